From an optimization exercise on the open Yosys and OpenROAD flow, aimed at small area, a short achievable clock period and few clock cycles per item; shortcuts taken in it are not production practice. Only simulation tests tie the RTL to the original design; equivalence was not proved. Runs are listed by start time; runs that overlapped did not see each other's results, and the first one shown may already differ from the original design. Some runs may be left out. An edit can pass the tests and still lose a function that they never use. Power and IR drop assume default switching activity.

File: flow/design.v
package lpht_pkg;
  localparam int TABLE_SLOTS = 64;
  localparam int SLOT_BITS   = (TABLE_SLOTS > 1) ? $clog2(TABLE_SLOTS) : 1;
  localparam bit HOME_POW2   = ((TABLE_SLOTS & (TABLE_SLOTS - 1)) == 0);
  localparam int KEY_BITS    = 32;
  localparam int VALUE_BITS  = 32;
  localparam int KV_BITS     = KEY_BITS + VALUE_BITS;
  localparam int NIB_BITS    = 4;
  localparam int KEY_NIBBLES = KEY_BITS / NIB_BITS;
  localparam int STEP_BITS   = $clog2(KEY_NIBBLES + 1);
  localparam int OUT_SLOT_BITS = 6;
  localparam logic [SLOT_BITS-1:0] LAST_SLOT = SLOT_BITS'(TABLE_SLOTS - 1);
  localparam logic [1:0] CMD_INSERT     = 2'd0;
  localparam logic [1:0] CMD_FIND       = 2'd1;
  localparam logic [1:0] CMD_ERASE      = 2'd2;
  localparam logic [1:0] CMD_LOOKUP_ADD = 2'd3;
  localparam logic [1:0] RES_OK       = 2'd0;
  localparam logic [1:0] RES_NOTFOUND = 2'd1;
  localparam logic [1:0] RES_DUP      = 2'd2;
  localparam logic [1:0] RES_FULL     = 2'd3;
  localparam logic [1:0] ST_EMPTY = 2'd0;
  localparam logic [1:0] ST_LIVE  = 2'd1;
  localparam logic [1:0] ST_TOMB  = 2'd2;
  localparam logic [2:0] ENG_CLEAR = 3'd0;
  localparam logic [2:0] ENG_IDLE  = 3'd1;
  localparam logic [2:0] ENG_PROBE = 3'd2;
  localparam logic [2:0] ENG_MOVE  = 3'd3;
  localparam logic [2:0] ENG_REPLY = 3'd4;
  localparam int JOB_BITS  = 2 + KEY_BITS + VALUE_BITS + SLOT_BITS;
  localparam int JOB_HOME  = 0;
  localparam int JOB_VALUE = SLOT_BITS;
  localparam int JOB_KEY   = SLOT_BITS + VALUE_BITS;
  localparam int JOB_CMD   = SLOT_BITS + VALUE_BITS + KEY_BITS;
  localparam int RES_BITS  = 2 + VALUE_BITS + SLOT_BITS;
  localparam int RES_SLOT  = 0;
  localparam int RES_VALUE = SLOT_BITS;
  localparam int RES_STAT  = SLOT_BITS + VALUE_BITS;
endpackage
module lpht_front (
  input  logic                               clk,
  input  logic                               rst_n,
  input  logic                               enable,
  input  logic                               in_tvalid,
  output logic                               in_tready,
  input  logic [1:0]                         in_cmd,
  input  logic [lpht_pkg::KEY_BITS-1:0]      in_key,
  input  logic [lpht_pkg::VALUE_BITS-1:0]    in_value,
  output logic                               push_valid,
  output logic [lpht_pkg::JOB_BITS-1:0]      push_job,
  input  logic                               push_ready
);
  logic                                 hold_valid_r, hold_valid_nxt;
  logic [1:0]                           cmd_r, cmd_nxt;
  logic [lpht_pkg::KEY_BITS-1:0]        key_r, key_nxt;
  logic [lpht_pkg::VALUE_BITS-1:0]      value_r, value_nxt;
  logic [lpht_pkg::SLOT_BITS-1:0]       home_r, home_nxt;
  logic                                 done;
  logic                                 push;
  logic                                 take;
  assign done       = hold_valid_r;
  assign push       = done && push_ready;
  assign in_tready  = enable && (!hold_valid_r || push);
  assign take       = in_tvalid && in_tready;
  assign push_valid = done;
  assign push_job   = {cmd_r, key_r, value_r, home_r};
  always_comb begin
    hold_valid_nxt = hold_valid_r;
    cmd_nxt        = cmd_r;
    key_nxt        = key_r;
    value_nxt      = value_r;
    home_nxt       = home_r;
    if (push) begin
      hold_valid_nxt = 1'b0;
    end
    if (take) begin
      hold_valid_nxt = 1'b1;
      cmd_nxt        = in_cmd;
      key_nxt        = in_key;
      value_nxt      = in_value;
      home_nxt       = in_key[lpht_pkg::SLOT_BITS-1:0];
    end
  end
  always_ff @(posedge clk) begin
    if (!rst_n) begin
      hold_valid_r <= 1'b0;
    end else begin
      hold_valid_r <= hold_valid_nxt;
    end
    cmd_r    <= cmd_nxt;
    key_r    <= key_nxt;
    value_r  <= value_nxt;
    home_r   <= home_nxt;
  end
endmodule
module lpht_queue (
  input  logic                          clk,
  input  logic                          rst_n,
  input  logic                          push_valid,
  input  logic [lpht_pkg::JOB_BITS-1:0] push_job,
  output logic                          push_ready,
  output logic                          pop_valid,
  output logic [lpht_pkg::JOB_BITS-1:0] pop_job,
  input  logic                          pop
);
  logic [lpht_pkg::JOB_BITS-1:0] q0_r;
  logic [lpht_pkg::JOB_BITS-1:0] q1_r;
  logic           wr_ptr_r, wr_ptr_nxt;
  logic           rd_ptr_r, rd_ptr_nxt;
  logic [1:0]     count_r, count_nxt;
  logic           do_push;
  logic           do_pop;
  assign push_ready = (count_r != 2'd2);
  assign pop_valid  = (count_r != 2'd0);
  assign pop_job    = rd_ptr_r ? q1_r : q0_r;
  assign do_push    = push_valid && push_ready;
  assign do_pop     = pop && pop_valid;
  always_comb begin
    wr_ptr_nxt = do_push ? !wr_ptr_r : wr_ptr_r;
    rd_ptr_nxt = do_pop  ? !rd_ptr_r : rd_ptr_r;
    count_nxt  = count_r;
    if (do_push && !do_pop) begin
      count_nxt = count_r + 2'd1;
    end else if (do_pop && !do_push) begin
      count_nxt = count_r - 2'd1;
    end
  end
  always_ff @(posedge clk) begin
    if (!rst_n) begin
      wr_ptr_r <= 1'b0;
      rd_ptr_r <= 1'b0;
      count_r  <= 2'd0;
    end else begin
      wr_ptr_r <= wr_ptr_nxt;
      rd_ptr_r <= rd_ptr_nxt;
      count_r  <= count_nxt;
    end
    if (do_push && !wr_ptr_r) begin
      q0_r <= push_job;
    end
    if (do_push && wr_ptr_r) begin
      q1_r <= push_job;
    end
  end
endmodule
module lpht_back (
  input  logic                          clk,
  input  logic                          rst_n,
  output logic                          clearing,
  input  logic                          job_valid,
  input  logic [lpht_pkg::JOB_BITS-1:0] job_in,
  output logic                          job_pop,
  output logic                          res_valid,
  output logic [lpht_pkg::RES_BITS-1:0] res,
  input  logic                          res_ready
);
  localparam int SB = lpht_pkg::SLOT_BITS;
  localparam int KB = lpht_pkg::KEY_BITS;
  localparam int VB = lpht_pkg::VALUE_BITS;
  logic [1:0]                   st_mem [lpht_pkg::TABLE_SLOTS];
  logic [lpht_pkg::KV_BITS-1:0] kv_mem [lpht_pkg::TABLE_SLOTS];
  logic [1:0]                   rd_st_r;
  logic [lpht_pkg::KV_BITS-1:0] rd_kv_r;
  logic [SB-1:0]                rd_addr;
  logic                         st_we;
  logic [SB-1:0]                st_waddr;
  logic [1:0]                   st_wdata;
  logic                         kv_we;
  logic [SB-1:0]                kv_waddr;
  logic [lpht_pkg::KV_BITS-1:0] kv_wdata;
  logic [2:0]                   state_r, state_nxt;
  logic [SB-1:0]                clr_idx_r, clr_idx_nxt;
  logic [lpht_pkg::JOB_BITS-1:0] job_r, job_nxt;
  logic [SB-1:0]                pidx_r, pidx_nxt;
  logic [SB-1:0]                n_r, n_nxt;
  logic                         have_tomb_r, have_tomb_nxt;
  logic [SB-1:0]                tomb_r, tomb_nxt;
  logic [lpht_pkg::RES_BITS-1:0] res_r, res_nxt;
  logic [1:0]                   job_cmd;
  logic [KB-1:0]                job_key;
  logic [VB-1:0]                job_value;
  logic [SB-1:0]                in_home;
  logic                         live, empty, key_eq, hit, last;
  logic                         first_tomb, have_now;
  logic [SB-1:0]                tomb_now;
  logic [SB-1:0]                pidx_next;
  logic [VB-1:0]                rd_value;
  assign job_cmd    = job_r[lpht_pkg::JOB_CMD +: 2];
  assign job_key    = job_r[lpht_pkg::JOB_KEY +: KB];
  assign job_value  = job_r[lpht_pkg::JOB_VALUE +: VB];
  assign in_home    = job_in[lpht_pkg::JOB_HOME +: SB];
  assign live       = (rd_st_r == lpht_pkg::ST_LIVE);
  assign empty      = (rd_st_r == lpht_pkg::ST_EMPTY);
  assign key_eq     = (rd_kv_r[KB-1:0] == job_key);
  assign hit        = live && key_eq;
  assign last       = (n_r == lpht_pkg::LAST_SLOT);
  assign first_tomb = !live && !empty && !have_tomb_r;
  assign have_now   = have_tomb_r || first_tomb;
  assign tomb_now   = have_tomb_r ? tomb_r : pidx_r;
  assign pidx_next  = (pidx_r == lpht_pkg::LAST_SLOT) ? '0 : pidx_r + 1'b1;
  assign rd_value   = rd_kv_r[lpht_pkg::KV_BITS-1:KB];
  assign clearing  = (state_r == lpht_pkg::ENG_CLEAR);
  assign res_valid = (state_r == lpht_pkg::ENG_REPLY);
  assign res       = res_r;
  always_comb begin
    state_nxt     = state_r;
    clr_idx_nxt   = clr_idx_r;
    job_nxt       = job_r;
    pidx_nxt      = pidx_r;
    n_nxt         = n_r;
    have_tomb_nxt = have_tomb_r;
    tomb_nxt      = tomb_r;
    res_nxt       = res_r;
    job_pop       = 1'b0;
    rd_addr       = pidx_r;
    st_we         = 1'b0;
    st_waddr      = pidx_r;
    st_wdata      = lpht_pkg::ST_TOMB;
    kv_we         = 1'b0;
    kv_waddr      = pidx_r;
    kv_wdata      = {job_value, job_key};
    case (state_r)
      lpht_pkg::ENG_CLEAR: begin
        st_we    = 1'b1;
        st_waddr = clr_idx_r;
        st_wdata = lpht_pkg::ST_EMPTY;
        clr_idx_nxt = clr_idx_r + 1'b1;
        if (clr_idx_r == lpht_pkg::LAST_SLOT) begin
          clr_idx_nxt = '0;
          state_nxt   = lpht_pkg::ENG_IDLE;
        end
      end
      lpht_pkg::ENG_IDLE: begin
        rd_addr = in_home;
        if (job_valid) begin
          job_pop       = 1'b1;
          job_nxt       = job_in;
          pidx_nxt      = in_home;
          n_nxt         = '0;
          have_tomb_nxt = 1'b0;
          state_nxt     = lpht_pkg::ENG_PROBE;
        end
      end
      lpht_pkg::ENG_PROBE: begin
        rd_addr  = pidx_next;
        pidx_nxt = pidx_next;
        n_nxt    = n_r + 1'b1;
        res_nxt  = {lpht_pkg::RES_OK, {VB{1'b0}}, {SB{1'b0}}};
        if (job_cmd == lpht_pkg::CMD_INSERT) begin
          if (hit) begin
            res_nxt[lpht_pkg::RES_STAT +: 2] = lpht_pkg::RES_DUP;
            state_nxt = lpht_pkg::ENG_REPLY;
          end else if (!live) begin
            st_we     = 1'b1;
            st_wdata  = lpht_pkg::ST_LIVE;
            kv_we     = 1'b1;
            res_nxt   = {lpht_pkg::RES_OK, job_value, pidx_r};
            state_nxt = lpht_pkg::ENG_REPLY;
          end else if (last) begin
            res_nxt[lpht_pkg::RES_STAT +: 2] = lpht_pkg::RES_FULL;
            state_nxt = lpht_pkg::ENG_REPLY;
          end
        end else if (hit) begin
          state_nxt = lpht_pkg::ENG_REPLY;
          if (job_cmd == lpht_pkg::CMD_ERASE) begin
            st_we   = 1'b1;
            res_nxt = {lpht_pkg::RES_OK, rd_value, tomb_now};
          end else if (have_tomb_r) begin
            st_we     = 1'b1;
            st_waddr  = tomb_r;
            st_wdata  = lpht_pkg::ST_LIVE;
            kv_we     = 1'b1;
            kv_waddr  = tomb_r;
            kv_wdata  = rd_kv_r;
            pidx_nxt  = pidx_r;
            res_nxt   = {lpht_pkg::RES_OK, rd_value, tomb_r};
            state_nxt = lpht_pkg::ENG_MOVE;
          end else begin
            res_nxt = {lpht_pkg::RES_OK, rd_value, pidx_r};
          end
        end else if (empty || last) begin
          state_nxt = lpht_pkg::ENG_REPLY;
          if (job_cmd == lpht_pkg::CMD_LOOKUP_ADD) begin
            if (have_now || empty) begin
              st_we    = 1'b1;
              st_waddr = tomb_now;
              st_wdata = lpht_pkg::ST_LIVE;
              kv_we    = 1'b1;
              kv_waddr = tomb_now;
              kv_wdata = {{VB{1'b0}}, job_key};
              res_nxt  = {lpht_pkg::RES_OK, {VB{1'b0}}, tomb_now};
            end else begin
              res_nxt[lpht_pkg::RES_STAT +: 2] = lpht_pkg::RES_FULL;
            end
          end else begin
            res_nxt[lpht_pkg::RES_STAT +: 2] = lpht_pkg::RES_NOTFOUND;
          end
        end else if (first_tomb) begin
          have_tomb_nxt = 1'b1;
          tomb_nxt      = pidx_r;
        end
      end
      lpht_pkg::ENG_MOVE: begin
        st_we     = 1'b1;
        state_nxt = lpht_pkg::ENG_REPLY;
      end
      lpht_pkg::ENG_REPLY: begin
        if (res_ready) begin
          state_nxt = lpht_pkg::ENG_IDLE;
        end
      end
      default: begin
        state_nxt = lpht_pkg::ENG_IDLE;
      end
    endcase
  end
  always_ff @(posedge clk) begin
    if (!rst_n) begin
      state_r   <= lpht_pkg::ENG_CLEAR;
      clr_idx_r <= '0;
    end else begin
      state_r   <= state_nxt;
      clr_idx_r <= clr_idx_nxt;
    end
    job_r       <= job_nxt;
    pidx_r      <= pidx_nxt;
    n_r         <= n_nxt;
    have_tomb_r <= have_tomb_nxt;
    tomb_r      <= tomb_nxt;
    res_r       <= res_nxt;
  end
  always_ff @(posedge clk) begin
    if (st_we) begin
      st_mem[st_waddr] <= st_wdata;
    end
    rd_st_r <= st_mem[rd_addr];
  end
  always_ff @(posedge clk) begin
    if (kv_we) begin
      kv_mem[kv_waddr] <= kv_wdata;
    end
    rd_kv_r <= kv_mem[rd_addr];
  end
endmodule
module linear_probe_hash_table (
  input  logic        clk,
  input  logic        rst_n,
  input  logic        in_tvalid,
  output logic        in_tready,
  input  logic [63:0] in_tdata,    
  input  logic [1:0]  in_tuser,    
  output logic        out_tvalid,
  input  logic        out_tready,
  output logic [39:0] out_tdata,   
  output logic [1:0]  out_tuser    
);
  logic              clearing;
  logic              push_valid;
  logic              push_ready;
  logic [lpht_pkg::JOB_BITS-1:0] push_job;
  logic              job_valid;
  logic [lpht_pkg::JOB_BITS-1:0] job_head;
  logic              job_pop;
  logic              res_valid;
  logic              res_ready;
  logic [lpht_pkg::RES_BITS-1:0] res;
  logic                                 out_valid_r, out_valid_nxt;
  logic [1:0]                           out_status_r;
  logic [lpht_pkg::VALUE_BITS-1:0]      out_value_r;
  logic [lpht_pkg::OUT_SLOT_BITS-1:0]   out_slot_r;
  lpht_front u_front (
    .clk        (clk),
    .rst_n      (rst_n),
    .enable     (!clearing),
    .in_tvalid  (in_tvalid),
    .in_tready  (in_tready),
    .in_cmd     (in_tuser),
    .in_key     (in_tdata[31:0]),
    .in_value   (in_tdata[63:32]),
    .push_valid (push_valid),
    .push_job   (push_job),
    .push_ready (push_ready)
  );
  lpht_queue u_queue (
    .clk        (clk),
    .rst_n      (rst_n),
    .push_valid (push_valid),
    .push_job   (push_job),
    .push_ready (push_ready),
    .pop_valid  (job_valid),
    .pop_job    (job_head),
    .pop        (job_pop)
  );
  lpht_back u_back (
    .clk       (clk),
    .rst_n     (rst_n),
    .clearing  (clearing),
    .job_valid (job_valid),
    .job_in    (job_head),
    .job_pop   (job_pop),
    .res_valid (res_valid),
    .res       (res),
    .res_ready (res_ready)
  );
  assign res_ready = !out_valid_r || out_tready;
  always_comb begin
    out_valid_nxt = out_valid_r;
    if (res_valid && res_ready) begin
      out_valid_nxt = 1'b1;
    end else if (out_tready) begin
      out_valid_nxt = 1'b0;
    end
  end
  always_ff @(posedge clk) begin
    if (!rst_n) begin
      out_valid_r <= 1'b0;
    end else begin
      out_valid_r <= out_valid_nxt;
    end
    if (res_valid && res_ready) begin
      out_status_r <= res[lpht_pkg::RES_STAT +: 2];
      out_value_r  <= res[lpht_pkg::RES_VALUE +: lpht_pkg::VALUE_BITS];
      out_slot_r   <= lpht_pkg::OUT_SLOT_BITS'(res[lpht_pkg::RES_SLOT +: lpht_pkg::SLOT_BITS]);
    end
  end
  assign out_tvalid = out_valid_r;
  assign out_tdata  = {2'b00, out_slot_r, out_value_r};
  assign out_tuser  = out_status_r;
endmodule
File: flow/config.mk
export PLATFORM = sky130hd
export DESIGN_NAME = linear_probe_hash_table
export DESIGN_NICKNAME = linear_probe_hash_table
export VERILOG_FILES = /design/flow/design.v
export SDC_FILE = /design/flow/constraint.sdc
export NUM_CORES = 4
export LEC_CHECK = 0
export CAP_MARGIN = 20
export CORE_MARGIN = 2
export CORE_UTILIZATION = 45
export PLACE_DENSITY = 0.6
export SLEW_MARGIN = 20
File: flow/constraint.sdc
create_clock -name core_clock -period 10.0 [get_ports {clk}]
set_input_delay 2.0000 -clock core_clock [delete_from_list [all_inputs] [get_ports {clk}]]
set_output_delay 2.0000 -clock core_clock [all_outputs]
set_load 0.01 [all_outputs]
File: flow/run.sh
#!/bin/bash
# synth_recipe.tcl (not shown) runs the flow's synth.tcl, then flattens the netlist and writes it again
# the make line also repeats each setting of config.mk as NAME=value (left out here)
make -C /OpenROAD-flow-scripts/flow DESIGN_CONFIG=/design/flow/config.mk WORK_HOME=/design/flow/orfs CLKGATE_MAP_FILE= SYNTH_SCRIPT=/design/flow/synth_recipe.tcl finish
==> results of run 1 <==
[sequential cells by signal, indices dropped and copies added, names as in the netlist, 2 cells and up]
| signal | cells |
|---|---|
| out_slot_r | 6 |
| out_status_r | 2 |
| out_value_r | 32 |
| u_back.clr_idx_r | 6 |
| u_back.job_r | 66 |
| u_back.kv_mem | 4096 |
| u_back.n_r | 6 |
| u_back.pidx_r | 6 |
| u_back.rd_kv_r | 64 |
| u_back.rd_st_r | 2 |
| u_back.res_r | 40 |
| u_back.st_mem | 128 |
| u_back.state_r | 3 |
| u_back.tomb_r | 6 |
| u_front.cmd_r | 2 |
| u_front.home_r | 5 |
| u_front.key_r | 27 |
| u_front.value_r | 32 |
| u_queue.count_r | 2 |
| u_queue.q0_r | 66 |
| u_queue.q1_r | 66 |
[worst reg2reg max path, cell delays in order (launching register included)]
cell,delay [ns]
edfxtp_1,0.36
buf_4,0.33
xnor2_1,0.88
nand4_1,0.24
or4_1,0.76
nor3_2,0.87
mux2i_1,0.31
o21ai_4,0.19
buf_4,0.58
nand3_1,0.96
nor2_4,0.63
buf_4,0.55
buf_4,0.61
[per-layer routing]
layer / vias to the layer above / wire length, µm / share of wire (%)
li1: 40690 / - / -
met1: 53070 / 210000 / 37
met2: 5961 / 266300 / 47
met3: 1195 / 51270 / 9.1
met4: 16 / 33540 / 6.0
met5: - / 117 / 0.021
[stage by stage]
stage	util [%]	std cells	setup slack, ns	hold slack (ns)	instance area (µm²)
after global placement	47.31	15010	2.404	0.4077	187200
after floorplan	-	9964	2.206	0.4003	178700
after global routing	51.07	15930	2.204	0.4187	202100
after CTS	51.01	15870	2.392	0.4186	201800
final	51.08	15940	2.254	0.3995	202100
after detailed placement	47.33	15010	2.398	0.4045	187300
[cells in the final DEF (no fill, tap or decap), types with 37 or more instances in the layout]
| cell type | synthesis | layout |
|---|---|---|
| a21oi_1 | 155 | 154 |
| a221o_1 | 66 | 65 |
| a221oi_1 | 92 | 92 |
| a22o_1 | 70 | 46 |
| a22oi_1 | 153 | 153 |
| a31o_2 | 38 | 38 |
| a31oi_1 | 149 | 148 |
| a32o_1 | 80 | 80 |
| buf_12 | 0 | 44 |
| buf_4 | 52 | 302 |
| clkbuf_1 | 353 | 123 |
| clkbuf_16 | 0 | 461 |
| clkdlybuf4s50_1 | 0 | 111 |
| clkinv_1 | 0 | 95 |
| clkinv_2 | 1 | 83 |
| dfxtp_1 | 81 | 80 |
| diode_2 | 0 | 66 |
| edfxtp_1 | 4587 | 4587 |
| mux2_2 | 115 | 115 |
| mux2i_1 | 427 | 427 |
| mux4_2 | 452 | 452 |
| nand2_1 | 1251 | 1250 |
| nand3_1 | 487 | 484 |
| nand4_1 | 99 | 99 |
| nor2_1 | 194 | 116 |
| nor2_4 | 1 | 81 |
| nor3_1 | 70 | 67 |
| o2111ai_1 | 54 | 53 |
| o211ai_1 | 109 | 109 |
| o21ai_0 | 135 | 131 |
| xnor2_1 | 37 | 37 |
[final timing paths]
kind                               from  depth (start not counted)  slack, ns                         endpoint
max          u_back.job_r[56]$_DFFE_PP_                         12       2.25  u_back.kv_mem[18][44]$_DFFE_PP_
max reg2reg  u_back.job_r[56]$_DFFE_PP_                         12       2.25  u_back.kv_mem[18][44]$_DFFE_PP_
min          u_back.res_r[34]$_DFFE_PP_                          0       0.40        out_value_r[28]$_DFFE_PP_
min reg2reg  u_back.res_r[34]$_DFFE_PP_                          0       0.40        out_value_r[28]$_DFFE_PP_
[cell type report]
type                    instances  area (µm²)  share of cell area, %
diodes                         66       165.2                0.08171
well taps                    5242        6559                  3.245
clock inverters               248        2291                  1.133
flip-flops and latches       4668      139400                  68.95
repair buffers                461        4320                  2.138
inverters                      24       92.59                0.04581
multi-input cells            4627       37040                  18.33
clock buffers                 605       12290                  6.079
[cells by family after synthesis]
| family | share of synthesized area, % |
|---|---|
| adders and majority gates | 0.02800 |
| DFF | 77.98 |
| muxes | 8.820 |
| buffers and inverters | 1.774 |
| and+or+nand+nor | 5.705 |
| other | 0.002098 |
| xor gates and xnor gates | 0.2156 |
| AOI/OAI and AO/OA | 5.478 |
==> run summary, run 1 <==
* Async set-or-reset flop fraction in the synthesized netlist at 0%
* M2 GR Usage at 44.04%
* Synth cell count leaders: edfxtp_1, nand2_1, nand3_1
* DP HPWL at 319100 µm
* Fin. Hold Viols at 0
* Die Ht at 634.2 µm
* DRT Pass-1 Iters at 11
* Slew @ Worst Pin at 1.241 ns
* Setup TNS at 0 ns
* Hold WC Path Type: reg2reg
* Clk root buf: clkbuf_16
* Area grow syn2layout at 13.09%
* Crit. End Element: flop
* Post-synth top area share at 77.07%
* GR Util met1 at 36.11%
* Startpoint Class: flop
* GRT overflow at 0
* CP delay by family, top: simple AND/OR/NAND/NOR gates
* Final Max Slew Viols at 0
* Synth area leader: edfxtp_1
* Port Buffers at 111
* DR vias/cell at 6.331
* Status: complete, no violations
* Synth warn at 4
* Most common flop cell mapped by yosys: edfxtp_1
* # IOs at 114
* Busiest grt layer: met2
* Clock tree from TritonCTS: done
* CORE AREA at 395700 µm²
* Initial Utilization at 45.17%
* Number of synthesized register bits at 4668
* Met3 usage at 4.609%
* CP max stage delay at 0.95 ns
* Final Wtd Congestion at 0.9426
* CP Cell Sequence: buf_4 > xnor2_1 > nand4_1 > or4_1 > nor3_2 > mux2i_1 > o21ai_4 > buf_4 > nand3_1 > nor2_4 > buf_4 > buf_4
* Clock Skews at 0.09578 ns
* Synth top area cells: edfxtp_1, mux4_2, nand2_1
* Critical Path AT at 8.36 ns
* First-pass GRT wire length at 773400 µm
* Crit path top cell by count: buf_4
* Count leader, synth: edfxtp_1
* Hold_buf cts at 0
* Vias in the first global route at 97740
* Worst-path clk slew at 0.06 ns
* Filler Cell Count at 31460
* Avg WL per Cell at 35.21 µm
* CTS resizes at 0
* All-Layer GR Usage at 27.47%
* Nets at 10320
* Clock latency on the worst-skew pair at 1.04 ns
* H-tree Lvls at 5
* Number of synthesized flops with an enable pin at 4587
* Post-synth cell types at 87
* Register area share after synthesis at 77.98%
* CTS Sinks at 4668
* Initial antenna violation count at 45
* Post-Route WL at 561300 µm
* Post-Syn Area at 178700 µm²
* Worst path bufs/invs at 4
* Synthesized area per cell at 17.94 µm²
* Fraction of the cycle the final worst path needs at 77.46%
* Vias at 100900
* Cell Rows at 231
* Post-Synthesis Cells at 9963
* Relative max-transition margin at 17.25%
* Max-Cap Viols at 0
* Iter 0 DRT Violations at 14680
* Crit path kind: reg2reg
* Critical Path Fanout Max at 69
* Highest achievable clock rate at 129.1 MHz
* Post-route ant nets at 0
* CP max stage cell: nand3_1
* RSZ-0062 raised after global routing: false
* CP Data Required Time at 10.61 ns
* Largest net degree at the start of global routing at 115
* Setup Fix Bufs, Post-CTS at 0
* Drc violations at 0
* Setup violators final at 0
* Share of cells above drive strength 1 at 16.47%
* Chip Width at 634.2 µm
* Die ar. at 402200 µm²
* Minimum clock period at 7.746 ns
* Clock tree buffer depth at 4
* Number of CTS-inserted buffers at 460
Testbench counts, summed over its fixed seeds: cycles 61,131, items 12,000.
Power of run 1 is not shown: the default activity estimate is doubtful for this run.
==> inputs of run 2 (changes only) <==
==> flow/design.v (replaced) <==
package lpht_pkg;
  localparam int TABLE_SLOTS = 64;
  localparam int SLOT_BITS   = 6;
  localparam int KEY_BITS    = 32;
  localparam int VALUE_BITS  = 32;
  localparam logic [1:0] CMD_INSERT     = 2'd0;
  localparam logic [1:0] CMD_FIND       = 2'd1;
  localparam logic [1:0] CMD_ERASE      = 2'd2;
  localparam logic [1:0] CMD_LOOKUP_ADD = 2'd3;
  localparam logic [1:0] RES_OK       = 2'd0;
  localparam logic [1:0] RES_NOTFOUND = 2'd1;
  localparam logic [1:0] RES_DUP      = 2'd2;
  localparam logic [1:0] RES_FULL     = 2'd3;
endpackage
module linear_probe_hash_table (
  input  logic        clk,
  input  logic        rst_n,
  input  logic        in_tvalid,
  output logic        in_tready,
  input  logic [63:0] in_tdata,    
  input  logic [1:0]  in_tuser,    
  output logic        out_tvalid,
  input  logic        out_tready,
  output logic [39:0] out_tdata,   
  output logic [1:0]  out_tuser    
);
  localparam int N  = 64;
  localparam int QD = 4;    
  function automatic logic [N-1:0] pre_or(input logic [N-1:0] x);
    logic [N-1:0] p;
    p = x;
    for (int d = 1; d < N; d = d * 2) begin
      p = p | (p << d);
    end
    pre_or = p;
  endfunction
  function automatic logic [N-1:0] ffs_circ(input logic [N-1:0] v, input logic [5:0] h);
    logic [N-1:0] m, w, pw, pv;
    for (int i = 0; i < N; i++) m[i] = (i >= h);
    w  = v & m;
    pw = pre_or(w);
    pv = pre_or(v);
    ffs_circ = (w & ~(pw << 1)) | (v & ~(pv << 1) & {N{!pw[N-1]}});
  endfunction
  logic [31:0]  key_m [N];
  logic [31:0]  val_m [N];
  logic [N-1:0] live_r;
  logic [N-1:0] tomb_r;
  logic         v2_r;
  logic [1:0]   cmd2_r;
  logic [31:0]  key2_r, val2_r;
  logic [N-1:0] match_r;      
  logic         eqp_r;        
  logic         v3_r;
  logic [N-1:0] wr3_r;        
  logic [N-1:0] p3_r;         
  logic [31:0]  key3_r, val3_r;
  logic [1:0]   st3_r;
  logic [5:0]   sidx3_r;
  logic         ins3_r, hit3_r;
  logic [39:0]  e_r [QD];
  logic [2:0]   cnt_r;
  logic         rdy_r;
  logic         take;
  logic [31:0]  in_key;
  logic [N-1:0] match1;
  logic         eqw1;
  assign in_tready = rdy_r;
  assign take      = in_tvalid && rdy_r;
  assign in_key    = in_tdata[31:0];
  assign eqw1      = (in_key == key3_r);
  always_comb begin
    for (int i = 0; i < N; i++) match1[i] = wr3_r[i] ? eqw1 : (key_m[i] == in_key);
  end
  always_ff @(posedge clk) begin
    match_r <= match1;
    eqp_r   <= (in_key == key2_r);
    cmd2_r  <= in_tuser;
    key2_r  <= in_key;
    val2_r  <= in_tdata[63:32];
  end
  logic [N-1:0] match2, a_vec, n_vec, e_vec, s_oh, p_oh, live_set, tomb_set;
  logic         any_s, s_hit, hit, ok;
  logic         c_ins, c_find, c_era, c_lad;
  logic [1:0]   status;
  logic [5:0]   sidx;
  assign match2 = (wr3_r & {N{eqp_r}}) | (~wr3_r & match_r);
  assign a_vec  = live_r & match2;
  assign n_vec  = ~live_r;
  assign e_vec  = ~live_r & ~tomb_r;
  assign s_oh   = ffs_circ(a_vec | n_vec, key2_r[5:0]);
  assign p_oh   = ffs_circ(a_vec | e_vec, key2_r[5:0]);
  assign any_s  = |(a_vec | n_vec);
  assign s_hit  = |(s_oh & a_vec);
  assign hit    = |(p_oh & a_vec);
  assign c_ins  = (cmd2_r == lpht_pkg::CMD_INSERT);
  assign c_find = (cmd2_r == lpht_pkg::CMD_FIND);
  assign c_era  = (cmd2_r == lpht_pkg::CMD_ERASE);
  assign c_lad  = (cmd2_r == lpht_pkg::CMD_LOOKUP_ADD);
  assign live_set = {N{v2_r && (c_ins || c_lad || (c_find && hit))}} & s_oh & ~a_vec;
  assign tomb_set = {N{v2_r && !c_ins}} & p_oh & a_vec & ({N{c_era}} | ~s_oh);
  always_comb begin
    if (c_ins) begin
      status = !any_s ? lpht_pkg::RES_FULL : (s_hit ? lpht_pkg::RES_DUP : lpht_pkg::RES_OK);
    end else if (hit) begin
      status = lpht_pkg::RES_OK;
    end else if (c_lad) begin
      status = any_s ? lpht_pkg::RES_OK : lpht_pkg::RES_FULL;
    end else begin
      status = lpht_pkg::RES_NOTFOUND;
    end
  end
  assign ok = (status == lpht_pkg::RES_OK);
  always_comb begin
    sidx = '0;
    for (int i = 0; i < N; i++) sidx = sidx | (6'(i) & {6{s_oh[i]}});
  end
  always_ff @(posedge clk) begin
    if (!rst_n) begin
      live_r <= '0;
      tomb_r <= '0;
      wr3_r  <= '0;
    end else begin
      live_r <= (live_r & ~tomb_set) | live_set;
      tomb_r <= (tomb_r & ~live_set) | tomb_set;
      wr3_r  <= live_set;
    end
    p3_r    <= p_oh;
    key3_r  <= key2_r;
    val3_r  <= val2_r;
    st3_r   <= status;
    sidx3_r <= ok ? sidx : 6'd0;
    ins3_r  <= c_ins;
    hit3_r  <= hit;
  end
  logic [31:0] rval, wval;
  logic        ok3;
  always_comb begin
    rval = '0;
    for (int i = 0; i < N; i++) rval = rval | (val_m[i] & {32{p3_r[i]}});
  end
  assign wval = ins3_r ? val3_r : (hit3_r ? rval : 32'd0);
  assign ok3  = (st3_r == lpht_pkg::RES_OK);
  always_ff @(posedge clk) begin
    for (int i = 0; i < N; i++) begin
      if (wr3_r[i]) begin
        key_m[i] <= key3_r;
        val_m[i] <= wval;
      end
    end
  end
  logic        pop;
  logic [2:0]  cnt_nxt, pos;
  logic [39:0] res;
  assign res     = {st3_r, sidx3_r, ok3 ? wval : 32'd0};
  assign pop     = (cnt_r != 3'd0) && out_tready;
  assign pos     = cnt_r - {2'b0, pop};
  assign cnt_nxt = pos + {2'b0, v3_r};
  always_ff @(posedge clk) begin
    if (!rst_n) begin
      v2_r  <= 1'b0;
      v3_r  <= 1'b0;
      cnt_r <= 3'd0;
      rdy_r <= 1'b1;
    end else begin
      v2_r  <= take;
      v3_r  <= v2_r;
      cnt_r <= cnt_nxt;
      rdy_r <= (cnt_nxt + {2'b0, v2_r} + {2'b0, take}) < 3'(QD);
    end
    for (int k = 0; k < QD; k++) begin
      if (v3_r && pos == 3'(k)) e_r[k] <= res;
      else if (pop && k < QD - 1) e_r[k] <= e_r[(k + 1) % QD];
    end
  end
  assign out_tvalid = (cnt_r != 3'd0);
  assign out_tdata  = {2'b00, e_r[0][37:0]};
  assign out_tuser  = e_r[0][39:38];
endmodule
--- a/flow/config.mk
+++ b/flow/config.mk
@@ -10,3 +10,4 @@
 export CORE_UTILIZATION = 45
 export PLACE_DENSITY = 0.6
+export SETUP_SLACK_MARGIN = 5
 export SLEW_MARGIN = 20
==> run 2 against run 1 <==
Register-to-register slack better by 2.5 ns. Hold slack worse by 0.085 ns. Die area up 5.5%. Setup slack better by 2.5 ns. Critical path type unchanged.
==> run summary, run 2 <==
* Fin area at 223100 µm² (+10%)
* Seq. cell area at 137600 µm² (-1.3%)
* Clock tree buffer depth at 4 (unchanged)
* CP Data Required Time at 10.97 ns (+0.36 ns)
* Initial antenna violation count at 114 (+150%)
* Setup violators final at 0 (unchanged)
* WHS at 0.3141 ns (-0.08536 ns)
* Clock tree from TritonCTS: done
* Post-Syn Area at 188600 µm² (+5.5%)
* Status: complete, no violations
* Relative max-transition margin at 11.00% (-6.2 points)
* Dpl cell area at 199500 µm² (+6.5%)
* Hold_buf cts at 0 (unchanged)
* Synth warn at 4 (unchanged)
* Most common flop cell mapped by yosys: edfxtp_1
* Filler Cell Count at 33390 (+6.1%)
* CP max stage delay at 0.89 ns (-0.06 ns)
* Worst-path clk slew at 0.06 ns (about the same)
* Crit path kind: reg2reg
* DRT Pass-1 Iters at 7 (-4)
* Synth top area cells: edfxtp_1, xnor2_1, dfxtp_1
* Final Wtd Congestion at 1.042 (+11%)
* CP max stage cell: a2111oi_1
* Power Density at 190.4 nW/µm²
* Final Max Slew Viols at 0 (unchanged)
* Area grow syn2layout at 18.29%
* Vias in the first global route at 120700 (+24%)
* Die Ht at 651.4 µm (+2.7%)
* Post-Route WL at 911800 µm (+62%)
* Number of synthesized flops with an enable pin at 4256 (-7.2%)
* Commonest non-fill, non-tap cells in the layout: edfxtp_1, xnor2_1, buf_4
* RSZ-0062 raised after global routing: true
* Async set-or-reset flop fraction in the synthesized netlist at 0% (unchanged)
* Setup TNS at 0 ns (unchanged)
* Post-route ant nets at 0 (unchanged)
* Count leader, synth: edfxtp_1
* DP HPWL at 514200 µm (+61%)
* Chip Width at 651.4 µm (+2.7%)
* Crit path top cell by count: buf_4
* Cell Rows at 237 (+2.6%)
* Hold WC Path Type: reg2reg
* CP Cell Sequence: buf_12 > buf_16 > mux2i_4 > buf_12 > buf_4 > a221oi_2 > a21oi_1 > nand4_1 > nor2_2 > buf_4 > and4_4 > buf_4 > a21oi_1 > inv_1 > a2111oi_1 > o221a_4
* Crit. End Element: flop
* Register area share after synthesis at 72.71% (-5.3 points)
* Minimum clock period at 5.283 ns (-2.463 ns)
* Static leakage at 70.16 nW
* All-Layer GR Usage at 41.91% (+14 points)
* Post-synth top area share at 67.76% (-9.3 points)
* Clock latency on the worst-skew pair at 1.09 ns (+0.05 ns)
* Slew @ Worst Pin at 1.335 ns (+0.09375 ns)
* Post-Synthesis Cells at 12010 (+21%)
* Initial Utilization at 45.24% (+0.072 points)
* Synth cell count leaders: edfxtp_1, xnor2_1, nand4_1
* Tot Pwr at 42.48 mW
* # IOs at 114 (unchanged)
* GRT overflow at 0 (unchanged)
* CORE AREA at 416900 µm² (+5.4%)
* Port Buffers at 111 (unchanged)
* CTS Sinks at 4723 (+1.2%)
* Synth area leader: edfxtp_1
* Clock Skews at 0.09702 ns (+0.001243 ns)
* Vias at 131800 (+31%)
* Highest achievable clock rate at 189.3 MHz (+47%)
* Largest regs: key_m (2048), val_m (2048), e_r (160)
* Post-synth cell types at 104 (+20%)
* Number of synthesized register bits at 4723 (+1.2%)
* Area of the multi-input gates at 52210 µm² (+41%)
* Iter 0 DRT Violations at 27880 (+90%)
* Avg WL per Cell at 48.32 µm (+37%)
* Fraction of the cycle the final worst path needs at 52.83% (-25 points)
* Synthesized area per cell at 15.71 µm² (-12%)
* Largest net degree at the start of global routing at 66 (-43%)
* Startpoint Class: flop
* Clk root buf: clkbuf_16
* Critical Path AT at 6.25 ns (-2.11 ns)
* Nets at 12970 (+26%)
* Most common cell after layout, fill and taps aside: edfxtp_1
* H-tree Lvls at 5 (unchanged)
* Fin. Hold Viols at 0 (unchanged)
* DR vias/cell at 6.984 (+10%)
* Die ar. at 424400 µm² (+5.5%)
* Critical Path Fanout Max at 8 (-88%)
* First-pass GRT wire length at 1174000 µm (+52%)
* Drc violations at 0 (unchanged)
* Share of cells above drive strength 1 at 18.69% (+2.2 points)
* Max-Cap Viols at 0 (unchanged)
* Number of CTS-inserted buffers at 480 (+4.3%)
* VDD IR-drop max at 0.0002014 V
==> run 2: path summary, 6_finish.rpt <==
| path | start | endpoint | slack (ns) | depth (start not counted) |
|---|---|---|---|---|
| max | eqp_r$_DFF_P_ | tomb_r[12]$_SDFF_PN0_ | 4.72 | 16 |
| max reg2reg | eqp_r$_DFF_P_ | tomb_r[12]$_SDFF_PN0_ | 4.72 | 16 |
| min | val2_r[30]$_DFF_P_ | val3_r[30]$_DFF_P_ | 0.31 | 0 |
| min reg2reg | val2_r[30]$_DFF_P_ | val3_r[30]$_DFF_P_ | 0.31 | 0 |
==> run 2: where the power goes <==
part | internal, mW | switching (mW) | leakage (nW)
Combinational | 0.793 | 1.71 | 20.0
Sequential | 21.8 | 0.189 | 42.6
Clock | 10.1 | 7.92 | 7.55
==> run 2: routing by layer <==
metal	share of wire [%]	up-vias	track usage (%)
met5	0.044	-	0
met4	6.1	32	20.52
met3	14	2387	12.25
met2	42	12370	60.53
met1	37	68240	57.96
li1	-	48770	-
==> run 2: final cells by class <==
type	count	share of cell area, %
Antenna cell	65	0.07290
Clock buffer	647	5.859
Clock inverter	252	1.125
Inverter	59	0.09926
Multi-Input combinational cell	6604	23.40
Sequential cell	4723	61.68
Tap cell	5497	3.083
Timing Repair Buffer	1025	4.684
==> run 2: logic make-up (layout without fill, tap and decap cells) <==
logic type	after synthesis	count (layout)	synth area share, %
other	1	67	0.001988
adders and majority gates	9	9	0.05970
AOI/OAI and AO/OA	1859	1859	7.595
muxes	228	228	1.355
xor gates and xnor gates	2102	2102	9.760
buffers and inverters	681	1983	1.483
DFF	4723	4723	72.71
and+or+nand+nor	2404	2404	7.034
==> run 2: critical path, delay by kind of cell (launching register included) <==
family / cells / cell delay [ns]
buffers and inverters: 7 / 1.51
and+or+nand+nor: 3 / 0.67
DFF: 1 / 0.38
muxes: 1 / 0.11
AOI/OAI and AO/OA: 5 / 2.53
==> run 2: stage by stage <==
stage	worst slack [ns]	utilization [%]	cells
floorplan	5.090	-	12010
global placement	0.3361	47.80	17530
detailed placement	1.459	47.85	17540
CTS	4.891	53.19	18760
global route	4.868	53.50	18850
finish	4.717	53.52	18870
==> run 2: repair_timing <==
item | 4_1_cts | 5_1_grt
pin swaps | 83 | 54
endpoints found under the setup margin | 261 | 156
setup buffers | 306 | 40
cloned | 14 | 4
gates resized for setup | 543 | 149
Testbench counts for the RTL of run 2, summed over its fixed seeds: cycles 12,024, items 12,000.
==> inputs of run 3 (changes only) <==
==> flow/design.v (replaced) <==
package lpht_pkg;
  localparam int TABLE_SLOTS = 64;
  localparam int SLOT_BITS   = 6;
  localparam int KEY_BITS    = 32;
  localparam int VALUE_BITS  = 32;
  localparam logic [1:0] CMD_INSERT     = 2'd0;
  localparam logic [1:0] CMD_FIND       = 2'd1;
  localparam logic [1:0] CMD_ERASE      = 2'd2;
  localparam logic [1:0] CMD_LOOKUP_ADD = 2'd3;
  localparam logic [1:0] RES_OK       = 2'd0;
  localparam logic [1:0] RES_NOTFOUND = 2'd1;
  localparam logic [1:0] RES_DUP      = 2'd2;
  localparam logic [1:0] RES_FULL     = 2'd3;
endpackage
module linear_probe_hash_table (
  input  logic        clk,
  input  logic        rst_n,
  input  logic        in_tvalid,
  output logic        in_tready,
  input  logic [63:0] in_tdata,    
  input  logic [1:0]  in_tuser,    
  output logic        out_tvalid,
  input  logic        out_tready,
  output logic [39:0] out_tdata,   
  output logic [1:0]  out_tuser    
);
  localparam int N  = 64;
  localparam int QD = 4;    
  function automatic logic [N-1:0] pre_or(input logic [N-1:0] x);
    logic [N-1:0] p;
    p = x;
    for (int d = 1; d < N; d = d * 2) begin
      p = p | (p << d);
    end
    pre_or = p;
  endfunction
  function automatic logic [N-1:0] ffs_circ(input logic [N-1:0] v, input logic [N-1:0] m);
    logic [N-1:0] w, pw, pv;
    w  = v & m;
    pw = pre_or(w);
    pv = pre_or(v);
    ffs_circ = (w & ~(pw << 1)) | (v & ~(pv << 1) & {N{!pw[N-1]}});
  endfunction
  function automatic logic [1:0] first_is_a(input logic [N-1:0] a, input logic [N-1:0] x);
    logic [N-1:0] any, isa;
    any = a | x;
    isa = a;
    for (int w = 1; w < N; w = w * 2) begin
      for (int i = 0; i < N; i += 2 * w) begin
        isa[i] = any[i] ? isa[i] : isa[i + w];
        any[i] = any[i] | any[i + w];
      end
    end
    first_is_a = {any[0], isa[0]};
  endfunction
  function automatic logic first_is_a_circ(input logic [N-1:0] a, input logic [N-1:0] x,
                                           input logic [N-1:0] m);
    logic [1:0] fw, fv;
    fw = first_is_a(a & m, x & m);
    fv = first_is_a(a, x);
    first_is_a_circ = fw[1] ? fw[0] : fv[0];
  endfunction
  logic [31:0]  key_m [N];
  logic [31:0]  val_m [N];
  logic [N-1:0] live_r;
  logic [N-1:0] tomb_r;
  logic         v2_r;
  logic [1:0]   cmd2_r;
  logic [31:0]  key2_r, val2_r;
  logic [N-1:0] match_r;      
  logic [N-1:0] mask_r;       
  logic         eqp_r;        
  logic [N-1:0] s3_r, p3_r;   
  logic         wf3_r;        
  logic         tf3_r;        
  logic         v3_r;
  logic [31:0]  key3_r, val3_r;
  logic [1:0]   st3_r;
  logic         ins3_r, hit3_r;
  logic [39:0]  e_r [QD];
  logic [2:0]   cnt_r;
  logic         ov_r;         
  logic         rdy_r;
  logic [N-1:0] wr3, ts3;
  assign wr3 = s3_r & {N{wf3_r}};
  assign ts3 = p3_r & {N{tf3_r}};
  logic         take;
  logic [31:0]  in_key;
  logic [N-1:0] match1, mask1;
  logic         eqw1;
  assign in_tready = rdy_r;
  assign take      = in_tvalid && rdy_r;
  assign in_key    = in_tdata[31:0];
  assign eqw1      = (in_key == key3_r);
  always_comb begin
    for (int i = 0; i < N; i++) begin
      match1[i] = wr3[i] ? eqw1 : (key_m[i] == in_key);
      mask1[i]  = (6'(i) >= in_key[5:0]);
    end
  end
  always_ff @(posedge clk) begin
    match_r <= match1;
    mask_r  <= mask1;
    eqp_r   <= (in_key == key2_r);
    cmd2_r  <= in_tuser;
    key2_r  <= in_key;
    val2_r  <= in_tdata[63:32];
  end
  logic [N-1:0] live_v, tomb_v, a_vec, n_vec, e_vec, s_oh, p_oh;
  logic         any_s, s_hit, hit;
  logic         c_ins, c_find, c_era, c_lad;
  logic [1:0]   status;
  assign live_v = (live_r | wr3) & ~ts3;
  assign tomb_v = (tomb_r & ~wr3) | ts3;
  assign a_vec  = (wr3 & {N{eqp_r}}) | (~wr3 & live_v & match_r);
  assign n_vec  = ~live_v;
  assign e_vec  = ~live_v & ~tomb_v;
  assign s_oh   = ffs_circ(a_vec | n_vec, mask_r);
  assign p_oh   = ffs_circ(a_vec | e_vec, mask_r);
  assign any_s  = |(a_vec | n_vec);
  assign s_hit  = first_is_a_circ(a_vec, n_vec, mask_r);
  assign hit    = first_is_a_circ(a_vec, e_vec, mask_r);
  assign c_ins  = (cmd2_r == lpht_pkg::CMD_INSERT);
  assign c_find = (cmd2_r == lpht_pkg::CMD_FIND);
  assign c_era  = (cmd2_r == lpht_pkg::CMD_ERASE);
  assign c_lad  = (cmd2_r == lpht_pkg::CMD_LOOKUP_ADD);
  always_comb begin
    if (c_ins) begin
      status = !any_s ? lpht_pkg::RES_FULL : (s_hit ? lpht_pkg::RES_DUP : lpht_pkg::RES_OK);
    end else if (hit) begin
      status = lpht_pkg::RES_OK;
    end else if (c_lad) begin
      status = any_s ? lpht_pkg::RES_OK : lpht_pkg::RES_FULL;
    end else begin
      status = lpht_pkg::RES_NOTFOUND;
    end
  end
  always_ff @(posedge clk) begin
    if (!rst_n) begin
      live_r <= '0;
      tomb_r <= '0;
      wf3_r  <= 1'b0;
      tf3_r  <= 1'b0;
    end else begin
      live_r <= live_v;
      tomb_r <= tomb_v;
      wf3_r  <= v2_r && !c_era && !s_hit && (!c_find || hit);
      tf3_r  <= v2_r && !c_ins && hit && (c_era || !s_hit);
    end
    s3_r   <= s_oh;
    p3_r   <= p_oh;
    key3_r <= key2_r;
    val3_r <= val2_r;
    st3_r  <= status;
    ins3_r <= c_ins;
    hit3_r <= hit;
  end
  logic [31:0] rval, wval;
  logic [5:0]  sidx3;
  logic        ok3;
  always_comb begin
    rval = '0;
    for (int i = 0; i < N; i++) rval = rval | (val_m[i] & {32{p3_r[i]}});
    sidx3 = '0;
    for (int i = 0; i < N; i++) sidx3 = sidx3 | (6'(i) & {6{s3_r[i]}});
  end
  assign wval = ins3_r ? val3_r : (hit3_r ? rval : 32'd0);
  assign ok3  = (st3_r == lpht_pkg::RES_OK);
  always_ff @(posedge clk) begin
    for (int i = 0; i < N; i++) begin
      if (wr3[i]) begin
        key_m[i] <= key3_r;
        val_m[i] <= wval;
      end
    end
  end
  logic        pop;
  logic [2:0]  cnt_nxt, pos;
  logic [39:0] res;
  assign res     = {st3_r, ok3 ? sidx3 : 6'd0, ok3 ? wval : 32'd0};
  assign pop     = ov_r && out_tready;
  assign pos     = cnt_r - {2'b0, pop};
  assign cnt_nxt = pos + {2'b0, v3_r};
  always_ff @(posedge clk) begin
    if (!rst_n) begin
      v2_r  <= 1'b0;
      v3_r  <= 1'b0;
      cnt_r <= 3'd0;
      ov_r  <= 1'b0;
      rdy_r <= 1'b1;
    end else begin
      v2_r  <= take;
      v3_r  <= v2_r;
      cnt_r <= cnt_nxt;
      ov_r  <= (cnt_nxt != 3'd0);
      rdy_r <= (cnt_nxt + {2'b0, v2_r} + {2'b0, take}) < 3'(QD);
    end
    for (int k = 0; k < QD; k++) begin
      if (v3_r && pos == 3'(k)) e_r[k] <= res;
      else if (pop && k < QD - 1) e_r[k] <= e_r[(k + 1) % QD];
    end
  end
  assign out_tvalid = ov_r;
  assign out_tdata  = {2'b00, e_r[0][37:0]};
  assign out_tuser  = e_r[0][39:38];
endmodule
==> flow/flow/run.sh (new file) <==
#!/bin/bash
set -euo pipefail
sed 's/SETUP_SLACK_MARGIN=[0-9.]*/SETUP_SLACK_MARGIN=6.5/' standard.sh > standard_tight.sh
grep -q 'SETUP_SLACK_MARGIN=6.5' standard_tight.sh
bash standard_tight.sh > standard.log 2>&1
==> flow/standard.sh (new file) <==
#!/bin/bash
# synth_recipe.tcl (not shown) runs the flow's synth.tcl, then flattens the netlist and writes it again
# the make line also repeats each setting of config.mk as NAME=value (left out here)
make -C /OpenROAD-flow-scripts/flow DESIGN_CONFIG=/design/flow/config.mk WORK_HOME=/design/flow/orfs CLKGATE_MAP_FILE= SYNTH_SCRIPT=/design/flow/synth_recipe.tcl "${@:-finish}"
removed: flow/run.sh
==> run 3 against run 2 <==
Design area rose by 2.4%. Clock-buffer cell count is 13 lower. Sequential power up 2%. Wire length decreased by 9.4%. Die area up 0.75%. Clock skew down 0.024 ns. Synthesized cell count up 1.5%. Largest cell class unchanged. Non-clock buffer count shrank 4.
==> run summary, run 3 <==
* Worst R2R End: st3_r[0]$_DFF_P_
* Post-synth top area share at 67.25% (-0.51 points)
* DR vias/cell at 6.805 (-2.6%)
* Final worst setup slack at 5.893 ns (+1.176 ns)
* Most common flop cell mapped by yosys: edfxtp_1
* Reg2Reg Setup Slack at 5.89 ns (+1.18 ns)
* RSZ-0062 raised after global routing: true
* CTS Sinks at 4783 (+1.3%)
* Critical Path AT at 5.05 ns (-1.20 ns)
* Largest net degree at the start of global routing at 73 (+11%)
* Final Max Slew Viols at 0 (unchanged)
* Post-Synthesis Cells at 12190 (+1.5%)
* Area grow syn2layout at 20.25%
* Seq. cell area at 138700 µm² (+0.75%)
* Die ar. at 427500 µm² (+0.75%)
* Post-synthesis mux area share at 0.8032% (-0.55 points)
* Count leader, synth: edfxtp_1
* Die Ht at 653.9 µm (+0.37%)
* Finished Core Util at 54.35% (+0.83 points)
* Clock tree from TritonCTS: done
* Async set-or-reset flop fraction in the synthesized netlist at 0% (unchanged)
* Largest family of logic cells by synthesized area: XOR/XNOR gates
* Static leakage at 75.13 nW (+7.1%)
* Status: complete, no violations
* CP Data Required Time at 10.94 ns (-0.03 ns)
* Max-Cap Viols at 0 (unchanged)
* Highest achievable clock rate at 243.5 MHz (+29%)
* Synth warn at 4 (unchanged)
* Vias in the first global route at 121200 (+0.36%)
* Fin area at 228500 µm² (+2.4%)
* Number of CTS-inserted buffers at 483 (+0.63%)
* Post-synthesis adder-cell area fraction at 0.03292% (-0.027 points)
* Worst Hold Path Cells at 0 (unchanged)
* Worst R2R Path Depth at 14 (-2)
* Post-Syn Area at 190000 µm² (+0.75%)
* Post-synth cell types at 110 (+5.8%)
* Post-route ant nets at 0 (unchanged)
* Clock tree buffer depth at 4 (unchanged)
* Worst-path clk slew at 0.07 ns (about the same)
* Post-synthesis xor/xnor area fraction at 9.720% (-0.041 points)
* Initial Utilization at 45.20% (about the same)
* Layout Cells excl Fill at 19190 (+1.7%)
* Pre-CTS setup slack at 3.975 ns (+2.517 ns)
* # IOs at 114 (unchanged)
* Simple-gate area share of the yosys netlist at 6.627% (-0.41 points)
* Synth cell count leaders: edfxtp_1, xnor2_1, xor2_1
* Startpoint Class: flop
* WHS at 0.3218 ns (+0.007609 ns)
* Minimum clock period at 4.107 ns (-1.176 ns)
* Crit path kind: reg2reg
* Slew @ Worst Pin at 1.299 ns (-0.03649 ns)
* Synth top area cells: edfxtp_1, dfxtp_1, xnor2_1
* Synthesized area per cell at 15.59 µm² (-0.74%)
* Vias at 130600 (-0.92%)
* Dpl cell area at 200000 µm² (+0.25%)
* Synth area leader: edfxtp_1
* First-pass GRT wire length at 1078000 µm (-8.2%)
* Initial antenna violation count at 84 (-26%)
* Number of synthesized register bits at 4783 (+1.3%)
* Drc violations at 0 (unchanged)
* Port Buffers at 111 (unchanged)
* Share of cells above drive strength 1 at 19.93% (+1.2 points)
* Setup violators final at 0 (unchanged)
* Largest regs: key_m (2048), val_m (2048), e_r (160)
* Clk root buf: clkbuf_16
* Nets at 13150 (+1.3%)
* Setup TNS at 0 ns (unchanged)
* Area of the multi-input gates at 53590 µm² (+2.6%)
* Clock latency on the worst-skew pair at 1.07 ns (-0.02 ns)
* Placed cells at 17690 (+0.86%)
* CORE AREA at 420500 µm² (+0.85%)
* H-tree Lvls at 5 (unchanged)
* Post-Route WL at 826100 µm (-9.4%)
* Avg WL per Cell at 43.05 µm (-11%)
* Chip Width at 653.9 µm (+0.37%)
* VDD IR-drop max at 0.0001755 V (-13%)
* Power Density at 191.1 nW/µm² (+0.38%)
* DP HPWL at 442000 µm (-14%)
* Commonest non-fill, non-tap cells in the layout: edfxtp_1, xnor2_1, xor2_1
* Register area share after synthesis at 72.80% (+0.089 points)
* CP Launch Point: wf3_r$_SDFF_PN0_
* Fin. Hold Viols at 0 (unchanged)
* Most common cell after layout, fill and taps aside: edfxtp_1
* Final Wtd Congestion at 0.9633 (-7.6%)
* Crit. End Element: flop
* DRT Pass-1 Iters at 14 (+7)
* Compound-Gate Fraction of Synth Area at 8.333% (+0.74 points)
* Worst Setup EP: st3_r[0]$_DFF_P_
* Hold_buf cts at 0 (unchanged)
* All-Layer GR Usage at 37.34% (-4.6 points)
* Filler Cell Count at 33410 (+0.072%)
* GRT overflow at 0 (unchanged)
* Number of synthesized flops with an enable pin at 4256 (unchanged)
* Relative max-transition margin at 13.43% (+2.4 points)
* Critical Path Fanout Max at 13 (+5)
* Cell Rows at 238 (+0.42%)
* Fraction of the cycle the final worst path needs at 41.07% (-12 points)
* Clock Skews at 0.07307 ns (-0.02395 ns)
* Iter 0 DRT Violations at 24490 (-12%)
* Tot Pwr at 43.67 mW (+2.8%)
* Hold WC Path Type: reg2reg
* Worst R2R Start: wf3_r$_SDFF_PN0_
run 3: repair_timing:
action / in CTS / in global routing
pin swaps: 157 / 181
gates resized for setup: 1164 / 386
endpoints found under the setup margin: 3277 / 512
gates cloned: 51 / 32
setup buffers: 285 / 164
run 3: worst min-delay path by stage:
stage / to / from / slack [ns]
after floorplan: val3_r[0]$_DFF_P_ / val2_r[0]$_DFF_P_ / 0.31
after CTS: val3_r[27]$_DFF_P_ / val2_r[27]$_DFF_P_ / 0.33
after global routing: val3_r[16]$_DFF_P_ / val2_r[16]$_DFF_P_ / 0.33
after global placement: val3_r[22]$_DFF_P_ / val2_r[22]$_DFF_P_ / 0.31
after detailed placement: val3_r[21]$_DFF_P_ / val2_r[21]$_DFF_P_ / 0.31
final: val3_r[27]$_DFF_P_ / val2_r[27]$_DFF_P_ / 0.32
run 3: logic make-up (layout without fill, tap and decap cells):
kind of cell	Yosys count	in the layout
fa+ha+maj	5	5
buf+inv	779	2085
compound gates	2065	2065
other cells	1	53
xor+xnor	2109	2109
flops	4783	4783
simple gates	2308	2312
mux	138	138
run 3: cell type report:
| type | instances | share of cell area, % |
|---|---|---|
| clock inverter | 279 | 1.158 |
| sequential | 4783 | 60.68 |
| timing repair inverter | 8 | 0.02081 |
| multi-input combinational | 6631 | 23.45 |
| inverter | 143 | 0.3471 |
| tap | 5640 | 3.088 |
| antenna | 51 | 0.05585 |
| timing repair buffer | 1021 | 5.394 |
| clock buffer | 634 | 5.811 |
run 3: per-layer routing:
| metal | global-route usage [%] | wire length (µm) |
|---|---|---|
| met3 | 12.10 | 122800 |
| met4 | 18.74 | 53200 |
| met1 | 49.51 | 296000 |
| met5 | 1.381 | 1065 |
| met2 | 55.05 | 353000 |
run 3: report_power, final:
group	leakage (nW)	switching, mW	internal, mW
Clock	7.77	8.00	10.4
Combinational	24.4	1.94	0.957
Sequential	43.0	0.265	22.1
run 3: worst max-delay path, stage by stage, from the launching register on:
cell and delay, ns:
dfxtp_4 0.39, buf_12 0.12, buf_12 0.15, buf_16 0.20, a22o_1 0.33, o31ai_2 0.20, or2_2 0.41, nor3_4 0.31
nand4_1 0.56, a311oi_4 0.65, o31ai_2 0.15, o21ai_2 0.11, buf_4 0.16, a21oi_1 0.04, o21a_1 0.20
Testbench counts for the RTL of run 3, summed over its fixed seeds: cycles 12,024, items 12,000.
==> inputs of run 4 (changes only) <==
--- a/flow/design.v
+++ b/flow/design.v
@@ -26,5 +26,6 @@
 );
   localparam int N  = 64;
-  localparam int QD = 4;    
+  localparam int QD = 5;    
+  localparam int G  = 8;    
   function automatic logic [N-1:0] pre_or(input logic [N-1:0] x);
     logic [N-1:0] p;
@@ -65,4 +66,7 @@
   logic [N-1:0] live_r;
   logic [N-1:0] tomb_r;
+  logic         v1_r;
+  logic [1:0]   cmd1_r;
+  logic [31:0]  key1_r, val1_r;
   logic         v2_r;
   logic [1:0]   cmd2_r;
@@ -72,6 +76,6 @@
   logic         eqp_r;        
   logic [N-1:0] s3_r, p3_r;   
-  logic         wf3_r;        
-  logic         tf3_r;        
+  logic [N/G-1:0] wf3_r;      
+  logic [N/G-1:0] tf3_r;      
   logic         v3_r;
   logic [31:0]  key3_r, val3_r;
@@ -83,18 +87,25 @@
   logic         rdy_r;
   logic [N-1:0] wr3, ts3;
-  assign wr3 = s3_r & {N{wf3_r}};
-  assign ts3 = p3_r & {N{tf3_r}};
+  always_comb begin
+    for (int i = 0; i < N; i++) begin
+      wr3[i] = s3_r[i] & wf3_r[i / G];
+      ts3[i] = p3_r[i] & tf3_r[i / G];
+    end
+  end
   logic         take;
-  logic [31:0]  in_key;
+  assign in_tready = rdy_r;
+  assign take      = in_tvalid && rdy_r;
+  always_ff @(posedge clk) begin
+    cmd1_r <= in_tuser;
+    key1_r <= in_tdata[31:0];
+    val1_r <= in_tdata[63:32];
+  end
   logic [N-1:0] match1, mask1;
   logic         eqw1;
-  assign in_tready = rdy_r;
-  assign take      = in_tvalid && rdy_r;
-  assign in_key    = in_tdata[31:0];
-  assign eqw1      = (in_key == key3_r);
+  assign eqw1 = (key1_r == key3_r);
   always_comb begin
     for (int i = 0; i < N; i++) begin
-      match1[i] = wr3[i] ? eqw1 : (key_m[i] == in_key);
-      mask1[i]  = (6'(i) >= in_key[5:0]);
+      match1[i] = wr3[i] ? eqw1 : (key_m[i] == key1_r);
+      mask1[i]  = (6'(i) >= key1_r[5:0]);
     end
   end
@@ -102,8 +113,8 @@
     match_r <= match1;
     mask_r  <= mask1;
-    eqp_r   <= (in_key == key2_r);
-    cmd2_r  <= in_tuser;
-    key2_r  <= in_key;
-    val2_r  <= in_tdata[63:32];
+    eqp_r   <= (key1_r == key2_r);
+    cmd2_r  <= cmd1_r;
+    key2_r  <= key1_r;
+    val2_r  <= val1_r;
   end
   logic [N-1:0] live_v, tomb_v, a_vec, n_vec, e_vec, s_oh, p_oh;
@@ -140,11 +151,13 @@
       live_r <= '0;
       tomb_r <= '0;
-      wf3_r  <= 1'b0;
-      tf3_r  <= 1'b0;
+      wf3_r  <= '0;
+      tf3_r  <= '0;
     end else begin
       live_r <= live_v;
       tomb_r <= tomb_v;
-      wf3_r  <= v2_r && !c_era && !s_hit && (!c_find || hit);
-      tf3_r  <= v2_r && !c_ins && hit && (c_era || !s_hit);
+      for (int k = 0; k < N / G; k++) begin
+        wf3_r[k] <= v2_r && !c_era && !s_hit && (!c_find || hit) && (|s_oh[k * G +: G]);
+        tf3_r[k] <= v2_r && !c_ins && hit && (c_era || !s_hit) && (|p_oh[k * G +: G]);
+      end
     end
     s3_r   <= s_oh;
@@ -175,13 +188,22 @@
     end
   end
-  logic        pop;
-  logic [2:0]  cnt_nxt, pos;
-  logic [39:0] res;
-  assign res     = {st3_r, ok3 ? sidx3 : 6'd0, ok3 ? wval : 32'd0};
-  assign pop     = ov_r && out_tready;
-  assign pos     = cnt_r - {2'b0, pop};
-  assign cnt_nxt = pos + {2'b0, v3_r};
+  logic           pop;
+  logic [2:0]     cnt_nxt;
+  logic [39:0]    res;
+  logic [QD-1:0]  ld_np, ld_p;    
+  logic [QD-1:0]  ld;
+  assign res = {st3_r, ok3 ? sidx3 : 6'd0, ok3 ? wval : 32'd0};
+  assign pop = ov_r && out_tready;
+  always_comb begin
+    for (int k = 0; k < QD; k++) begin
+      ld_np[k] = v3_r && (cnt_r == 3'(k));
+      ld_p[k]  = v3_r && (cnt_r == 3'(k + 1));
+    end
+  end
+  assign ld      = pop ? ld_p : ld_np;
+  assign cnt_nxt = pop ? (cnt_r + {2'b0, v3_r} - 3'd1) : (cnt_r + {2'b0, v3_r});
   always_ff @(posedge clk) begin
     if (!rst_n) begin
+      v1_r  <= 1'b0;
       v2_r  <= 1'b0;
       v3_r  <= 1'b0;
@@ -190,12 +212,13 @@
       rdy_r <= 1'b1;
     end else begin
-      v2_r  <= take;
+      v1_r  <= take;
+      v2_r  <= v1_r;
       v3_r  <= v2_r;
       cnt_r <= cnt_nxt;
       ov_r  <= (cnt_nxt != 3'd0);
-      rdy_r <= (cnt_nxt + {2'b0, v2_r} + {2'b0, take}) < 3'(QD);
+      rdy_r <= ({1'b0, cnt_nxt} + {3'b0, v1_r} + {3'b0, v2_r} + {3'b0, take}) < 4'(QD);
     end
     for (int k = 0; k < QD; k++) begin
-      if (v3_r && pos == 3'(k)) e_r[k] <= res;
+      if (ld[k])                 e_r[k] <= res;
       else if (pop && k < QD - 1) e_r[k] <= e_r[(k + 1) % QD];
     end
--- a/flow/config.mk
+++ b/flow/config.mk
@@ -6,8 +6,9 @@
 export NUM_CORES = 4
 export LEC_CHECK = 0
+export ABC_AREA = 1
 export CAP_MARGIN = 20
 export CORE_MARGIN = 2
-export CORE_UTILIZATION = 45
-export PLACE_DENSITY = 0.6
+export CORE_UTILIZATION = 60
+export PLACE_DENSITY = 0.72
 export SETUP_SLACK_MARGIN = 5
 export SLEW_MARGIN = 20
==> run 4 against run 3 <==
Clock power down 3%. Non-clock buffer count down 268. Register-to-register slack worse by 0.03 ns. Total power down 0.74%. Still clean on timing, DRC and antenna. Design area up 0.55%.
==> run summary, run 4 <==
* Status: complete, no violations
* Synth top area cells: edfxtp_1, nand2_1, dfxtp_1
* Count leader, synth: edfxtp_1
* Avg WL per Cell at 38.30 µm (-11%)
* Synth cell count leaders: edfxtp_1, nand2_1, nor2_1
* Area grow syn2layout at 15.34%
* Setup TNS at 0 ns (unchanged)
* Register area share after synthesis at 70.86% (-1.9 points)
* Synth warn at 4 (unchanged)
* Post-Syn Area at 199200 µm² (+4.8%)
* Clock share of power at 41.0% (-1.1 points)
* Clock tree buffer depth at 4 (unchanged)
* Startpoint Class: flop
* Nets at 16920 (+29%)
* Static leakage at 80.96 nW (+7.8%)
* DR vias/cell at 6.959 (+2.3%)
* # IOs at 114 (unchanged)
* Minimum clock period at 4.133 ns (+0.02560 ns)
* Chip Width at 580.2 µm (-11%)
* Share of cells above drive strength 1 at 14.19% (-5.7 points)
* Clock tree from TritonCTS: done
* Crit. End Element: flop
* Relative max-transition margin at 11.61% (-1.8 points)
* Crit path kind: reg2reg
* Most common flop cell mapped by yosys: edfxtp_1
* CP max stage cell: nor4_4
* Setup violators final at 0 (unchanged)
* Post-route ant nets at 0 (unchanged)
* Tot Pwr at 43.35 mW (-0.74%)
* Number of CTS-inserted buffers at 469 (-2.9%)
* Clk root buf: clkbuf_16
* H-tree Lvls at 5 (unchanged)
* Highest achievable clock rate at 242.0 MHz (-0.62%)
* Final Max Slew Viols at 0 (unchanged)
* Die Ht at 580.2 µm (-11%)
* Layout Cells excl Fill at 21670 (+13%)
* Power Density at 188.7 nW/µm² (-1.3%)
* CP Cell Sequence: buf_12 > buf_12 > nand2_4 > nand4_1 > a221oi_4 > nand4_1 > nor4_4 > nand4_1 > nand2_2 > nand2_4 > buf_12 > buf_12 > buf_16
* Post-Synthesis Cells at 16270 (+33%)
* Slew @ Worst Pin at 1.326 ns (+0.02730 ns)
* Worst-path clk slew at 0.07 ns (about the same)
* Port Buffers at 111 (unchanged)
* Most common cell after layout, fill and taps aside: edfxtp_1
* Async set-or-reset flop fraction in the synthesized netlist at 0% (unchanged)
* Placed cells at 20450 (+16%)
* GRT overflow at 0 (unchanged)
* Fin area at 229800 µm² (+0.55%)
* Synthesized area per cell at 12.25 µm² (-21%)
* Clock latency on the worst-skew pair at 1.13 ns (+0.06 ns)
* Iter 0 DRT Violations at 28730 (+17%)
* WHS at 0.3018 ns (-0.01995 ns)
* Post-synth cell types at 71 (-35%)
* Number of synthesized flops with an enable pin at 4296 (+0.94%)
* Crit path top cell by count: buf_12
* Drc violations at 0 (unchanged)
* VDD IR-drop max at 0.0002313 V (+32%)
* Fraction of the cycle the final worst path needs at 41.33% (+0.26 points)
* RSZ-0062 raised after global routing: true
* Vias in the first global route at 139200 (+15%)
* Cell Rows at 211 (-11%)
* DRT Pass-1 Iters at 8 (-6)
* Dpl cell area at 206900 µm² (+3.4%)
* CTS Sinks at 4904 (+2.5%)
* Finished Core Util at 69.52% (+15 points)
* Pre-CTS setup slack at 4.365 ns (+0.3897 ns)
* Switching power total at 10.30 mW (+0.98%)
* CORE AREA at 330500 µm² (-21%)
* Largest regs: key_m (2048), val_m (2048), e_r (200)
* CP max stage delay at 0.95 ns (+0.30 ns)
* Post-Route WL at 829900 µm (+0.46%)
* Final Wtd Congestion at 1.050 (+9.0%)
* Hold WC Path Type: reg2reg
* CP Data Required Time at 10.76 ns (-0.18 ns)
* Critical Path Fanout Max at 8 (-5)
* DP HPWL at 502100 µm (+14%)
* Die ar. at 336700 µm² (-21%)
* All-Layer GR Usage at 47.81% (+10 points)
* Switch share at 23.76% (+0.40 points)
* Synth area leader: edfxtp_1
* Comb pwr share at 6.3% (-0.3 points)
* Max-Cap Viols at 0 (unchanged)
* First-pass GRT wire length at 1103000 µm (+2.4%)
* Filler Cell Count at 22220 (-33%)
* Critical Path AT at 4.89 ns (-0.16 ns)
* Commonest non-fill, non-tap cells in the layout: edfxtp_1, nand2_1, nor2_1
* Final worst setup slack at 5.867 ns (-0.02560 ns)
* Largest net degree at the start of global routing at 95 (+30%)
* Int Power at 33.05 mW (-1.3%)
* Initial antenna violation count at 81 (-3.6%)
* Clock Skews at 0.1545 ns (+0.08147 ns)
* Fin. Hold Viols at 0 (unchanged)
* Initial Utilization at 60.28% (+15 points)
* Number of synthesized register bits at 4904 (+2.5%)
* Power share of the sequential group at 52.8% (+1.5 points)
* Vias at 150800 (+15%)
* Post-synth top area share at 64.75% (-2.5 points)
-- run 4: cell families after synthesis --
family | synth area share (%)
buf+inv | 2.993
other cells | 0.001882
simple gates | 15.27
fa+ha+maj | 0.05150
compound gates | 6.884
xor+xnor | 3.935
flops | 70.86
-- run 4: power by group through the flow --
stage / Clock (mW) / Sequential (mW) / Combinational, mW
floorplan: 0 / 23.2 / 1.15
global placement: 0 / 23.3 / 2.23
detailed placement: 0 / 23.3 / 2.28
CTS: 17.6 / 22.9 / 2.45
global route: 18.4 / 22.9 / 2.76
finish: 17.8 / 22.9 / 2.72
-- run 4: worst max-delay path, delay by kind of cell (launching register included) --
| family | cells | cell delay [ns] |
|---|---|---|
| and+or+nand+nor | 7 | 2.43 |
| buffers and inverters | 5 | 0.71 |
| DFF | 1 | 0.36 |
| AOI/OAI and AO/OA | 1 | 0.33 |
-- run 4: final cells by class --
cell class	count	area, µm²	area share, %
sequential	4904	141600	61.61
multi-input combinational	9831	55560	24.18
timing repair inverter	23	118.9	0.05173
clock inverter	239	2318	1.009
tap	4366	5463	2.377
inverter	864	3744	1.629
timing repair buffer	753	7963	3.465
antenna	55	137.6	0.05990
clock buffer	632	12910	5.617
-- run 4: worst paths after layout --
path / from / endpoint / slack, ns / cells past startpoint
hold / removal: val2_r[3]$_DFF_P_ / val3_r[3]$_DFF_P_ / 0.30 / 0
setup / recovery: p3_r[2]$_DFF_P_ / val_m[35][3]$_DFFE_PP_ / 5.87 / 13
hold reg to reg: val2_r[3]$_DFF_P_ / val3_r[3]$_DFF_P_ / 0.30 / 0
setup reg to reg: p3_r[2]$_DFF_P_ / val_m[35][3]$_DFFE_PP_ / 5.87 / 13
-- run 4: what timing repair did --
action                                  in CTS  in global routing
setup buffers                              130                104
hold buffers                                 0                  0
resized for setup                          869                472
gates cloned                                44                 17
endpoints found under the setup margin    1689                872
hold endpoints to repair                     0                  0
pin swaps                                   68                116
-- run 4: layer usage --
layer	wire length, µm	GRT usage (%)	up-vias
met3	151100	19.06	3316
met2	334900	66.39	14810
li1	-	-	60140
met4	60830	27.53	44
met1	282800	63.87	72480
met5	379	0	-
Testbench counts for the RTL of run 4, summed over its fixed seeds: cycles 12,032, items 12,000.
==> inputs of run 5 (changes only) <==
==> flow/design.v: back to that of run 3 <==
==> run 5 against run 4 <==
Critical path depth down 3. Global-route usage grew 1.4 points. Clock power about the same. Core utilization is 0.20 points higher. Wire length rose by 0.15%. Via count shrank 0.92%. Fmax rose by 12%. Sequential share of layout area increased by 0.29 points. Setup slack better by 0.44 ns. Total power decreased by 1.7%. Area after synthesis decreased by 2.8%. Largest cell class unchanged. Largest power group unchanged.
==> run summary, run 5 <==
* Largest regs: key_m (2048), val_m (2048), e_r (160)
* Synth cell count leaders: edfxtp_1, nand2_1, inv_1
* Power Density at 190.3 nW/µm² (+0.86%)
* Setup TNS at 0 ns (unchanged)
* Post-synth top area share at 66.03% (+1.3 points)
* Die Ht at 572.0 µm (-1.4%)
* Placed cells at 19430 (-5.0%)
* HP Start: val2_r[1]$_DFF_P_
* Synth area leader: edfxtp_1
* Port Buffers at 111 (unchanged)
* # IOs at 114 (unchanged)
* Post-synthesis mux area share at 0% (unchanged)
* RSZ-0062 raised after global routing: true
* Cell Rows at 208 (-1.4%)
* H-tree Lvls at 5 (unchanged)
* GRT overflow at 0 (unchanged)
* Initial antenna violation count at 83 (+2.5%)
* Initial Utilization at 60.27% (about the same)
* Post-synthesis adder-cell area fraction at 0.03232% (-0.019 points)
* Critical Path AT at 4.63 ns (-0.26 ns)
* Iter 0 DRT Violations at 32790 (+14%)
* Largest family of logic cells by synthesized area: simple AND/OR/NAND/NOR gates
* Met1 wire length at 267200 µm (-5.5%)
* Post-synthesis xor/xnor area fraction at 3.769% (-0.17 points)
* Drc violations at 0 (unchanged)
* Met2 Wirelength at 327200 µm (-2.3%)
* Hold_buf cts at 0 (unchanged)
* Number of CTS-inserted buffers at 467 (-0.43%)
* Simple-gate area share of the yosys netlist at 13.60% (-1.7 points)
* Nets at 16000 (-5.4%)
* Hold WC Path Type: reg2reg
* Layout Cells excl Fill at 20710 (-4.4%)
* Most common cell after layout, fill and taps aside: edfxtp_1
* Area grow syn2layout at 15.69%
* First-pass GRT wire length at 1086000 µm (-1.6%)
* Clock latency on the worst-skew pair at 1.05 ns (-0.08 ns)
* Crit path kind: in2reg
* Commonest non-fill, non-tap cells in the layout: edfxtp_1, nand2_1, inv_1
* Critical Path Fanout Max at 12 (+4)
* Status: complete, no violations
* Chip Width at 572.0 µm (-1.4%)
* Highest achievable clock rate at 270.7 MHz (+12%)
* Vias at 149400 (-0.92%)
* Relative max-transition margin at 8.046% (-3.6 points)
* Die ar. at 327100 µm² (-2.8%)
* Post-synth cell types at 70 (-1.4%)
* Share of cells above drive strength 1 at 13.38% (-0.82 points)
* Final Wtd Congestion at 1.043 (-0.69%)
* Crit. End Element: flop
* Filler Cell Count at 21890 (-1.5%)
* CP max stage delay at 0.78 ns (-0.17 ns)
* Post-route ant nets at 0 (unchanged)
* Avg WL per Cell at 40.13 µm (+4.8%)
* CP Launch Point: in_tdata[13]
* Synth warn at 4 (unchanged)
* DP HPWL at 451300 µm (-10%)
* Tot Pwr at 42.61 mW (-1.7%)
* Max-Cap Viols at 0 (unchanged)
* Minimum clock period at 3.694 ns (-0.4386 ns)
* Clock tree from TritonCTS: done
* Number of synthesized register bits at 4783 (-2.5%)
* Startpoint Class: input port
* Top routing layer in use: met5
* Setup violators final at 0 (unchanged)
* Clock Skews at 0.05884 ns (-0.09570 ns)
* Compound-Gate Fraction of Synth Area at 7.851% (+0.97 points)
* Worst R2R Start: p3_r[11]$_DFF_P_
* CP max stage cell: nand4_1
* Count leader, synth: edfxtp_1
* Async set-or-reset flop fraction in the synthesized netlist at 0% (unchanged)
* DR vias/cell at 7.213 (+3.6%)
* Vias in the first global route at 134200 (-3.6%)
* VDD IR-drop max at 0.0001661 V (-28%)
* Post-Synthesis Cells at 15350 (-5.6%)
* DRT Pass-1 Iters at 14 (+6)
* CORE AREA at 321100 µm² (-2.8%)
* Worst-path clk slew at 0.06 ns (about the same)
* Synth top area cells: edfxtp_1, nand2_1, dfxtp_1
* Static leakage at 78.50 nW (-3.0%)
* Register area share after synthesis at 71.48% (+0.62 points)
* Largest net degree at the start of global routing at 80 (-16%)
* Clock tree buffer depth at 4 (unchanged)
* Clk root buf: clkbuf_16
* Slew @ Worst Pin at 1.379 ns (+0.05344 ns)
* CP Cell Sequence: buf_2 > buf_12 > clkinv_16 > buf_16 > or2_2 > o2111ai_1 > a2111oi_2 > and3_1 > nand4_1 > o21ai_1
* Fin. Hold Viols at 0 (unchanged)
* CP Data Required Time at 10.94 ns (+0.18 ns)
* Post-Route WL at 831200 µm (+0.15%)
* Synthesized area per cell at 12.61 µm² (+2.9%)
* Fraction of the cycle the final worst path needs at 36.94% (-4.4 points)
* All-Layer GR Usage at 49.18% (+1.4 points)
* CTS Sinks at 4783 (-2.5%)
* Most common flop cell mapped by yosys: edfxtp_1
* Final Max Slew Viols at 0 (unchanged)
* Post-Syn Area at 193600 µm² (-2.8%)
* WL met3 at 166900 µm (+10%)
* Number of synthesized flops with an enable pin at 4256 (-0.93%)
run 5: cell types whose count changed after synthesis, moves of 62 or more:
cell / before / now
xnor2_1: 335 / 263
dfxtp_1: 608 / 527
nand2_1: 3771 / 3314
a221oi_1: 159 / 258
a21oi_1: 320 / 204
nand3_1: 601 / 474
inv_1: 813 / 890
a22o_1: 160 / 330
o21ai_0: 707 / 604
nand4_1: 675 / 613
nor2_1: 973 / 781
run 5: per-layer routing:
metal	up-vias	GRT usage, %
met3	3983	23.02
met5	-	1.543
met1	71610	63.68
li1	57430	-
met2	16330	67.07
met4	54	29.81
run 5: cells by family (layout without fill, tap and decap cells):
kind of cell    after synthesis  after routing
xor+xnor                    833            833
buf+inv                    1641           2621
fa+ha+maj                     5              5
other cells                   1             75
compound gates             2186           2186
flops                      4783           4783
simple gates               5901           5906
run 5: final cells by class:
type / instances / area [µm²] / area share [%]
Antenna cell: 73 / 182.7 / 0.08158
Clock buffer: 635 / 12910 / 5.768
Clock inverter: 244 / 2222 / 0.9924
Inverter: 956 / 4333 / 1.935
Multi-Input combinational cell: 8932 / 51020 / 22.79
Sequential cell: 4783 / 138600 / 61.91
Tap cell: 4305 / 5386 / 2.406
Timing Repair Buffer: 757 / 8986 / 4.013
Timing Repair inverter: 29 / 251.5 / 0.1123
run 5: power by group:
part	total (mW)	switching, mW	internal, mW
Combinational	2.63	1.95	0.684
Clock	17.7	7.78	9.96
Sequential	22.2	0.235	22.0
run 5: repair_timing:
item                       4_1_cts  5_1_grt
pin swaps                       61       67
gates resized for setup        821      381
cloned                          60       24
setup endpoints to repair     1551      529
setup buffers                  151       99
run 5: final timing paths:
| kind | cells past startpoint | end | slack (ns) |
|---|---|---|---|
| worst max register to register | 10 | e_r[0][31]$_DFFE_PP_ | 6.36 |
| worst max-delay path | 10 | match_r[21]$_DFF_P_ | 6.31 |
| worst min register to register | 0 | val3_r[1]$_DFF_P_ | 0.31 |
| worst min-delay path | 0 | val3_r[1]$_DFF_P_ | 0.31 |
run 5: metrics by stage:
step,setup WS (ns),hold slack [ns],util [%],instance area [µm²]
after detailed placement,3.884,0.3121,62.46,200600
after global routing,6.389,0.3168,69.67,223700
after CTS,6.226,0.3125,68.76,220800
after floorplan,5.528,0.3096,-,194000
after global placement,3.984,0.3111,62.45,200500
final,6.306,0.3050,69.72,223900
run 5: critical path: cells and delay by family:
family | cells | cell delay (ns)
AO/OA/AOI/OAI | 3 | 0.79
buffers and inverters | 4 | 0.61
AND/OR/NAND/NOR | 3 | 1.13
Testbench counts for the RTL of run 5, summed over its fixed seeds: cycles 12,024, items 12,000.
==> inputs of run 6 (changes only) <==
--- a/flow/config.mk
+++ b/flow/config.mk
@@ -6,5 +6,4 @@
 export NUM_CORES = 4
 export LEC_CHECK = 0
-export ABC_AREA = 1
 export CAP_MARGIN = 20
 export CORE_MARGIN = 2
==> run 6 against run 5 <==
The layout now fails its checks (antenna violations). Non-clock buffer count rose by 217. Area after synthesis down 1.8%. Register-to-register slack got worse by 0.32 ns. Sequential cell count stayed put. Design area increased by 0.58%. Critical endpoint is now s3_r[15]$_DFF_P_.
==> run summary, run 6 <==
* CP Data Required Time at 10.93 ns (about the same)
* CP delay by family, top: simple AND/OR/NAND/NOR gates
* Post-synth top area share at 67.25% (+1.2 points)
* Max-Cap Viols at 0 (unchanged)
* Commonest non-fill, non-tap cells in the layout: edfxtp_1, xnor2_1, xor2_1
* Clock Skews at 0.1146 ns (+0.05573 ns)
* Worst path bufs/invs at 4 (unchanged)
* GRT overflow at 0 (unchanged)
* H-tree Lvls at 5 (unchanged)
* Final Wtd Congestion at 1.001 (-4.0%)
* Filler Cell Count at 19600 (-10%)
* DP HPWL at 430000 µm (-4.7%)
* Count leader, synth: edfxtp_1
* Largest regs: key_m (2048), val_m (2048), e_r (160)
* Avg WL per Cell at 45.45 µm (+13%)
* Fin. Hold Viols at 0 (unchanged)
* Comb pwr share at 6.4% (+0.2 points)
* Register area share after synthesis at 72.80% (+1.3 points)
* Most common flop cell mapped by yosys: edfxtp_1
* Power Density at 191.0 nW/µm² (+0.40%)
* Chip Width at 566.8 µm (-0.90%)
* Slew @ Worst Pin at 1.318 ns (-0.06103 ns)
* Layout Check Fails: antenna violations
* Clock latency on the worst-skew pair at 1.08 ns (+0.03 ns)
* CTS Sinks at 4783 (unchanged)
* Port Buffers at 111 (unchanged)
* Vias in the first global route at 122700 (-8.6%)
* Die Ht at 566.8 µm (-0.90%)
* Area of the multi-input gates at 53630 µm² (+5.1%)
* Highest achievable clock rate at 252.4 MHz (-6.8%)
* First-pass GRT wire length at 1047000 µm (-3.6%)
* Crit. End Element: flop
* VDD IR-drop max at 0.0002357 V (+42%)
* Met3 usage at 19.59% (-3.4 points)
* Tot Pwr at 43.02 mW (+0.98%)
* Status: complete, but fails checks
* Die ar. at 321300 µm² (-1.8%)
* Synthesized area per cell at 15.59 µm² (+24%)
* GR Util met1 at 63.69% (about the same)
* Synth warn at 4 (unchanged)
* Critical Path Fanout Max at 7 (-5)
* Minimum clock period at 3.962 ns (+0.2676 ns)
* Relative max-transition margin at 12.11% (+4.1 points)
* Post-synth cell types at 110 (+57%)
* CP max stage delay at 0.64 ns (-0.14 ns)
* Synth top area cells: edfxtp_1, dfxtp_1, xnor2_1
* Number of CTS-inserted buffers at 466 (-0.21%)
* Clock tree from TritonCTS: done
* Seq. cell area at 138600 µm² (about the same)
* Drc violations at 0 (unchanged)
* Post-Route WL at 802900 µm (-3.4%)
* Nets at 13090 (-18%)
* Share of cells above drive strength 1 at 19.24% (+5.9 points)
* Startpoint Class: flop
* All-Layer GR Usage at 48.26% (-0.92 points)
* Cell Rows at 206 (-0.96%)
* Critical Path AT at 4.89 ns (+0.26 ns)
* Synth area leader: edfxtp_1
* Finished Core Util at 71.50% (+1.8 points)
* Final worst setup slack at 6.038 ns (-0.2676 ns)
* Fraction of the cycle the final worst path needs at 39.62% (+2.7 points)
* DR vias/cell at 7.591 (+5.2%)
* Synth cell count leaders: edfxtp_1, xnor2_1, xor2_1
* Async set-or-reset flop fraction in the synthesized netlist at 0% (unchanged)
* Busiest grt layer: met2
* Initial Utilization at 60.34% (+0.069 points)
* Initial antenna violation count at 64 (-23%)
* Clock tree buffer depth at 4 (unchanged)
* Switch share at 23.22% (-0.16 points)
* Largest net degree at the start of global routing at 68 (-15%)
* Post-route ant nets at 1 (+1)
* Most common cell after layout, fill and taps aside: edfxtp_1
* Area grow syn2layout at 18.50%
* RSZ-0062 raised after global routing: true
* M2 GR Usage at 67.34% (+0.26 points)
* Post-Syn Area at 190000 µm² (-1.8%)
* DRT Pass-1 Iters at 13 (-1)
* Iter 0 DRT Violations at 28670 (-13%)
* Worst-path clk slew at 0.06 ns (about the same)
* Clock share of power at 41.5% (about the same)
* Post-Synthesis Cells at 12190 (-21%)
* Pre-CTS setup slack at 4.237 ns (+0.3529 ns)
* Hold WC Path Type: reg2reg
* Setup violators final at 0 (unchanged)
* CP max stage cell: or4_4
* Power share of the sequential group at 52.1% (about the same)
* Crit path kind: reg2reg
* Placed cells at 16220 (-17%)
* Switching power total at 9.989 mW (+0.28%)
* Setup TNS at 0 ns (unchanged)
* Layout Cells excl Fill at 17670 (-15%)
* Number of synthesized flops with an enable pin at 4256 (unchanged)
* CP Cell Sequence: buf_12 > buf_16 > buf_4 > and3_1 > o21ai_0 > nand3b_1 > nor4b_4 > nand4_1 > buf_6 > or4_4 > nor4_4 > nand2b_1 > o21a_1 > a21oi_1
* Number of synthesized register bits at 4783 (unchanged)
* Vias at 134100 (-10%)
* Static leakage at 74.37 nW (-5.3%)
* CORE AREA at 315000 µm² (-1.9%)
* Int Power at 33.04 mW (+1.2%)
* Final Max Slew Viols at 0 (unchanged)
* # IOs at 114 (unchanged)
* Clk root buf: clkbuf_16
-- run 6: cell types whose count changed in the layout (fill, tap and decap cells not counted), sizes merged, moves of 221 or more --
cell,before,now
a22oi,0,598
inv,940,136
nand2,3381,445
nand3,494,273
nor2,823,226
o21ai,651,134
xnor2,263,1135
xor2,570,974
-- run 6: logic make-up (layout without fill, tap and decap cells) --
family | count (synthesis) | in the layout | synth area share, %
AO/OA/AOI/OAI | 2065 | 2066 | 8.333
XOR/XNOR | 2109 | 2109 | 9.720
adder cells (fa/ha/maj) | 5 | 5 | 0.03292
buffers and inverters | 779 | 1998 | 1.681
flip-flops | 4783 | 4783 | 72.80
multiplexers | 138 | 138 | 0.8032
other | 1 | 94 | 0.001973
AND/OR/NAND/NOR | 2308 | 2313 | 6.627
-- run 6: path summary, 6_finish.rpt --
kind	start	to	slack (ns)	depth (start not counted)
setup reg to reg	wf3_r$_SDFF_PN0_	s3_r[15]$_DFF_P_	6.04	14
hold reg to reg	val2_r[10]$_DFF_P_	val3_r[10]$_DFF_P_	0.33	0
hold / removal	val2_r[10]$_DFF_P_	val3_r[10]$_DFF_P_	0.33	0
setup / recovery	wf3_r$_SDFF_PN0_	s3_r[15]$_DFF_P_	6.04	14
-- run 6: stage by stage --
step | instance area (µm²) | hold WS (ns)
floorplan | 190900 | 0.3096
finish | 225200 | 0.3272
CTS | 221500 | 0.3246
detailed placement | 198200 | 0.3121
global placement | 198000 | 0.3140
global route | 225100 | 0.3277
-- run 6: timing repair --
action	in CTS	in global routing
cloned	51	24
pin swaps	132	156
hold endpoints to repair	0	0
setup buffers	265	145
hold buffers	0	0
resized for setup	1129	397
setup endpoints to repair	2538	815
-- run 6: power by group through the flow --
stage                     registers, mW  clock network, mW  logic (mW)
final                              22.4               17.9        2.77
after global routing               22.4               18.5        2.79
after CTS                          22.4               17.7        2.51
after detailed placement           22.8                  0        2.27
after global placement             22.8                  0        2.21
after floorplan                    22.7                  0        1.21
-- run 6: layer usage --
metal | share of wire (%) | vias up
met5 | 0.25 | -
met4 | 7.9 | 69
met3 | 18 | 3640
met2 | 41 | 14580
met1 | 33 | 66510
li1 | - | 49310
-- run 6: area by class of cell --
class                           instances  area share [%]
Multi-Input combinational cell       6633           23.81
Inverter                              143          0.3778
Timing Repair inverter                 13         0.03778
Antenna cell                           92          0.1022
Clock inverter                        239           1.104
Timing Repair Buffer                  974           5.003
Sequential cell                      4783           61.57
Tap cell                             4160           2.311
Clock buffer                          629           5.684
-- run 6: worst register-to-register path: stages, from the launching register on --
cell and delay (ns):
dfxtp_4 0.39, buf_12 0.19, buf_16 0.20, buf_4 0.15
and3_1 0.18, o21ai_0 0.35, nand3b_1 0.23, nor4b_4 0.44
nand4_1 0.17, buf_6 0.18, or4_4 0.64, nor4_4 0.33
nand2b_1 0.14, o21a_1 0.19, a21oi_1 0.11

[afterwards: timing with drivers on the ports]
Ports are ideal in the flow. The routed layouts listed here were re-timed in OpenROAD.
Step 1: set_driving_cell puts a clkbuf_16 on clk and a buf_2 on each other input, an assumption about the parent block.
Step 2 moves the port delays by t, midway between the first and last clock arrival at a register: inputs arrive t later, outputs are due t later. That takes back most of the time a late clock gives input paths.
a / b / c = no drivers / after step 1 / after step 2; a / b = the first two.
run	shift t [ns]	setup slack, ns	latest minus earliest clock arrival (ns)
run 1	1.098	2.254 / 2.254 / 2.254	0.103 / 0.102
run 2	1.159	4.717 / 4.717 / 3.892	0.101 / 0.101
run 3	1.142	5.893 / 5.893 / 5.311	0.079 / 0.080
run 4	1.176	5.867 / 5.867 / 5.515	0.159 / 0.159
run 5	1.120	6.306 / 6.345 / 5.228	0.062 / 0.062
run 6	1.134	6.038 / 6.038 / 5.395	0.115 / 0.115
For run 5, which loses most, drivers alone change the setup slack by +0.039 ns; drivers and shift together by -1.078 ns.
